From an optimization exercise on the open Yosys and OpenROAD flow, aimed at small area, a short achievable clock period and few clock cycles; shortcuts taken in it are not production practice. RTL that was checked went through simulation tests only; none was proved equivalent to the original. The runs stand in the order in which they began. Some may have run side by side, so a run need not build on the results above it, and the first need not be the original design. Not every run is shown, and edits may drop behaviour that the tests do not exercise. Function not checked in runs 1 and 2: the RTL went through the layout flow alone. Power is estimated from default activity; no workload was simulated.

==> design/flow/design.v <==
`default_nettype none
package mdd_pkg;
  localparam int TABLE_ENTRIES = 64;
  localparam int MAX_SYMBOLS   = 8;
  localparam int IDX_IN_W = 6;
  localparam int CODE_W   = 16;
  localparam int CHAR_W   = 8;
  localparam int BYTE_W   = 8;
  localparam int CMD_DEPTH = 2;
  localparam int RES_DEPTH = 4;
  localparam logic MODE_LOAD   = 1'b0;
  localparam logic MODE_DECODE = 1'b1;
  localparam logic [1:0] DIBIT_END   = 2'b00;
  localparam logic [1:0] DIBIT_DASH  = 2'b01;
  localparam logic [1:0] DIBIT_DOT   = 2'b10;
  localparam logic [1:0] DIBIT_SPACE = 2'b11;
  localparam logic [CHAR_W-1:0] SPACE_CHAR = 8'd32;
  typedef struct packed {
    logic                is_load;
    logic [IDX_IN_W-1:0] slot;
    logic [CODE_W-1:0]   code;
    logic [CHAR_W-1:0]   chr;
    logic                ent_valid;
    logic [BYTE_W-1:0]   data;
  } cmd_t;
  typedef struct packed {
    logic [CHAR_W-1:0] chr;
    logic              space;
    logic              last;
  } res_t;
  typedef struct packed {
    logic [CODE_W-1:0] code;
    logic [CHAR_W-1:0] chr;
  } entry_t;
  localparam int CMD_W = 1 + IDX_IN_W + CODE_W + CHAR_W + 1 + BYTE_W;
  localparam int RES_W = CHAR_W + 2;
  localparam int ENTRY_W = CODE_W + CHAR_W;
endpackage
`default_nettype wire
`default_nettype none
module mdd_fifo #(
  parameter int Width = 8,
  parameter int Depth = 2
) (
  input  wire logic             clk_i,
  input  wire logic             rst_ni,
  input  wire logic             push_i,
  input  wire logic [Width-1:0] data_i,
  output logic                  full_o,
  input  wire logic             pop_i,
  output logic      [Width-1:0] data_o,
  output logic                  empty_o
);
  localparam int PtrW = (Depth > 1) ? $clog2(Depth) : 1;
  localparam int CntW = $clog2(Depth + 1);
  logic [Width-1:0] mem_q [Depth];
  logic [PtrW-1:0]  wr_ptr_q, wr_ptr_d;
  logic [PtrW-1:0]  rd_ptr_q, rd_ptr_d;
  logic [CntW-1:0]  cnt_q, cnt_d;
  logic             do_push, do_pop;
  assign full_o  = (cnt_q == CntW'(Depth));
  assign empty_o = (cnt_q == '0);
  assign do_push = push_i && !full_o;
  assign do_pop  = pop_i && !empty_o;
  assign data_o  = mem_q[rd_ptr_q];
  always_comb begin
    wr_ptr_d = wr_ptr_q;
    rd_ptr_d = rd_ptr_q;
    cnt_d    = cnt_q;
    if (do_push) begin
      wr_ptr_d = (wr_ptr_q == PtrW'(Depth - 1)) ? '0 : wr_ptr_q + PtrW'(1);
    end
    if (do_pop) begin
      rd_ptr_d = (rd_ptr_q == PtrW'(Depth - 1)) ? '0 : rd_ptr_q + PtrW'(1);
    end
    if (do_push && !do_pop) begin
      cnt_d = cnt_q + CntW'(1);
    end else if (do_pop && !do_push) begin
      cnt_d = cnt_q - CntW'(1);
    end
  end
  always_ff @(posedge clk_i or negedge rst_ni) begin
    if (!rst_ni) begin
      wr_ptr_q <= '0;
      rd_ptr_q <= '0;
      cnt_q    <= '0;
    end else begin
      wr_ptr_q <= wr_ptr_d;
      rd_ptr_q <= rd_ptr_d;
      cnt_q    <= cnt_d;
    end
  end
  always_ff @(posedge clk_i) begin
    if (do_push) begin
      mem_q[wr_ptr_q] <= data_i;
    end
  end
endmodule
`default_nettype wire
`default_nettype none
module mdd_front #(
  parameter int TableEntries = mdd_pkg::TABLE_ENTRIES
) (
  input  wire logic                          clk_i,
  input  wire logic                          rst_ni,
  input  wire logic                          push_i,
  output logic                               full_o,
  input  wire logic                          mode_i,
  input  wire logic [mdd_pkg::IDX_IN_W-1:0]  entry_index_i,
  input  wire logic [mdd_pkg::CODE_W-1:0]    entry_code_i,
  input  wire logic [mdd_pkg::CHAR_W-1:0]    entry_char_i,
  input  wire logic                          entry_valid_i,
  input  wire logic [mdd_pkg::BYTE_W-1:0]    data_byte_i,
  input  wire logic                          cmd_pop_i,
  output mdd_pkg::cmd_t                      cmd_o,
  output logic                               cmd_empty_o
);
  mdd_pkg::cmd_t cmd_in;
  logic          keep;
  assign keep = (mode_i == mdd_pkg::MODE_DECODE) ||
                (32'(entry_index_i) < 32'(TableEntries));
  always_comb begin
    cmd_in.is_load   = (mode_i == mdd_pkg::MODE_LOAD);
    cmd_in.slot      = entry_index_i;
    cmd_in.code      = entry_code_i;
    cmd_in.chr       = entry_char_i;
    cmd_in.ent_valid = entry_valid_i;
    cmd_in.data      = data_byte_i;
  end
  mdd_fifo #(
    .Width(mdd_pkg::CMD_W),
    .Depth(mdd_pkg::CMD_DEPTH)
  ) u_cmd_fifo (
    .clk_i  (clk_i),
    .rst_ni (rst_ni),
    .push_i (push_i && keep),
    .data_i (cmd_in),
    .full_o (full_o),
    .pop_i  (cmd_pop_i),
    .data_o (cmd_o),
    .empty_o(cmd_empty_o)
  );
endmodule
`default_nettype wire
`default_nettype none
module mdd_back #(
  parameter int TableEntries = mdd_pkg::TABLE_ENTRIES,
  parameter int MaxSymbols   = mdd_pkg::MAX_SYMBOLS
) (
  input  wire logic           clk_i,
  input  wire logic           rst_ni,
  input  wire logic           cmd_empty_i,
  input  wire mdd_pkg::cmd_t  cmd_i,
  output logic                cmd_pop_o,
  input  wire logic           res_full_i,
  output logic                res_push_o,
  output mdd_pkg::res_t       res_o
);
  localparam int IdxW = (TableEntries > 1) ? $clog2(TableEntries) : 1;
  localparam int CntW = $clog2(MaxSymbols + 1);
  localparam int CW   = mdd_pkg::CODE_W;
  localparam logic [2:0] S_IDLE  = 3'd0;
  localparam logic [2:0] S_DIBIT = 3'd1;
  localparam logic [2:0] S_READ  = 3'd2;
  localparam logic [2:0] S_CMP   = 3'd3;
  localparam logic [2:0] S_FLUSH = 3'd4;
  logic [2:0]                  state_q, state_d;
  logic [mdd_pkg::BYTE_W-1:0]  byte_q, byte_d;
  logic [1:0]                  pos_q, pos_d;
  logic [CW-1:0]               accum_q, accum_d;
  logic [CntW-1:0]             cnt_q, cnt_d;
  logic                        ovf_q, ovf_d;
  logic [IdxW-1:0]             scan_q, scan_d;
  logic [TableEntries-1:0]     valid_q, valid_d;
  mdd_pkg::res_t               hold_q, hold_d;
  logic                        hold_vld_q, hold_vld_d;
  logic [mdd_pkg::ENTRY_W-1:0] mem_q [TableEntries];
  logic [mdd_pkg::ENTRY_W-1:0] rdata_q;
  logic [mdd_pkg::ENTRY_W-1:0] wdata;
  logic                        mem_we, mem_re;
  logic [IdxW-1:0]             waddr;
  logic [1:0]                  dibit;
  logic                        can_emit;
  logic                        emit_req;
  logic [mdd_pkg::CHAR_W-1:0]  emit_chr;
  logic                        emit_sp;
  logic                        hit;
  assign dibit    = byte_q[mdd_pkg::BYTE_W-1 -: 2];
  assign can_emit = !hold_vld_q || !res_full_i;
  assign waddr    = cmd_i.slot[IdxW-1:0];
  assign wdata    = {cmd_i.code, cmd_i.chr};
  assign hit      = valid_q[scan_q] && (rdata_q[mdd_pkg::ENTRY_W-1 -: CW] == accum_q);
  always_comb begin
    state_d    = state_q;
    byte_d     = byte_q;
    pos_d      = pos_q;
    accum_d    = accum_q;
    cnt_d      = cnt_q;
    ovf_d      = ovf_q;
    scan_d     = scan_q;
    valid_d    = valid_q;
    hold_d     = hold_q;
    hold_vld_d = hold_vld_q;
    cmd_pop_o  = 1'b0;
    mem_we     = 1'b0;
    mem_re     = 1'b0;
    emit_req   = 1'b0;
    emit_chr   = mdd_pkg::SPACE_CHAR;
    emit_sp    = 1'b0;
    res_push_o = 1'b0;
    res_o      = {hold_q.chr, hold_q.space, 1'b0};
    unique case (state_q)
      S_IDLE: begin
        if (!cmd_empty_i) begin
          cmd_pop_o = 1'b1;
          if (cmd_i.is_load) begin
            mem_we         = 1'b1;
            valid_d[waddr] = cmd_i.ent_valid;
          end else begin
            byte_d  = cmd_i.data;
            pos_d   = 2'd0;
            state_d = S_DIBIT;
          end
        end
      end
      S_DIBIT: begin
        unique case (dibit)
          mdd_pkg::DIBIT_DOT, mdd_pkg::DIBIT_DASH: begin
            if (cnt_q == CntW'(MaxSymbols)) begin
              ovf_d = 1'b1;
            end else begin
              accum_d = {accum_q[CW-3:0], dibit};
              cnt_d   = cnt_q + CntW'(1);
            end
            byte_d  = byte_q << 2;
            pos_d   = pos_q + 2'd1;
            state_d = (pos_q == 2'd3) ? S_FLUSH : S_DIBIT;
          end
          mdd_pkg::DIBIT_SPACE: begin
            emit_req = 1'b1;
            emit_sp  = 1'b1;
            if (can_emit) begin
              byte_d  = byte_q << 2;
              pos_d   = pos_q + 2'd1;
              state_d = (pos_q == 2'd3) ? S_FLUSH : S_DIBIT;
            end
          end
          mdd_pkg::DIBIT_END: begin
            if (!ovf_q && (accum_q != '0)) begin
              scan_d  = '0;
              state_d = S_READ;
            end else begin
              accum_d = '0;
              cnt_d   = '0;
              ovf_d   = 1'b0;
              byte_d  = byte_q << 2;
              pos_d   = pos_q + 2'd1;
              state_d = (pos_q == 2'd3) ? S_FLUSH : S_DIBIT;
            end
          end
        endcase
      end
      S_READ: begin
        mem_re  = 1'b1;
        state_d = S_CMP;
      end
      S_CMP: begin
        if (hit) begin
          emit_req = 1'b1;
          emit_chr = rdata_q[mdd_pkg::CHAR_W-1:0];
        end
        if ((hit && can_emit) || (!hit && (scan_q == IdxW'(TableEntries - 1)))) begin
          accum_d = '0;
          cnt_d   = '0;
          ovf_d   = 1'b0;
          byte_d  = byte_q << 2;
          pos_d   = pos_q + 2'd1;
          state_d = (pos_q == 2'd3) ? S_FLUSH : S_DIBIT;
        end else if (!hit) begin
          scan_d  = scan_q + IdxW'(1);
          state_d = S_READ;
        end
      end
      S_FLUSH: begin
        if (!hold_vld_q) begin
          state_d = S_IDLE;
        end else if (!res_full_i) begin
          res_push_o = 1'b1;
          res_o.last = 1'b1;
          hold_vld_d = 1'b0;
          state_d    = S_IDLE;
        end
      end
      default: begin
        state_d = S_IDLE;
      end
    endcase
    if (emit_req && can_emit) begin
      if (hold_vld_q) begin
        res_push_o = 1'b1;
      end
      hold_d     = {emit_chr, emit_sp, 1'b0};
      hold_vld_d = 1'b1;
    end
  end
  always_ff @(posedge clk_i or negedge rst_ni) begin
    if (!rst_ni) begin
      state_q    <= S_IDLE;
      pos_q      <= '0;
      accum_q    <= '0;
      cnt_q      <= '0;
      ovf_q      <= 1'b0;
      scan_q     <= '0;
      valid_q    <= '0;
      hold_vld_q <= 1'b0;
    end else begin
      state_q    <= state_d;
      pos_q      <= pos_d;
      accum_q    <= accum_d;
      cnt_q      <= cnt_d;
      ovf_q      <= ovf_d;
      scan_q     <= scan_d;
      valid_q    <= valid_d;
      hold_vld_q <= hold_vld_d;
    end
  end
  always_ff @(posedge clk_i) begin
    byte_q <= byte_d;
    hold_q <= hold_d;
  end
  always_ff @(posedge clk_i) begin
    if (mem_we) begin
      mem_q[waddr] <= wdata;
    end
  end
  always_ff @(posedge clk_i) begin
    if (mem_re) begin
      rdata_q <= mem_q[scan_q];
    end
  end
endmodule
`default_nettype wire
`default_nettype none
module morse_dibit_decoder #(
  parameter int TableEntries = mdd_pkg::TABLE_ENTRIES,
  parameter int MaxSymbols   = mdd_pkg::MAX_SYMBOLS
) (
  input  wire logic                          clk_i,
  input  wire logic                          rst_ni,
  input  wire logic                          push,
  output logic                               full,
  input  wire logic                          mode_i,
  input  wire logic [mdd_pkg::IDX_IN_W-1:0]  entry_index_i,
  input  wire logic [mdd_pkg::CODE_W-1:0]    entry_code_i,
  input  wire logic [mdd_pkg::CHAR_W-1:0]    entry_char_i,
  input  wire logic                          entry_valid_i,
  input  wire logic [mdd_pkg::BYTE_W-1:0]    data_byte_i,
  output logic                               empty,
  input  wire logic                          pop,
  output logic      [mdd_pkg::CHAR_W-1:0]    out_char_o,
  output logic                               is_space_o,
  output logic                               last_o
);
  mdd_pkg::cmd_t cmd;
  logic          cmd_empty;
  logic          cmd_pop;
  mdd_pkg::res_t res;
  logic          res_push;
  logic          res_full;
  mdd_pkg::res_t res_out;
  mdd_front #(
    .TableEntries(TableEntries)
  ) u_front (
    .clk_i        (clk_i),
    .rst_ni       (rst_ni),
    .push_i       (push),
    .full_o       (full),
    .mode_i       (mode_i),
    .entry_index_i(entry_index_i),
    .entry_code_i (entry_code_i),
    .entry_char_i (entry_char_i),
    .entry_valid_i(entry_valid_i),
    .data_byte_i  (data_byte_i),
    .cmd_pop_i    (cmd_pop),
    .cmd_o        (cmd),
    .cmd_empty_o  (cmd_empty)
  );
  mdd_back #(
    .TableEntries(TableEntries),
    .MaxSymbols  (MaxSymbols)
  ) u_back (
    .clk_i      (clk_i),
    .rst_ni     (rst_ni),
    .cmd_empty_i(cmd_empty),
    .cmd_i      (cmd),
    .cmd_pop_o  (cmd_pop),
    .res_full_i (res_full),
    .res_push_o (res_push),
    .res_o      (res)
  );
  mdd_fifo #(
    .Width(mdd_pkg::RES_W),
    .Depth(mdd_pkg::RES_DEPTH)
  ) u_res_fifo (
    .clk_i  (clk_i),
    .rst_ni (rst_ni),
    .push_i (res_push),
    .data_i (res),
    .full_o (res_full),
    .pop_i  (pop),
    .data_o (res_out),
    .empty_o(empty)
  );
  assign out_char_o = res_out.chr;
  assign is_space_o = res_out.space;
  assign last_o     = res_out.last;
endmodule
`default_nettype wire
==> design/flow/run.sh <==
#!/bin/bash
# synth_recipe.tcl (not shown) runs the flow's synth.tcl, then flattens the netlist and writes it again
# the make line also repeats each setting of config.mk as NAME=value (left out here)
make -C /OpenROAD-flow-scripts/flow DESIGN_CONFIG=/design/flow/config.mk WORK_HOME=/design/flow/orfs CLKGATE_MAP_FILE= SYNTH_SCRIPT=/design/flow/synth_recipe.tcl finish
==> design/flow/config.mk <==
export PLATFORM = sky130hd
export DESIGN_NAME = morse_dibit_decoder
export DESIGN_NICKNAME = morse_dibit_decoder
export VERILOG_FILES = /design/flow/design.v
export SDC_FILE = /design/flow/constraint.sdc
export NUM_CORES = 4
export LEC_CHECK = 0
export CAP_MARGIN = 20
export CORE_MARGIN = 2
export CORE_UTILIZATION = 40
export SLEW_MARGIN = 20
==> design/flow/constraint.sdc <==
create_clock -name core_clock -period 6.0 [get_ports {clk_i}]
set_input_delay 1.2000 -clock core_clock [delete_from_list [all_inputs] [get_ports {clk_i}]]
set_output_delay 1.2000 -clock core_clock [all_outputs]
set_load 0.01 [all_outputs]
==> out/results.env, run 1 <==
REPORT.FINAL.SETUP_VIOL=0
PIN_COUNT_OF_THE_BIGGEST_NET_ENTERING_GLOBAL_ROUTING=139
SYNTHESIS.NETS=3109
GRT_SETUP_UNREPAIRED='no'
OUTCOME='timing/DRC/antenna clean'
GRT.TOTAL_USAGE=0.200
YOSYSWARNINGS=4
LARGEST_FANOUT_ON_THE_CRITICAL_PATH=57
SYNTH-SEQ-CELLS=1805
GRT_PASS1_WL_MM=253
CTS_SINKS=1805
DESIGN_AREA_MM2=0.0804
SYNTH-EDFF-COUNT=1697
FIN_NETS=3306
CLOCK_PATH_BUFFERS=3
POWER.SHARE.SWITCHING=0.284
TOTALWIRELENGTH_MM=178
CRITICAL_PATH_ENDPOINT_CATEGORY='register'
SYNTHDISTINCTLIBCELLS=62
CTS_MAX_LEVEL=4
START_KIND='register'
DRT.ANTENNA.VIOLATING_NETS=0
LAYOUT_COMMONEST_CELL='edfxtp_1'
SHARE_SEQ_OF_TOTAL_POWER=0.470
HPWLAFTERDP_MM=101
TIMING.SETUP.CRITICAL_PATH_CLASS='reg -> reg'
IO_PINS=56
POSTSYNTHCELLCOUNT=3050
INITIAL_CORE_UTIL=0.403
DRIVE_GT1_FRAC=0.310
HOLDBUFCOUNTCTS=0
UTILIZATION=0.463
TOTALNEGATIVESETUPSLACK_NS=0
P_SWITCHING_mW=9.88
BUFFER_PORTS.INSERTED=55
CTS_TREE='built'
CORE_REGION_AREA_MM2=0.174
COMMONEST_CELLS_AFTER_ROUTING_FILL_AND_TAPS_ASIDE='edfxtp_1 (1697), mux4_2 (524), clkbuf_16 (183), dfrtp_1 (101), nand2_1 (90)'
FIRST_ITER_VIOLATIONS=4131
DETAILROUTE.VIA_COUNT=32800
MAXCAPVIOLCOUNT=0
CTS.CLK_SLEW.WORST_PATHS_NS=0.06
ROUTE.DETAILED.DRC=0
CLK-INSERTION-DELAY-LATE_NS=0.84
DPL-INSTANCE-AREA_MM2=0.0743
TIMING_HOLD_VIOLATIONS_FINAL=0
CELLPOWERDENSITY_mW_PER_MM2=433
DIEAREA_MM2=0.178
SYN_TO_FINAL_GROWTH_PCT=14.9
DIE_H_UM=422
NUMBER_OF_ANTENNA_VIOLATIONS_AT_THE_FIRST_CHECK_IN_GLOBAL_ROUTING=9
ROWS=153
POWER.INTERNAL_mW=24.9
SLEW_LIMIT_HEADROOM=0.223
POST_CTS_RESIZE_COUNT=0
DR.PASS1.ITERS=5
POWER.SHARE.CLOCK=0.321
POST_CTS.REPAIR.SETUP_BUFFERS=0
CLOCK_SKEW_NS=0.0444
GP_CONGESTION=0.813
FIN_CRIT_SH=0.707
NUMCTSBUFFERS=183
ARRIVAL_NS=4.80
MAXCLOCKFREQUENCY_MHz=236
DIE_W_UM=422
SYNTH_AREA_MM2=0.0700
ROUTED_WIRE_LENGTH_PER_INSTANCE_UM=31.0
FINAL-MAX-SLEW-VIOLATION-COUNT=0
SYNTH-SEQ-AREA-SHARE=0.767
SYN_AREA_PER_CELL_UM2=22.9
TIGHTESTPINTRANSITION_NS=1.17
CTS_ROOT_BUF='clkbuf_16'
WORST_IR_DROP_VDD_mV=0.342
SYNTH_FF_TYPE='edfxtp_1'
POST_DETAILED_ROUTE_VIA_TO_CELL_RATIO=5.72
POST_LAYOUT_MINIMUM_CYCLE_TIME_NS=4.24
HOLD_PATH_CLASS='reg -> reg'
GLOBALROUTE.TOTALOVERFLOW=0
REQUIRED_NS=6.56
P_LEAK_nW=24.8
POWER.SHARE.COMBINATIONAL=0.209
SYNTH-ASYNC-RESET-RATIO=0.0598
GRT_PASS1_VIAS=33100
-- area by class of cell --
| class | count | area [um2] |
|---|---|---|
| sequential | 1805 | 53700 |
| inverter | 16 | 60.1 |
| multi-input combinational | 1084 | 16200 |
| tap | 2325 | 2910 |
| fill | 14300 | 93400 |
| clock inverter | 103 | 971 |
| antenna | 1 | 2.50 |
| timing repair buffer | 157 | 1700 |
| clock buffer | 240 | 4950 |
-- path summary, 6_finish.rpt --
path | start | cells after the start | slack, ns | end
worst min register to register | u_back.valid_q[62]$_DFFE_PN0P_ | 1 | 0.50 | u_back.valid_q[62]$_DFFE_PN0P_
worst min-delay path | u_back.valid_q[62]$_DFFE_PN0P_ | 1 | 0.50 | u_back.valid_q[62]$_DFFE_PN0P_
worst max register to register | u_back.scan_q[1]$_DFFE_PN0P_ | 5 | 1.76 | u_back.rdata_q[23]$_DFFE_PP_
min in group asynchronous | rst_ni | 1 | 0.54 | u_back.valid_q[9]$_DFFE_PN0P_
worst max-delay path | u_back.scan_q[1]$_DFFE_PN0P_ | 5 | 1.76 | u_back.rdata_q[23]$_DFFE_PP_
max in group asynchronous | rst_ni | 2 | 4.35 | u_back.valid_q[51]$_DFFE_PN0P_
-- cells by family after synthesis --
logic type,after synthesis,synth area share
AOI/OAI and AO/OA,70,0.00756
xor gates and xnor gates,30,0.00375
adders and majority gates,15,0.00279
buffers and inverters,161,0.00967
DFF,1805,0.767
muxes,656,0.190
and+or+nand+nor,313,0.0200
-- layer usage --
| metal | vias to the layer above | part of all wire | track usage |
|---|---|---|---|
| li1 | 13300 | - | - |
| met1 | 18000 | 0.41 | 0.279 |
| met2 | 1276 | 0.49 | 0.324 |
| met3 | 228 | 0.069 | 0.0379 |
| met4 | 2 | 0.025 | 0.0514 |
| met5 | - | 0.00010 | 0 |
-- flip-flops by register name, indices dropped and copies added (netlist names) --
signal / count
u_front.u_cmd_fifo.mem_q: 80
u_res_fifo.mem_q: 40
u_back.pos_q: 2
u_back.state_q: 3
u_back.valid_q: 64
u_back.cnt_q: 4
u_res_fifo.rd_ptr_q: 2
u_back.byte_q: 8
u_back.mem_q: 1536
u_back.rdata_q: 24
u_front.u_cmd_fifo.cnt_q: 2
u_res_fifo.wr_ptr_q: 2
u_res_fifo.cnt_q: 3
u_back.scan_q: 6
u_back.hold_q: 9
u_front.u_cmd_fifo.wr_ptr_q: 1
u_back.accum_q: 16
u_back.hold_vld_q: 1
u_back.ovf_q: 1
u_front.u_cmd_fifo.rd_ptr_q: 1
-- per-stage QoR --
stage	std cells	worst slack, ns	power [mW]	hold WS (ns)
after global routing	5730	1.56	36.1	0.512
final	5731	1.76	34.8	0.498
after CTS	5723	1.77	35.1	0.492
after detailed placement	5380	1.77	24.0	0.485
after global placement	5369	1.82	23.8	0.474
after floorplan	3050	2.49	21.1	0.459
-- worst max-delay path: stages (launching register included) --
cell     delay (ns)
dfrtp_4        1.07
buf_4          0.74
buf_4          0.66
mux4_2         0.41
mux4_2         0.48
mux4_2         0.48
-- power by group through the flow --
stage          Combinational [mW]  Sequential, mW  Clock (mW)
4_1_cts                      7.37            16.4        11.4
3_3_place_gp                 7.24            16.6           0
2_1_floorplan                4.84            16.3           0
5_1_grt                      7.80            16.4        11.9
6_report                     7.27            16.4        11.2
3_5_place_dp                 7.36            16.6           0
-- cells in the mapped netlist, types with 3 or more instances --
library cell / number / area, um2
a21oi_1: 11 / 55.1
a22o_1: 17 / 149
a22oi_1: 8 / 60.1
and2_1: 20 / 125
and3_1: 5 / 31.3
buf_1: 11 / 41.3
buf_2: 37 / 185
buf_4: 3 / 22.5
clkbuf_1: 92 / 345
dfrtp_1: 108 / 2700
edfxtp_1: 1697 / 51000
ha_1: 14 / 175
inv_1: 16 / 60.1
mux2_1: 17 / 191
mux2_2: 78 / 878
mux2i_1: 34 / 340
mux4_2: 524 / 11800
nand2_1: 90 / 338
nand2b_1: 10 / 62.6
nand3_1: 8 / 40.0
nand4_1: 4 / 25.0
nor2_1: 137 / 514
nor2b_1: 7 / 43.8
nor3_1: 6 / 30.0
nor3b_1: 3 / 22.5
nor4_1: 6 / 37.5
o21ai_0: 9 / 45.0
or2_2: 4 / 25.0
or3_1: 3 / 18.8
xnor2_1: 24 / 210
xor2_1: 6 / 52.6
==> run 2, diff against run 1 <==
==> design/flow/design.v (replaced) <==
`default_nettype none
package mdd_pkg;
  localparam int TABLE_ENTRIES = 64;
  localparam int MAX_SYMBOLS   = 8;
  localparam int IDX_IN_W = 6;
  localparam int CODE_W   = 16;
  localparam int CHAR_W   = 8;
  localparam int BYTE_W   = 8;
  localparam int KEY_W = MAX_SYMBOLS + 1;
  localparam int PAY_W = IDX_IN_W + KEY_W + 1 + CHAR_W;
  localparam int CMD_W = 1 + PAY_W;
  localparam int RES_W = CHAR_W + 2;
  localparam int ENTRY_W = 1 + KEY_W + CHAR_W;
  localparam logic [CHAR_W-1:0] SPACE_CHAR = 8'd32;
endpackage
`default_nettype wire
`default_nettype none
module mdd_fifo (
  input  wire logic                       clk_i,
  input  wire logic                       rst_ni,
  input  wire logic                       push_i,
  input  wire logic [mdd_pkg::RES_W-1:0]  data_i,
  input  wire logic                       pop_i,
  output logic      [mdd_pkg::RES_W-1:0]  data_o,
  output logic                            empty_o,
  output logic                            busy_o    
);
  localparam int W = mdd_pkg::RES_W;
  logic [W-1:0] r0_q, r1_q, r2_q;
  logic [1:0]   cnt_q, cnt_d;
  logic         empty_q;
  logic         do_pop;
  assign do_pop  = pop_i && !empty_q;
  assign data_o  = r0_q;
  assign empty_o = empty_q;
  assign busy_o  = cnt_q[1];
  always_comb begin
    cnt_d = cnt_q;
    if (push_i && !do_pop) cnt_d = cnt_q + 2'd1;
    else if (do_pop && !push_i) cnt_d = cnt_q - 2'd1;
  end
  always_ff @(posedge clk_i or negedge rst_ni) begin
    if (!rst_ni) begin
      cnt_q   <= '0;
      empty_q <= 1'b1;
    end else begin
      cnt_q   <= cnt_d;
      empty_q <= (cnt_d == 2'd0);
    end
  end
  always_ff @(posedge clk_i) begin
    if (do_pop) begin
      r0_q <= (cnt_q >= 2'd2) ? r1_q : data_i;
      r1_q <= (cnt_q == 2'd3) ? r2_q : data_i;
      r2_q <= data_i;
    end else begin
      if (cnt_q == 2'd0) r0_q <= data_i;
      if (cnt_q == 2'd1) r1_q <= data_i;
      if (cnt_q == 2'd2) r2_q <= data_i;
    end
  end
endmodule
`default_nettype wire
`default_nettype none
module mdd_front (
  input  wire logic                          clk_i,
  input  wire logic                          rst_ni,
  input  wire logic                          push_i,
  output logic                               full_o,
  input  wire logic                          mode_i,
  input  wire logic [mdd_pkg::IDX_IN_W-1:0]  entry_index_i,
  input  wire logic [mdd_pkg::CODE_W-1:0]    entry_code_i,
  input  wire logic [mdd_pkg::CHAR_W-1:0]    entry_char_i,
  input  wire logic                          entry_valid_i,
  input  wire logic [mdd_pkg::BYTE_W-1:0]    data_byte_i,
  input  wire logic                          cmd_pop_i,
  output logic      [mdd_pkg::CMD_W-1:0]     cmd_o,
  output logic                               cmd_valid_o
);
  localparam int CW = mdd_pkg::CMD_W;
  logic [7:0]  s, z, zab;
  logic        formable;
  logic [8:0]  mk;
  logic [CW-1:0] cmd_in;
  logic [CW-1:0] q0_q, q1_q;
  logic          v0_q, v1_q;
  logic          take;
  logic [1:0]    n_d;
  always_comb begin
    for (int i = 0; i < 8; i++) begin
      s[i] = entry_code_i[2*i+1] ^ entry_code_i[2*i];
      z[i] = !(entry_code_i[2*i+1] | entry_code_i[2*i]);
    end
    zab[7] = z[7];
    for (int i = 6; i >= 0; i--) zab[i] = z[i] & zab[i+1];
    formable = s[0];
    for (int i = 1; i < 8; i++) formable = formable & (s[i] | zab[i]);
    mk[0] = entry_code_i[1];
    for (int k = 1; k < 8; k++) mk[k] = s[k] ? entry_code_i[2*k+1] : s[k-1];
    mk[8] = s[7];
  end
  assign cmd_in = {mode_i, entry_index_i, mk, entry_valid_i & formable,
                   mode_i ? data_byte_i : entry_char_i};
  assign take        = push_i && !v1_q;
  assign full_o      = v1_q;
  assign cmd_o       = q0_q;
  assign cmd_valid_o = v0_q;
  assign n_d = 2'(v0_q) + 2'(v1_q) - 2'(cmd_pop_i) + 2'(take);
  always_ff @(posedge clk_i or negedge rst_ni) begin
    if (!rst_ni) begin
      v0_q <= 1'b0;
      v1_q <= 1'b0;
    end else begin
      v0_q <= (n_d != 2'd0);
      v1_q <= (n_d == 2'd2);
    end
  end
  always_ff @(posedge clk_i) begin
    if (cmd_pop_i) begin
      q0_q <= v1_q ? q1_q : cmd_in;
    end else if (!v0_q) begin
      q0_q <= cmd_in;
    end
    if (v0_q && !v1_q && !cmd_pop_i) begin
      q1_q <= cmd_in;
    end
  end
endmodule
`default_nettype wire
`default_nettype none
module mdd_back (
  input  wire logic                       clk_i,
  input  wire logic                       rst_ni,
  input  wire logic [mdd_pkg::CMD_W-1:0]  cmd_i,
  input  wire logic                       cmd_valid_i,
  output logic                            cmd_pop_o,
  input  wire logic                       res_busy_i,
  output logic                            res_push_o,
  output logic      [mdd_pkg::RES_W-1:0]  res_o
);
  localparam int N  = mdd_pkg::TABLE_ENTRIES;
  localparam int KW = mdd_pkg::KEY_W;
  localparam int CH = mdd_pkg::CHAR_W;
  localparam int EW = mdd_pkg::ENTRY_W;
  logic          c_load;
  logic [5:0]    c_slot;
  logic [KW-1:0] c_code;
  logic          c_valid;
  logic [CH-1:0] c_chr;
  assign c_load  = !cmd_i[mdd_pkg::CMD_W-1];
  assign c_slot  = cmd_i[mdd_pkg::PAY_W-1 -: 6];
  assign c_code  = cmd_i[CH+1 +: KW];
  assign c_valid = cmd_i[CH];
  assign c_chr   = cmd_i[CH-1:0];
  logic [KW-1:0] let_q;         
  logic          ovf_q;         
  logic [3:0]    dr_tok_q;      
  logic [3:0]    dr_sp_q;       
  logic [KW-1:0] dr_ka_q;       
  logic [2:0]    dr_kb_q;       
  logic          dr_used_q;     
  logic          tk_v_q, tk_sp_q, tk_eob_q;
  logic [KW-1:0] tk_key_q;
  logic          mv_v_q, mv_sp_q, mv_eob_q;
  logic [N-1:0]  mv_q;
  logic          p_v_q, p_fin_q, p_sp_q;
  logic [CH-1:0] p_chr_q;
  logic [5:0]    rot_q;
  logic          stall;
  assign stall = res_busy_i;
  logic [KW-1:0] a_let;
  logic          a_ovf;
  logic [3:0]    a_tok, a_sp;
  logic [KW-1:0] a_ka;
  logic [2:0]    a_kb;
  logic          a_got;
  logic [1:0]    a_d;
  always_comb begin
    a_let = let_q;
    a_ovf = ovf_q;
    a_tok = '0;
    a_sp  = '0;
    a_ka  = '0;
    a_kb  = '0;
    a_got = 1'b0;
    for (int i = 0; i < 4; i++) begin
      a_d = c_chr[7-2*i -: 2];
      case (a_d)
        2'b11: begin
          a_tok[i] = 1'b1;
          a_sp[i]  = 1'b1;
        end
        2'b10, 2'b01: begin
          if (a_let[KW-1]) a_ovf = 1'b1;
          else a_let = {a_let[KW-2:0], a_d[1]};
        end
        default: begin
          if (!a_ovf && (a_let != KW'(1))) begin
            a_tok[i] = 1'b1;
            if (!a_got) a_ka = a_let;
            else a_kb = a_let[2:0];
            a_got = 1'b1;
          end
          a_let = KW'(1);
          a_ovf = 1'b0;
        end
      endcase
    end
  end
  logic       b_issue;
  logic [3:0] b_first;      
  logic [3:0] b_rest;
  logic       b_eob;
  logic       b_sp;
  logic       dr_free;
  logic       tk_adv;
  assign tk_adv  = tk_v_q && !stall;
  assign b_first = dr_tok_q & ~(dr_tok_q - 4'd1);
  assign b_rest  = dr_tok_q & ~b_first;
  assign b_eob   = (b_rest == 4'd0);
  assign b_sp    = |(b_first & dr_sp_q);
  assign b_issue = (dr_tok_q != 4'd0) && (!tk_v_q || !stall);
  assign dr_free = (dr_tok_q == 4'd0) || (b_issue && b_eob);
  logic a_take_byte, a_load_ok, a_write;
  assign a_load_ok   = (dr_tok_q == 4'd0) && !tk_v_q && (c_slot == rot_q);
  assign a_write     = cmd_valid_i && c_load && a_load_ok;
  assign a_take_byte = cmd_valid_i && !c_load && ((a_tok == 4'd0) || dr_free);
  assign cmd_pop_o   = a_write || a_take_byte;
  always_ff @(posedge clk_i or negedge rst_ni) begin
    if (!rst_ni) begin
      let_q    <= KW'(1);
      ovf_q    <= 1'b0;
      dr_tok_q <= '0;
      tk_v_q   <= 1'b0;
      mv_v_q   <= 1'b0;
      rot_q    <= 6'd62;
    end else begin
      rot_q <= rot_q + 6'd1;
      if (a_take_byte) begin
        let_q <= a_let;
        ovf_q <= a_ovf;
      end
      if (a_take_byte && (a_tok != 4'd0)) dr_tok_q <= a_tok;
      else if (b_issue) dr_tok_q <= b_rest;
      if (b_issue) tk_v_q <= 1'b1;
      else if (tk_adv) tk_v_q <= 1'b0;
      mv_v_q <= tk_adv;
    end
  end
  always_ff @(posedge clk_i) begin
    if (a_take_byte && (a_tok != 4'd0)) begin
      dr_sp_q   <= a_sp;
      dr_ka_q   <= a_ka;
      dr_kb_q   <= a_kb;
      dr_used_q <= 1'b0;
    end else if (b_issue && !b_sp) begin
      dr_used_q <= 1'b1;
    end
    if (b_issue) begin
      tk_sp_q  <= b_sp;
      tk_eob_q <= b_eob;
      tk_key_q <= dr_used_q ? KW'(dr_kb_q) : dr_ka_q;
    end
  end
  logic [N-1:0] ring_v_q;
  logic [N-1:0][KW+CH-1:0] ring_d_q;
  always_ff @(posedge clk_i or negedge rst_ni) begin
    if (!rst_ni) begin
      ring_v_q <= '0;
    end else begin
      ring_v_q <= {a_write ? c_valid : ring_v_q[0], ring_v_q[N-1:1]};
    end
  end
  always_ff @(posedge clk_i) begin
    for (int j = 0; j < N - 1; j++) ring_d_q[j] <= ring_d_q[j+1];
    ring_d_q[N-1] <= a_write ? {c_code, c_chr} : ring_d_q[0];
  end
  logic [N-1:0] l1_m;
  always_comb begin
    for (int j = 0; j < N; j++) begin
      l1_m[j] = ring_v_q[j] && (ring_d_q[j][CH +: KW] == tk_key_q);
    end
  end
  always_ff @(posedge clk_i) begin
    mv_q     <= {l1_m[0], l1_m[N-1:1]};
    mv_sp_q  <= tk_sp_q;
    mv_eob_q <= tk_eob_q;
  end
  logic [N-1:0]   l2_h;
  logic [2*N-1:0] l2_v, l2_pre, l2_first;
  logic [N-1:0]   l2_sel;
  logic           l2_hit;
  logic [CH-1:0]  l2_chr;
  always_comb begin
    for (int j = 0; j < N; j++) l2_h[j] = (7'(j) + 7'(rot_q)) >= 7'd64;
    l2_v = {mv_q, mv_q & l2_h};
    l2_pre[0] = 1'b0;
    for (int k = 1; k < 2 * N; k++) l2_pre[k] = l2_pre[k-1] | l2_v[k-1];
    l2_first = l2_v & ~l2_pre;
    l2_sel   = l2_first[N-1:0] | l2_first[2*N-1:N];
    l2_hit   = |mv_q;
    l2_chr   = '0;
    for (int j = 0; j < N; j++) l2_chr = l2_chr | ({CH{l2_sel[j]}} & ring_d_q[j][CH-1:0]);
  end
  logic          n_ex;
  logic [CH-1:0] n_chr;
  assign n_ex  = mv_v_q && (mv_sp_q || l2_hit);
  assign n_chr = mv_sp_q ? mdd_pkg::SPACE_CHAR : l2_chr;
  always_comb begin
    res_push_o = 1'b0;
    if (p_v_q) begin
      if (mv_v_q) res_push_o = p_fin_q || n_ex || mv_eob_q;
      else        res_push_o = p_fin_q && !res_busy_i;
    end
    res_o = {p_chr_q, p_sp_q, p_fin_q || !n_ex};
  end
  always_ff @(posedge clk_i or negedge rst_ni) begin
    if (!rst_ni) begin
      p_v_q <= 1'b0;
    end else begin
      if (n_ex) p_v_q <= 1'b1;
      else if (res_push_o) p_v_q <= 1'b0;
    end
  end
  always_ff @(posedge clk_i) begin
    if (n_ex) begin
      p_chr_q <= n_chr;
      p_sp_q  <= mv_sp_q;
      p_fin_q <= mv_eob_q;
    end
  end
endmodule
`default_nettype wire
`default_nettype none
module morse_dibit_decoder (
  input  wire logic                          clk_i,
  input  wire logic                          rst_ni,
  input  wire logic                          push,
  output logic                               full,
  input  wire logic                          mode_i,
  input  wire logic [mdd_pkg::IDX_IN_W-1:0]  entry_index_i,
  input  wire logic [mdd_pkg::CODE_W-1:0]    entry_code_i,
  input  wire logic [mdd_pkg::CHAR_W-1:0]    entry_char_i,
  input  wire logic                          entry_valid_i,
  input  wire logic [mdd_pkg::BYTE_W-1:0]    data_byte_i,
  output logic                               empty,
  input  wire logic                          pop,
  output logic      [mdd_pkg::CHAR_W-1:0]    out_char_o,
  output logic                               is_space_o,
  output logic                               last_o
);
  logic [mdd_pkg::CMD_W-1:0] cmd;
  logic                      cmd_valid;
  logic                      cmd_pop;
  logic [mdd_pkg::RES_W-1:0] res;
  logic                      res_push;
  logic                      res_busy;
  logic [mdd_pkg::RES_W-1:0] res_out;
  mdd_front u_front (
    .clk_i        (clk_i),
    .rst_ni       (rst_ni),
    .push_i       (push),
    .full_o       (full),
    .mode_i       (mode_i),
    .entry_index_i(entry_index_i),
    .entry_code_i (entry_code_i),
    .entry_char_i (entry_char_i),
    .entry_valid_i(entry_valid_i),
    .data_byte_i  (data_byte_i),
    .cmd_pop_i    (cmd_pop),
    .cmd_o        (cmd),
    .cmd_valid_o  (cmd_valid)
  );
  mdd_back u_back (
    .clk_i      (clk_i),
    .rst_ni     (rst_ni),
    .cmd_i      (cmd),
    .cmd_valid_i(cmd_valid),
    .cmd_pop_o  (cmd_pop),
    .res_busy_i (res_busy),
    .res_push_o (res_push),
    .res_o      (res)
  );
  mdd_fifo u_res_fifo (
    .clk_i  (clk_i),
    .rst_ni (rst_ni),
    .push_i (res_push),
    .data_i (res),
    .pop_i  (pop),
    .data_o (res_out),
    .empty_o(empty),
    .busy_o (res_busy)
  );
  assign out_char_o = res_out[mdd_pkg::RES_W-1 -: mdd_pkg::CHAR_W];
  assign is_space_o = res_out[1];
  assign last_o     = res_out[0];
endmodule
`default_nettype wire
==> run 2 against run 1 <==
Effect of this change: the layout now fails its checks (setup timing); sequential power is 38% lower; sequential share of layout area is 14 points lower; register-to-register slack worse by 2.0 ns; non-clock buffer count is 27 higher.
==> out/results.env, run 2 <==
OUTCOME='finished with violations'
CHECK.FAULTS='setup timing'
TOP_REGISTER='u_back.ring_d_q'
SYNTH_AREA_LEADERS='dfxtp_1 (49%), xnor2_1 (11%), edfxtp_1 (7.4%)'
TIMING_HOLD_VIOLATIONS_FINAL=0
DPL-INSTANCE-AREA_MM2=0.0500
YOSYS-TOP-CELLS-COUNT='dfxtp_1 (1155), xnor2_1 (586), nand2_1 (235)'
CTS.CLK_SLEW.WORST_PATHS_NS=0.07
HOLD_SLACK_NS=0.343
POSTSYNTHCELLCOUNT=3976
CRITICAL_PATH.CELL_CHAIN='inv_1, ha_1, nor2b_1, o311a_1, nor4_1, nand4_1, nor4_1, or2_0, a22oi_1, nand3_1, nor4_1, a41oi_1'
CRITPATHTOPFAMILY='simple AND/OR/NAND/NOR gates'
TIMING.CRITICAL_PATH.BUF_INV=1
GP_CONGESTION=1.09
LARGEST_FANOUT_ON_THE_CRITICAL_PATH=13
POWER.INTERNAL_mW=17.0
SYNTH-SEQ-AREA-SHARE=0.613
DIE_H_UM=348
SYNTH-SEQ-CELLS=1364
CPMAXSTAGEDELAYCELL='nor4_1'
COMMONEST_CELLS_AFTER_ROUTING_FILL_AND_TAPS_ASIDE='dfxtp_1 (1155), xnor2_1 (586), nand2_1 (235), nand4_1 (188), clkbuf_16 (143)'
P_LEAK_nW=19.9
CTS_TREE='built'
FIRST_ITER_VIOLATIONS=4297
YOSYSWARNINGS=3
POST_CTS_RESIZE_COUNT=0
LAYOUT_SETUP_WS_NS=-0.201
IO_PINS=56
CRITICAL-PATH-TOP-CELL-BY-COUNT='nor4_1'
POWER.SHARE.COMBINATIONAL=0.215
SYN_TO_FINAL_GROWTH_PCT=15.8
REQUIRED_NS=6.60
START_KIND='register'
POST_LAYOUT_MINIMUM_CYCLE_TIME_NS=6.20
DRIVE_GT1_FRAC=0.124
DIE_W_UM=348
POWER.SHARE.CLOCK=0.364
SYNTH-EDFF-COUNT=117
SYNTH_FF_TYPE='dfxtp_1'
CELLPOWERDENSITY_mW_PER_MM2=443
DIEAREA_MM2=0.121
MAXCAPVIOLCOUNT=0
POST-SYNTH-TOP-AREA-CELL='dfxtp_1'
LAYOUT.CELLS.NON_FILLER=5793
ROUTE.DETAILED.DRC=0
SYNTH_TOP_AREA_SHARE=0.489
TOTALWIRELENGTH_MM=185
FIN_CRIT_SH=1.03
SLEW_LIMIT_HEADROOM=0.128
CTS_SINKS=1364
REG_TOP3='u_back.ring_d_q (1088), u_back.mv_q (64), u_back.ring_v_q (64)'
DESIGN_AREA_MM2=0.0547
SYNTH-ASYNC-RESET-RATIO=0.0674
CLK-INSERTION-DELAY-LATE_NS=0.77
SYNTHDISTINCTLIBCELLS=118
DRT.ANTENNA.VIOLATING_NETS=0
FILLER_CELL_COUNT=10700
DELAY_OF_THE_SLOWEST_CRITICAL_PATH_STAGE_NS=1.30
MAXCLOCKFREQUENCY_MHz=161
DETAILROUTE.VIA_COUNT=33800
HPWLAFTERDP_MM=141
LAYOUT_COMMONEST_CELL='dfxtp_1'
SHARE_SEQ_OF_TOTAL_POWER=0.421
POWER.SHARE.SWITCHING=0.297
CLOCK_PATH_BUFFERS=3
SYN_AREA_PER_CELL_UM2=11.9
PIN_COUNT_OF_THE_BIGGEST_NET_ENTERING_GLOBAL_ROUTING=52
POST_CTS.REPAIR.SETUP_BUFFERS=0
GRT_SETUP_UNREPAIRED='no'
NUMCTSBUFFERS=140
NUMBER_OF_FLIP_FLOPS_IN_THE_LARGEST_REGISTER=1088
SYNTH_AREA_MM2=0.0473
SYNTH.MOST_COMMON_CELL='dfxtp_1'
NUMBER_OF_ANTENNA_VIOLATIONS_AT_THE_FIRST_CHECK_IN_GLOBAL_ROUTING=14
GLOBALROUTE.TOTALOVERFLOW=0
FIN_NETS=4207
INITIAL_CORE_UTIL=0.402
REPORT.FINAL.SETUP_VIOL=4
GRT.TOTAL_USAGE=0.302
DR.PASS1.ITERS=8
DPL.CELL_COUNT=5533
HOLDBUFCOUNTCTS=0
TIMING.SETUP.CRITICAL_PATH_CLASS='reg -> reg'
BUFFER_PORTS.INSERTED=55
ARRIVAL_NS=6.80
WORST_IR_DROP_VDD_mV=0.344
ROWS=126
P_SWITCHING_mW=7.20
TIGHTESTPINTRANSITION_NS=1.30
HOLD_PATH_CLASS='reg -> reg'
ROUTED_WIRE_LENGTH_PER_INSTANCE_UM=31.9
CTS_MAX_LEVEL=4
POST_DETAILED_ROUTE_VIA_TO_CELL_RATIO=5.83
GRT_PASS1_WL_MM=258
FINAL-MAX-SLEW-VIOLATION-COUNT=0
CLOCK_SKEW_NS=0.0304
CTS_ROOT_BUF='clkbuf_16'
CRITICAL_PATH_ENDPOINT_CATEGORY='register'
GRT_PASS1_VIAS=33500
SYNTHESIS.NETS=4044
CORE_REGION_AREA_MM2=0.118
-- run 2: path summary, 6_finish.rpt --
kind,start,to,slack [ns],cells past startpoint
worst max-delay path,u_back.rot_q[0]$_DFF_PN0_,u_back.p_chr_q[4]$_SDFFCE_PP0P_,-0.20,12
worst min-delay path,u_back.tk_sp_q$_DFFE_PP_,u_back.mv_sp_q$_DFF_P_,0.34,0
worst max register to register,u_back.rot_q[0]$_DFF_PN0_,u_back.p_chr_q[4]$_SDFFCE_PP0P_,-0.20,12
worst min register to register,u_back.tk_sp_q$_DFFE_PP_,u_back.mv_sp_q$_DFF_P_,0.34,0
max in group asynchronous,rst_ni,u_back.ring_v_q[31]$_DFF_PN0_,4.27,2
min in group asynchronous,rst_ni,u_back.let_q[7]$_DFFE_PN0P_,0.49,1
-- run 2: cell families after synthesis --
kind of cell    synth area share
simple gates               0.122
compound gates             0.104
xor+xnor                   0.109
fa+ha+maj                0.00715
mux                       0.0224
buf+inv                   0.0227
flops                      0.613
-- run 2: worst reg2reg max path, cell delays in order, from the launching register on --
cell and delay [ns]:
dfrtp_1 0.43, inv_1 0.11, ha_1 0.57, nor2b_1 0.25
o311a_1 0.42, nor4_1 0.53, nand4_1 0.76, nor4_1 1.30
or2_0 0.93, a22oi_1 0.26, nand3_1 0.15, nor4_1 0.10
a41oi_1 0.24
-- run 2: final cells by class --
cell class | count | area, um2 | share of cell area
Sequential cell | 1364 | 28900 | 0.529
Timing Repair Buffer | 184 | 1530 | 0.0279
Antenna cell | 4 | 10.0 | 0.000183
Clock inverter | 52 | 607 | 0.0111
Multi-Input combinational cell | 2379 | 17300 | 0.317
Tap cell | 1536 | 1920 | 0.0351
Clock buffer | 204 | 4110 | 0.0751
Inverter | 70 | 263 | 0.00480
-- run 2: power by group through the flow --
stage	Combinational [mW]	Clock, mW	Sequential, mW
after CTS	5.27	8.94	10.2
after floorplan	3.93	0	10.2
final	5.21	8.82	10.2
after global placement	5.20	0	10.4
after detailed placement	5.24	0	10.4
after global routing	5.75	9.31	10.2
-- run 2: through the flow --
stage / power (mW) / utilization / setup WS, ns / setup TNS (ns)
after detailed placement: 15.6 / 0.425 / 0.331 / 0
after floorplan: 14.2 / - / 0.579 / 0
final: 24.2 / 0.465 / -0.201 / -0.481
after global routing: 25.3 / 0.465 / 0.0149 / 0
after CTS: 24.4 / 0.465 / 0.251 / 0
after global placement: 15.6 / 0.425 / 0.284 / 0
-- run 2: per-layer routing --
layer	global-route usage	wire (um)	vias up
met5	0	62	-
met4	0.181	13100	10
met3	0.0722	16500	567
met2	0.447	77700	1841
met1	0.399	77400	16600
li1	-	-	14700
==> run 3, diff against run 2 <==
--- a/design/flow/design.v
+++ b/design/flow/design.v
@@ -24,15 +24,15 @@
   output logic      [mdd_pkg::RES_W-1:0]  data_o,
   output logic                            empty_o,
-  output logic                            busy_o    
+  output logic                            busy_o
 );
   localparam int W = mdd_pkg::RES_W;
-  logic [W-1:0] r0_q, r1_q, r2_q;
-  logic [1:0]   cnt_q, cnt_d;
-  logic         empty_q;
-  logic         do_pop;
+  logic [2:0][W-1:0] r_q;
+  logic [1:0]        cnt_q, cnt_d;
+  logic              empty_q, busy_q;
+  logic              do_pop;
   assign do_pop  = pop_i && !empty_q;
-  assign data_o  = r0_q;
+  assign data_o  = r_q[0];
   assign empty_o = empty_q;
-  assign busy_o  = cnt_q[1];
+  assign busy_o  = busy_q;
   always_comb begin
     cnt_d = cnt_q;
@@ -44,18 +44,20 @@
       cnt_q   <= '0;
       empty_q <= 1'b1;
+      busy_q  <= 1'b0;
     end else begin
       cnt_q   <= cnt_d;
       empty_q <= (cnt_d == 2'd0);
+      busy_q  <= cnt_d[1];
     end
   end
   always_ff @(posedge clk_i) begin
     if (do_pop) begin
-      r0_q <= (cnt_q >= 2'd2) ? r1_q : data_i;
-      r1_q <= (cnt_q == 2'd3) ? r2_q : data_i;
-      r2_q <= data_i;
+      r_q[0] <= (cnt_q >= 2'd2) ? r_q[1] : data_i;
+      r_q[1] <= (cnt_q == 2'd3) ? r_q[2] : data_i;
+      r_q[2] <= data_i;
     end else begin
-      if (cnt_q == 2'd0) r0_q <= data_i;
-      if (cnt_q == 2'd1) r1_q <= data_i;
-      if (cnt_q == 2'd2) r2_q <= data_i;
+      if (cnt_q == 2'd0) r_q[0] <= data_i;
+      if (cnt_q == 2'd1) r_q[1] <= data_i;
+      if (cnt_q == 2'd2) r_q[2] <= data_i;
     end
   end
@@ -100,6 +102,55 @@
     mk[8] = s[7];
   end
-  assign cmd_in = {mode_i, entry_index_i, mk, entry_valid_i & formable,
-                   mode_i ? data_byte_i : entry_char_i};
+  logic [3:0] bx_nl, bx_lb, bx_tm;
+  logic       bx_iv;
+  logic [2:0] bx_ik;
+  logic [3:0] E, P, S, D, A, Z, LS, TS;
+  always_comb begin
+    for (int i = 0; i < 4; i++) begin
+      E[i] = !(data_byte_i[7-2*i] | data_byte_i[6-2*i]);
+      P[i] = data_byte_i[7-2*i] & data_byte_i[6-2*i];
+      S[i] = data_byte_i[7-2*i] ^ data_byte_i[6-2*i];
+      D[i] = data_byte_i[7-2*i];
+    end
+    A = {E[0] | E[1] | E[2], E[0] | E[1], E[0], 1'b0};
+    Z = {1'b0, E[3], E[3] | E[2], E[3] | E[2] | E[1]};
+    LS = S & ~A;           
+    TS = S & A & ~Z;       
+    bx_nl[0] = |LS;
+    bx_nl[1] = (LS[0] & (LS[1] | LS[2] | LS[3])) | (LS[1] & (LS[2] | LS[3])) |
+               (LS[2] & LS[3]);
+    bx_nl[2] = (LS[0] & LS[1] & (LS[2] | LS[3])) | (LS[2] & LS[3] & (LS[0] | LS[1]));
+    bx_nl[3] = &LS;
+    bx_lb[3] = LS[0] ? D[0] : LS[1] ? D[1] : LS[2] ? D[2] : D[3];
+    bx_lb[2] = (LS[0] & LS[1]) ? D[1] :
+               ((LS[0] ^ LS[1]) & LS[2]) ? D[2] : D[3];
+    bx_lb[1] = (LS[0] & LS[1] & LS[2]) ? D[2] : D[3];
+    bx_lb[0] = D[3];
+    unique case (TS[3:1])
+      3'b000: bx_tm = 4'b0001;
+      3'b001: bx_tm = {3'b001, D[1]};
+      3'b010: bx_tm = {3'b001, D[2]};
+      3'b100: bx_tm = {3'b001, D[3]};
+      3'b011: bx_tm = {2'b01, D[1], D[2]};
+      3'b101: bx_tm = {2'b01, D[1], D[3]};
+      3'b110: bx_tm = {2'b01, D[2], D[3]};
+      default: bx_tm = {1'b1, D[1], D[2], D[3]};
+    endcase
+    bx_iv = 1'b0;
+    bx_ik = 3'b001;
+    if (E[0] & S[1] & E[2]) begin
+      bx_iv = 1'b1;
+      bx_ik = {2'b01, D[1]};
+    end else if (E[1] & S[2] & E[3]) begin
+      bx_iv = 1'b1;
+      bx_ik = {2'b01, D[2]};
+    end else if (E[0] & !E[1] & !E[2] & E[3] & (S[1] | S[2])) begin
+      bx_iv = 1'b1;
+      if (S[1] & S[2]) bx_ik = {1'b1, D[1], D[2]};
+      else bx_ik = {2'b01, S[1] ? D[1] : D[2]};
+    end
+  end
+  assign cmd_in = mode_i ? {1'b1, bx_nl, bx_lb, bx_tm, bx_iv, bx_ik, data_byte_i}
+                         : {1'b0, entry_index_i, mk, entry_valid_i & formable, entry_char_i};
   assign take        = push_i && !v1_q;
   assign full_o      = v1_q;
@@ -142,5 +193,4 @@
   localparam int KW = mdd_pkg::KEY_W;
   localparam int CH = mdd_pkg::CHAR_W;
-  localparam int EW = mdd_pkg::ENTRY_W;
   logic          c_load;
   logic [5:0]    c_slot;
@@ -148,4 +198,7 @@
   logic          c_valid;
   logic [CH-1:0] c_chr;
+  logic [3:0]    x_nl, x_lb, x_tm;
+  logic          x_iv;
+  logic [2:0]    x_ik;
   assign c_load  = !cmd_i[mdd_pkg::CMD_W-1];
   assign c_slot  = cmd_i[mdd_pkg::PAY_W-1 -: 6];
@@ -153,77 +206,98 @@
   assign c_valid = cmd_i[CH];
   assign c_chr   = cmd_i[CH-1:0];
+  assign {x_nl, x_lb, x_tm, x_iv, x_ik} = cmd_i[mdd_pkg::PAY_W-1 -: 16];
   logic [KW-1:0] let_q;         
   logic          ovf_q;         
   logic [3:0]    dr_tok_q;      
   logic [3:0]    dr_sp_q;       
-  logic [KW-1:0] dr_ka_q;       
-  logic [2:0]    dr_kb_q;       
+  logic          dr_fl_q;       
+  logic [KW-1:0] dr_kf_q;       
+  logic [2:0]    dr_ki_q;       
   logic          dr_used_q;     
-  logic          tk_v_q, tk_sp_q, tk_eob_q;
+  logic          tk_v_q, tk_chk_q, tk_sp_q, tk_eob_q;
   logic [KW-1:0] tk_key_q;
-  logic          mv_v_q, mv_sp_q, mv_eob_q;
-  logic [N-1:0]  mv_q;
+  logic          s1_v_q, s1_chk_q, s1_sp_q, s1_eob_q;
+  logic [N-1:0]  s1_m_q;
   logic          p_v_q, p_fin_q, p_sp_q;
   logic [CH-1:0] p_chr_q;
+  logic          dup_q, scan_q, arm_q;
   logic [5:0]    rot_q;
+  logic [N-1:0]  ring_v_q;
+  logic [N-1:0][KW+CH-1:0] ring_d_q;
   logic          stall;
   assign stall = res_busy_i;
-  logic [KW-1:0] a_let;
-  logic          a_ovf;
-  logic [3:0]    a_tok, a_sp;
-  logic [KW-1:0] a_ka;
-  logic [2:0]    a_kb;
-  logic          a_got;
-  logic [1:0]    a_d;
+  logic [3:0] sp, en, e1, inner;
+  logic       has_end;
   always_comb begin
-    a_let = let_q;
-    a_ovf = ovf_q;
-    a_tok = '0;
-    a_sp  = '0;
-    a_ka  = '0;
-    a_kb  = '0;
-    a_got = 1'b0;
+    logic seen_end, sym_since;
+    for (int i = 0; i < 4; i++) begin
+      sp[i] = c_chr[7-2*i] & c_chr[6-2*i];
+      en[i] = !(c_chr[7-2*i] | c_chr[6-2*i]);
+    end
+    has_end = |en;
+    seen_end = 1'b0;
+    sym_since = 1'b0;
     for (int i = 0; i < 4; i++) begin
-      a_d = c_chr[7-2*i -: 2];
-      case (a_d)
-        2'b11: begin
-          a_tok[i] = 1'b1;
-          a_sp[i]  = 1'b1;
-        end
-        2'b10, 2'b01: begin
-          if (a_let[KW-1]) a_ovf = 1'b1;
-          else a_let = {a_let[KW-2:0], a_d[1]};
-        end
-        default: begin
-          if (!a_ovf && (a_let != KW'(1))) begin
-            a_tok[i] = 1'b1;
-            if (!a_got) a_ka = a_let;
-            else a_kb = a_let[2:0];
-            a_got = 1'b1;
-          end
-          a_let = KW'(1);
-          a_ovf = 1'b0;
-        end
-      endcase
-    end
-  end
-  logic       b_issue;
-  logic [3:0] b_first;      
-  logic [3:0] b_rest;
-  logic       b_eob;
-  logic       b_sp;
-  logic       dr_free;
-  logic       tk_adv;
+      e1[i]    = en[i] && !seen_end;
+      inner[i] = en[i] && seen_end && sym_since;
+      if (en[i]) begin
+        seen_end = 1'b1;
+        sym_since = 1'b0;
+      end else if (!sp[i]) begin
+        sym_since = 1'b1;
+      end
+    end
+  end
+  logic ge8, ge7, ge6, ge5, nonempty;
+  assign ge8      = let_q[8];
+  assign ge7      = ge8 | let_q[7];
+  assign ge6      = ge7 | let_q[6];
+  assign ge5      = ge6 | let_q[5];
+  assign nonempty = |let_q[KW-1:1];
+  logic a_fl, a_has_tok;
+  assign a_fl = has_end && !ovf_q && (x_nl[0] || nonempty) &&
+                !(x_nl[0] && ge8) && !(x_nl[1] && ge7) && !(x_nl[2] && ge6);
+  assign a_has_tok = (|sp) || x_iv || a_fl;
+  logic [3:0]    s_ge;
+  logic [KW-1:0] a_shift;
+  assign s_ge = {x_nl[3] && !ge5, x_nl[2] && !ge6, x_nl[1] && !ge7, x_nl[0] && !ge8};
+  always_comb begin
+    if (s_ge[3])      a_shift = {let_q[KW-5:0], x_lb[3:0]};
+    else if (s_ge[2]) a_shift = {let_q[KW-4:0], x_lb[3:1]};
+    else if (s_ge[1]) a_shift = {let_q[KW-3:0], x_lb[3:2]};
+    else if (s_ge[0]) a_shift = {let_q[KW-2:0], x_lb[3]};
+    else              a_shift = let_q;
+  end
+  logic [KW-1:0] a_let;
+  logic          a_ovf;
+  assign a_let = has_end ? KW'(x_tm) : a_shift;
+  assign a_ovf = !has_end && (ovf_q || (x_nl[0] && ge8) || (x_nl[1] && ge7) ||
+                              (x_nl[2] && ge6) || (x_nl[3] && ge5));
+  logic          b_issue;
+  logic [3:0]    b_first;      
+  logic [3:0]    b_rest;
+  logic          b_eob;
+  logic          b_sp;
+  logic [KW-1:0] b_key;
+  logic          dr_free;
+  logic          tk_adv;
+  logic          tk_look, s1_look;
   assign tk_adv  = tk_v_q && !stall;
+  assign tk_look = tk_v_q && !tk_chk_q;
+  assign s1_look = s1_v_q && !s1_chk_q;
   assign b_first = dr_tok_q & ~(dr_tok_q - 4'd1);
   assign b_rest  = dr_tok_q & ~b_first;
   assign b_eob   = (b_rest == 4'd0);
   assign b_sp    = |(b_first & dr_sp_q);
-  assign b_issue = (dr_tok_q != 4'd0) && (!tk_v_q || !stall);
+  assign b_key   = (dr_fl_q && !dr_used_q) ? dr_kf_q : KW'(dr_ki_q);
+  assign b_issue = (dr_tok_q != 4'd0) && (!tk_v_q || !stall) &&
+                   (!dup_q || (!tk_v_q && !s1_v_q && !scan_q));
   assign dr_free = (dr_tok_q == 4'd0) || (b_issue && b_eob);
-  logic a_take_byte, a_load_ok, a_write;
-  assign a_load_ok   = (dr_tok_q == 4'd0) && !tk_v_q && (c_slot == rot_q);
-  assign a_write     = cmd_valid_i && c_load && a_load_ok;
-  assign a_take_byte = cmd_valid_i && !c_load && ((a_tok == 4'd0) || dr_free);
+  logic a_take_byte, a_write, a_fill, a_chk;
+  assign a_write     = cmd_valid_i && c_load && (dr_tok_q == 4'd0) && !tk_look &&
+                       !s1_look && !scan_q && (!tk_v_q || !stall) && (c_slot == rot_q);
+  assign a_chk       = a_write && c_valid;
+  assign a_take_byte = cmd_valid_i && !c_load && (!a_has_tok || dr_free);
+  assign a_fill      = a_take_byte && a_has_tok;
   assign cmd_pop_o   = a_write || a_take_byte;
   always_ff @(posedge clk_i or negedge rst_ni) begin
@@ -233,5 +307,5 @@
       dr_tok_q <= '0;
       tk_v_q   <= 1'b0;
-      mv_v_q   <= 1'b0;
+      s1_v_q   <= 1'b0;
       rot_q    <= 6'd62;
     end else begin
@@ -241,28 +315,28 @@
         ovf_q <= a_ovf;
       end
-      if (a_take_byte && (a_tok != 4'd0)) dr_tok_q <= a_tok;
+      if (a_fill) dr_tok_q <= sp | (e1 & {4{a_fl}}) | inner;
       else if (b_issue) dr_tok_q <= b_rest;
-      if (b_issue) tk_v_q <= 1'b1;
+      if (b_issue || a_chk) tk_v_q <= 1'b1;
       else if (tk_adv) tk_v_q <= 1'b0;
-      mv_v_q <= tk_adv;
+      s1_v_q <= tk_adv;
     end
   end
   always_ff @(posedge clk_i) begin
-    if (a_take_byte && (a_tok != 4'd0)) begin
-      dr_sp_q   <= a_sp;
-      dr_ka_q   <= a_ka;
-      dr_kb_q   <= a_kb;
+    if (a_fill) begin
+      dr_sp_q   <= sp;
+      dr_fl_q   <= a_fl;
+      dr_kf_q   <= a_shift;
+      dr_ki_q   <= x_ik;
       dr_used_q <= 1'b0;
     end else if (b_issue && !b_sp) begin
       dr_used_q <= 1'b1;
     end
-    if (b_issue) begin
-      tk_sp_q  <= b_sp;
+    if (b_issue || a_chk) begin
+      tk_chk_q <= !b_issue;
+      tk_sp_q  <= b_issue && b_sp;
       tk_eob_q <= b_eob;
-      tk_key_q <= dr_used_q ? KW'(dr_kb_q) : dr_ka_q;
+      tk_key_q <= b_issue ? b_key : c_code;
     end
   end
-  logic [N-1:0] ring_v_q;
-  logic [N-1:0][KW+CH-1:0] ring_d_q;
   always_ff @(posedge clk_i or negedge rst_ni) begin
     if (!rst_ni) begin
@@ -283,32 +357,40 @@
   end
   always_ff @(posedge clk_i) begin
-    mv_q     <= {l1_m[0], l1_m[N-1:1]};
-    mv_sp_q  <= tk_sp_q;
-    mv_eob_q <= tk_eob_q;
-  end
-  logic [N-1:0]   l2_h;
-  logic [2*N-1:0] l2_v, l2_pre, l2_first;
-  logic [N-1:0]   l2_sel;
-  logic           l2_hit;
-  logic [CH-1:0]  l2_chr;
+    s1_m_q   <= {l1_m[0], l1_m[N-1:1]};
+    s1_chk_q <= tk_chk_q;
+    s1_sp_q  <= tk_sp_q;
+    s1_eob_q <= tk_eob_q;
+  end
+  logic          l2_hit, l2_dup;
+  logic [CH-1:0] l2_chr;
   always_comb begin
-    for (int j = 0; j < N; j++) l2_h[j] = (7'(j) + 7'(rot_q)) >= 7'd64;
-    l2_v = {mv_q, mv_q & l2_h};
-    l2_pre[0] = 1'b0;
-    for (int k = 1; k < 2 * N; k++) l2_pre[k] = l2_pre[k-1] | l2_v[k-1];
-    l2_first = l2_v & ~l2_pre;
-    l2_sel   = l2_first[N-1:0] | l2_first[2*N-1:N];
-    l2_hit   = |mv_q;
-    l2_chr   = '0;
-    for (int j = 0; j < N; j++) l2_chr = l2_chr | ({CH{l2_sel[j]}} & ring_d_q[j][CH-1:0]);
+    l2_chr = '0;
+    for (int j = 0; j < N; j++) l2_chr = l2_chr | ({CH{s1_m_q[j]}} & ring_d_q[j][CH-1:0]);
+    l2_hit = |s1_m_q;
+    l2_dup = |(s1_m_q & ~(N'(1) << (N - 2)));
   end
-  logic          n_ex;
+  logic start_scan, found, res_ev, n_ex;
   logic [CH-1:0] n_chr;
-  assign n_ex  = mv_v_q && (mv_sp_q || l2_hit);
-  assign n_chr = mv_sp_q ? mdd_pkg::SPACE_CHAR : l2_chr;
+  assign start_scan = s1_look && !s1_sp_q && l2_hit && dup_q;
+  assign found      = arm_q && s1_m_q[N-1];
+  assign res_ev     = (s1_look && !start_scan) || found;
+  assign n_ex       = (s1_look && (s1_sp_q || (l2_hit && !dup_q))) || found;
+  assign n_chr      = found ? ring_d_q[N-1][CH-1:0] :
+                      s1_sp_q ? mdd_pkg::SPACE_CHAR : l2_chr;
+  always_ff @(posedge clk_i or negedge rst_ni) begin
+    if (!rst_ni) begin
+      dup_q  <= 1'b0;
+      scan_q <= 1'b0;
+      arm_q  <= 1'b0;
+    end else begin
+      if (s1_v_q && s1_chk_q && l2_dup) dup_q <= 1'b1;
+      scan_q <= (scan_q && !found) || start_scan;
+      arm_q  <= (scan_q || start_scan) && !found && (arm_q || (rot_q == 6'd0));
+    end
+  end
   always_comb begin
     res_push_o = 1'b0;
     if (p_v_q) begin
-      if (mv_v_q) res_push_o = p_fin_q || n_ex || mv_eob_q;
+      if (res_ev) res_push_o = p_fin_q || n_ex || s1_eob_q;
       else        res_push_o = p_fin_q && !res_busy_i;
     end
@@ -326,6 +408,6 @@
     if (n_ex) begin
       p_chr_q <= n_chr;
-      p_sp_q  <= mv_sp_q;
-      p_fin_q <= mv_eob_q;
+      p_sp_q  <= s1_sp_q && !found;
+      p_fin_q <= s1_eob_q;
     end
   end
--- a/design/flow/config.mk
+++ b/design/flow/config.mk
@@ -6,6 +6,8 @@
 export NUM_CORES = 4
 export LEC_CHECK = 0
+export ABC_CLOCK_PERIOD_IN_PS = 2500
 export CAP_MARGIN = 20
 export CORE_MARGIN = 2
 export CORE_UTILIZATION = 40
+export SETUP_SLACK_MARGIN = 3.2
 export SLEW_MARGIN = 20
==> run 3 against run 2 <==
Effect of this change: the run now finishes clean; worst hold slack worse by 0.028 ns; sequential cell count up 6; die area down 10%; synthesized cell count down 18%; final cell count down 16%; count of clock-buffer cells in the layout unchanged; worst setup slack better by 3.3 ns; core utilization up 0.97 points; combinational power up 3%; clock skew up 0.023 ns; sequential power about the same; wire length down 41%; critical endpoint is now u_front.v1_q$_DFF_PN0_; largest power group unchanged.
==> out/results.env, run 3 <==
SYNTH_AREA_MM2=0.0424
REQUIRED_NS=6.62
TOTALWIRELENGTH_MM=109
DIEAREA_MM2=0.109
DETAILROUTE.VIA_COUNT=25000
BUFFER_PORTS.INSERTED=55
DELAY_OF_THE_SLOWEST_CRITICAL_PATH_STAGE_NS=0.47
CRITICAL_PATH_ENDPOINT_CATEGORY='register'
PIN_COUNT_OF_THE_BIGGEST_NET_ENTERING_GLOBAL_ROUTING=65
CRITICAL_PATH.CELL_CHAIN='or3_4, a2111oi_4, nor4_4, o311ai_4, buf_12, nand2_8, ha_4, fa_2, xnor2_2, and2_1'
REG_TOP3='u_back.ring_d_q (1088), u_back.ring_v_q (64), u_back.s1_m_q (64)'
INITIAL_CORE_UTIL=0.403
LAYOUT_COMMONEST_CELL='dfxtp_1'
COMMONEST_CELLS_AFTER_ROUTING_FILL_AND_TAPS_ASIDE='dfxtp_1 (1144), xnor2_1 (581), nand2_1 (189), nand4_1 (165), clkbuf_16 (138)'
IO_PINS=56
TOTALNEGATIVESETUPSLACK_NS=0
GP_CONGESTION=0.903
SLEW_LIMIT_HEADROOM=0.233
SYNTH-SEQ-CELLS=1370
WORST_IR_DROP_VDD_mV=0.328
GRT_SETUP_UNREPAIRED='yes'
REG2REG_DEPTH=10
DRT.ANTENNA.VIOLATING_NETS=0
SYNTH_TOP_AREA_SHARE=0.546
MAXCLOCKFREQUENCY_MHz=346
FIN_NETS=3460
MAXCAPVIOLCOUNT=0
P_LEAK_nW=18.2
SYNTHESIS.NETS=3315
ROUTED_WIRE_LENGTH_PER_INSTANCE_UM=22.2
FIRST_ITER_VIOLATIONS=2119
SYNTH-SEQ-AREA-SHARE=0.686
ROUTE.DETAILED.DRC=0
CTS_ROOT_BUF='clkbuf_16'
SYN_AREA_PER_CELL_UM2=13.1
CTS_MAX_LEVEL=4
ARRIVAL_NS=3.51
CLK-INSERTION-DELAY-LATE_NS=0.75
HOLD_PATH_CLASS='reg -> reg'
ROWS=119
NUMCTSBUFFERS=135
SYNTH_AREA_LEADERS='dfxtp_1 (55%), xnor2_1 (12%), edfxtp_1 (8.4%)'
YOSYSWARNINGS=3
SYN_TO_FINAL_GROWTH_PCT=17.8
TIMING_HOLD_VIOLATIONS_FINAL=0
DIE_H_UM=330
TOTAL_POWER_mW=24.1
GRT_PASS1_WL_MM=162
TIGHTESTPINTRANSITION_NS=1.14
SYNTHDISTINCTLIBCELLS=66
DRIVE_GT1_FRAC=0.131
CTS_TREE='built'
CELLPOWERDENSITY_mW_PER_MM2=482
YOSYS-TOP-CELLS-COUNT='dfxtp_1 (1156), xnor2_1 (582), nand2_1 (190)'
POSTSYNTHCELLCOUNT=3247
SYNTH.MOST_COMMON_CELL='dfxtp_1'
POST_LAYOUT_MINIMUM_CYCLE_TIME_NS=2.89
DIE_W_UM=330
CLOCK_SKEW_NS=0.0536
HOLDBUFCOUNTCTS=0
POST-SYNTH-TOP-AREA-CELL='dfxtp_1'
SYNTH-ASYNC-RESET-RATIO=0.0693
START_KIND='register'
CLOCK_PATH_BUFFERS=3
LARGEST_FANOUT_ON_THE_CRITICAL_PATH=6
GRT_PASS1_VIAS=25600
ANTENNA_CELLS=0
NUMBER_OF_ANTENNA_VIOLATIONS_AT_THE_FIRST_CHECK_IN_GLOBAL_ROUTING=1
TIMING.SETUP.CRITICAL_PATH_CLASS='reg -> reg'
NUMBER_OF_FLIP_FLOPS_IN_THE_LARGEST_REGISTER=1088
CORE_REGION_AREA_MM2=0.105
POST_DETAILED_ROUTE_VIA_TO_CELL_RATIO=5.12
DR.PASS1.ITERS=5
HPWLAFTERDP_MM=68.0
TOP_REGISTER='u_back.ring_d_q'
FINAL-MAX-SLEW-VIOLATION-COUNT=0
FIN_CRIT_SH=0.482
SYNTH-EDFF-COUNT=119
WHS_PATH_DEPTH=0
SYNTH_FF_TYPE='dfxtp_1'
CPMAXSTAGEDELAYCELL='a2111oi_4'
CTS_SINKS=1370
CTS.CLK_SLEW.WORST_PATHS_NS=0.06
GLOBALROUTE.TOTALOVERFLOW=0
GRT.TOTAL_USAGE=0.200
OUTCOME='timing/DRC/antenna clean'
REPORT.FINAL.SETUP_VIOL=0
==> run 3: changes by cell type in the layout (fill, tap and decap cells not counted), moves of 46 or more <==
cell,change
a221oi_1,+92
nand3_1,-62
and3_1,-50
a22o_1,+92
a32oi_1,-46
a22oi_1,-79
nand2_1,-46
nor2_1,-74
==> run 3: logic make-up (layout without fill, tap and decap cells) <==
logic type,Yosys count,count (layout),share of synthesized area
flops,1370,1370,0.686
xor+xnor,590,590,0.122
simple gates,564,570,0.0679
compound gates,403,403,0.0742
buf+inv,214,461,0.0202
mux,80,80,0.0222
fa+ha+maj,26,26,0.00773
==> run 3: routing by layer <==
metal / GRT usage / vias up / wire [um]
met1: 0.270 / 12200 / 48200
met4: 0.0790 / 2 / 3930
met5: 0 / - / 13
li1: - / 11600 / -
met3: 0.0455 / 253 / 8070
met2: 0.310 / 931 / 48600
==> run 3: what timing repair did <==
item,4_1_cts,5_1_grt
hold endpoints to repair,0,0
setup endpoints to repair,140,96
setup buffers,20,22
resized for setup,44,32
gates cloned,6,1
pin swaps,9,10
==> run 3: through the flow <==
step | instance area, um2 | setup WS, ns | hold slack (ns) | utilization | instances
detailed placement | 44800 | 2.14 | 0.328 | 0.426 | 4597
finish | 50000 | 3.11 | 0.315 | 0.475 | 4891
CTS | 49700 | 2.98 | 0.313 | 0.472 | 4868
global route | 50000 | 3.01 | 0.320 | 0.475 | 4891
global placement | 44800 | 2.15 | 0.326 | 0.426 | 4597
floorplan | 42600 | 2.97 | 0.323 | - | 3247
==> run 3: where the power goes <==
group	internal [mW]	leakage, nW	switching [mW]
Combinational	2.40	4.30	2.97
Sequential	9.92	11.7	0.381
Clock	4.82	2.21	3.59
==> run 3: layout make-up <==
class,count,area [um2]
fillers,9179,55300
flip-flops and latches,1370,29100
multi-input cells,1669,12800
clock buffers,204,4010
well taps,1391,1740
repair buffers,170,1560
clock inverters,41,518
inverters,46,204
==> run 3: final timing paths <==
check	from	endpoint	slack, ns
worst max-delay path	u_front.q0_q[21]$_DFFE_PP_	u_front.v1_q$_DFF_PN0_	3.11
worst min-delay path	u_back.ring_d_q[58]$_DFF_P_	u_back.ring_d_q[41]$_DFF_P_	0.31
worst max register to register	u_front.q0_q[21]$_DFFE_PP_	u_front.v1_q$_DFF_PN0_	3.11
worst min register to register	u_back.ring_d_q[58]$_DFF_P_	u_back.ring_d_q[41]$_DFF_P_	0.31
max in group asynchronous	rst_ni	u_back.ring_v_q[16]$_DFF_PN0_	4.26
min in group asynchronous	rst_ni	u_back.let_q[5]$_DFFE_PN0P_	0.57
==> run 3: worst max-delay path: cells and delay by family, from the launching register on <==
kind,cells,cell delay [ns]
fa+ha+maj,2,0.59
buf+inv,1,0.17
xor+xnor,1,0.14
simple gates,4,0.69
flops,1,0.43
compound gates,2,0.76
Testbench counts for the RTL of run 3, summed over its fixed seeds: cycles 6,565.
==> run 4, diff against run 3 <==
--- a/design/flow/design.v
+++ b/design/flow/design.v
@@ -8,5 +8,5 @@
   localparam int BYTE_W   = 8;
   localparam int KEY_W = MAX_SYMBOLS + 1;
-  localparam int PAY_W = IDX_IN_W + KEY_W + 1 + CHAR_W;
+  localparam int PAY_W = 5 + IDX_IN_W + KEY_W + 1 + CHAR_W;
   localparam int CMD_W = 1 + PAY_W;
   localparam int RES_W = CHAR_W + 2;
@@ -28,36 +28,36 @@
   localparam int W = mdd_pkg::RES_W;
   logic [2:0][W-1:0] r_q;
-  logic [1:0]        cnt_q, cnt_d;
-  logic              empty_q, busy_q;
+  logic [2:0]        occ_q, occ_d;    
   logic              do_pop;
-  assign do_pop  = pop_i && !empty_q;
+  assign do_pop  = pop_i && occ_q[0];
   assign data_o  = r_q[0];
-  assign empty_o = empty_q;
-  assign busy_o  = busy_q;
   always_comb begin
-    cnt_d = cnt_q;
-    if (push_i && !do_pop) cnt_d = cnt_q + 2'd1;
-    else if (do_pop && !push_i) cnt_d = cnt_q - 2'd1;
+    if (push_i && !do_pop) occ_d = {occ_q[1:0], 1'b1};
+    else if (do_pop && !push_i) occ_d = {1'b0, occ_q[2:1]};
+    else occ_d = occ_q;
   end
+  logic empty_q, busy_q;
+  assign empty_o = empty_q;
+  assign busy_o  = busy_q;
   always_ff @(posedge clk_i or negedge rst_ni) begin
     if (!rst_ni) begin
-      cnt_q   <= '0;
+      occ_q   <= '0;
       empty_q <= 1'b1;
       busy_q  <= 1'b0;
     end else begin
-      cnt_q   <= cnt_d;
-      empty_q <= (cnt_d == 2'd0);
-      busy_q  <= cnt_d[1];
+      occ_q   <= occ_d;
+      empty_q <= !occ_d[0];
+      busy_q  <= occ_d[1];
     end
   end
   always_ff @(posedge clk_i) begin
     if (do_pop) begin
-      r_q[0] <= (cnt_q >= 2'd2) ? r_q[1] : data_i;
-      r_q[1] <= (cnt_q == 2'd3) ? r_q[2] : data_i;
+      r_q[0] <= occ_q[1] ? r_q[1] : data_i;
+      r_q[1] <= occ_q[2] ? r_q[2] : data_i;
       r_q[2] <= data_i;
     end else begin
-      if (cnt_q == 2'd0) r_q[0] <= data_i;
-      if (cnt_q == 2'd1) r_q[1] <= data_i;
-      if (cnt_q == 2'd2) r_q[2] <= data_i;
+      if (!occ_q[0]) r_q[0] <= data_i;
+      if (occ_q[0] && !occ_q[1]) r_q[1] <= data_i;
+      if (occ_q[1] && !occ_q[2]) r_q[2] <= data_i;
     end
   end
@@ -88,5 +88,4 @@
   logic          v0_q, v1_q;
   logic          take;
-  logic [1:0]    n_d;
   always_comb begin
     for (int i = 0; i < 8; i++) begin
@@ -102,6 +101,6 @@
     mk[8] = s[7];
   end
-  logic [3:0] bx_nl, bx_lb, bx_tm;
-  logic       bx_iv;
+  logic [3:0] bx_nl, bx_lb, bx_tm, bx_c;
+  logic       bx_iv, bx_st;
   logic [2:0] bx_ik;
   logic [3:0] E, P, S, D, A, Z, LS, TS;
@@ -122,4 +121,8 @@
     bx_nl[2] = (LS[0] & LS[1] & (LS[2] | LS[3])) | (LS[2] & LS[3] & (LS[0] | LS[1]));
     bx_nl[3] = &LS;
+    bx_c[0] = (|E) & !bx_nl[0];
+    bx_c[1] = (|E) & bx_nl[0] & !bx_nl[1];
+    bx_c[2] = (|E) & bx_nl[1] & !bx_nl[2];
+    bx_c[3] = (|E) & bx_nl[2];
     bx_lb[3] = LS[0] ? D[0] : LS[1] ? D[1] : LS[2] ? D[2] : D[3];
     bx_lb[2] = (LS[0] & LS[1]) ? D[1] :
@@ -150,12 +153,25 @@
       else bx_ik = {2'b01, S[1] ? D[1] : D[2]};
     end
+    bx_st = bx_iv | (|P);
   end
-  assign cmd_in = mode_i ? {1'b1, bx_nl, bx_lb, bx_tm, bx_iv, bx_ik, data_byte_i}
-                         : {1'b0, entry_index_i, mk, entry_valid_i & formable, entry_char_i};
+  assign cmd_in = mode_i ? {1'b1, bx_c, bx_st, bx_nl, bx_lb, bx_tm, bx_iv, bx_ik, data_byte_i}
+                         : {1'b0, 5'd0, entry_index_i, mk, entry_valid_i & formable, entry_char_i};
   assign take        = push_i && !v1_q;
   assign full_o      = v1_q;
   assign cmd_o       = q0_q;
   assign cmd_valid_o = v0_q;
-  assign n_d = 2'(v0_q) + 2'(v1_q) - 2'(cmd_pop_i) + 2'(take);
+  logic v0_d, v1_d;
+  always_comb begin
+    if (v1_q) begin
+      v0_d = 1'b1;
+      v1_d = !cmd_pop_i;
+    end else if (v0_q) begin
+      v0_d = !cmd_pop_i || take;
+      v1_d = take && !cmd_pop_i;
+    end else begin
+      v0_d = take;
+      v1_d = 1'b0;
+    end
+  end
   always_ff @(posedge clk_i or negedge rst_ni) begin
     if (!rst_ni) begin
@@ -163,6 +179,6 @@
       v1_q <= 1'b0;
     end else begin
-      v0_q <= (n_d != 2'd0);
-      v1_q <= (n_d == 2'd2);
+      v0_q <= v0_d;
+      v1_q <= v1_d;
     end
   end
@@ -198,13 +214,13 @@
   logic          c_valid;
   logic [CH-1:0] c_chr;
-  logic [3:0]    x_nl, x_lb, x_tm;
-  logic          x_iv;
+  logic [3:0]    x_nl, x_lb, x_tm, x_c;
+  logic          x_iv, x_st;
   logic [2:0]    x_ik;
   assign c_load  = !cmd_i[mdd_pkg::CMD_W-1];
-  assign c_slot  = cmd_i[mdd_pkg::PAY_W-1 -: 6];
+  assign c_slot  = cmd_i[mdd_pkg::PAY_W-6 -: 6];
   assign c_code  = cmd_i[CH+1 +: KW];
   assign c_valid = cmd_i[CH];
   assign c_chr   = cmd_i[CH-1:0];
-  assign {x_nl, x_lb, x_tm, x_iv, x_ik} = cmd_i[mdd_pkg::PAY_W-1 -: 16];
+  assign {x_c, x_st, x_nl, x_lb, x_tm, x_iv, x_ik} = cmd_i[mdd_pkg::PAY_W-1 -: 21];
   logic [KW-1:0] let_q;         
   logic          ovf_q;         
@@ -250,13 +266,10 @@
   end
   logic ge8, ge7, ge6, ge5, nonempty;
-  assign ge8      = let_q[8];
-  assign ge7      = ge8 | let_q[7];
-  assign ge6      = ge7 | let_q[6];
-  assign ge5      = ge6 | let_q[5];
-  assign nonempty = |let_q[KW-1:1];
+  logic [4:0] th_q;
+  assign {ge8, ge7, ge6, ge5, nonempty} = th_q;
   logic a_fl, a_has_tok;
-  assign a_fl = has_end && !ovf_q && (x_nl[0] || nonempty) &&
-                !(x_nl[0] && ge8) && !(x_nl[1] && ge7) && !(x_nl[2] && ge6);
-  assign a_has_tok = (|sp) || x_iv || a_fl;
+  assign a_fl = !ovf_q && ((x_c[0] && nonempty) || (x_c[1] && !ge8) ||
+                            (x_c[2] && !ge7) || (x_c[3] && !ge6));
+  assign a_has_tok = x_st || a_fl;
   logic [3:0]    s_ge;
   logic [KW-1:0] a_shift;
@@ -309,4 +322,5 @@
       s1_v_q   <= 1'b0;
       rot_q    <= 6'd62;
+      th_q     <= '0;
     end else begin
       rot_q <= rot_q + 6'd1;
@@ -314,4 +328,5 @@
         let_q <= a_let;
         ovf_q <= a_ovf;
+        th_q  <= {a_let[8], |a_let[8:7], |a_let[8:6], |a_let[8:5], |a_let[KW-1:1]};
       end
       if (a_fill) dr_tok_q <= sp | (e1 & {4{a_fl}}) | inner;
--- a/design/flow/config.mk
+++ b/design/flow/config.mk
@@ -10,4 +10,6 @@
 export CORE_MARGIN = 2
 export CORE_UTILIZATION = 40
-export SETUP_SLACK_MARGIN = 3.2
+export CTS_CLUSTER_DIAMETER = 60
+export CTS_CLUSTER_SIZE = 30
+export SETUP_SLACK_MARGIN = 3.4
 export SLEW_MARGIN = 20
==> run 4 against run 3 <==
Effect of this change: die area is 1.3% higher; maximum frequency is 11% higher; sequential share of layout area is 2.2 points higher; final cell count is 2.8% lower; via count is 2.3% lower; critical endpoint is now u_back.p_chr_q[0]$_DFFE_PP_; critical path depth is 5 lower; sequential cell count is 15 higher; still clean; largest power group unchanged; area after synthesis is 1.3% higher.
==> out/results.env, run 4 <==
OUTCOME='timing/DRC/antenna clean'
REQUIRED_NS=6.40
SYNTH-EDFF-COUNT=129
SYN_TO_FINAL_GROWTH_PCT=13.9
CLOCK_PATH_BUFFERS=3
YOSYSWARNINGS=3
CTS_ROOT_BUF='clkbuf_16'
ROWS=120
DETAILROUTE.VIA_COUNT=24500
DPL.CELL_COUNT=4574
SYNTH-SEQ-CELLS=1385
SYNTHDISTINCTLIBCELLS=76
GRT_SETUP_UNREPAIRED='yes'
ARRIVAL_NS=3.01
FIN_NETS=3352
GRT_PASS1_WL_MM=160
GP_CONGESTION=0.902
DIE_H_UM=332
CTS_TREE='built'
POST_LAYOUT_MINIMUM_CYCLE_TIME_NS=2.60
GLOBALROUTE.TOTALOVERFLOW=0
TOP_REGISTER='u_back.ring_d_q'
FINAL-MAX-SLEW-VIOLATION-COUNT=0
HOLD_SLACK_NS=0.337
SYN_AREA_PER_CELL_UM2=13.3
TIGHTESTPINTRANSITION_NS=1.12
COMMONEST_CELLS_AFTER_ROUTING_FILL_AND_TAPS_ASIDE='dfxtp_1 (1129), xnor2_1 (578), nand4_1 (166), edfxtp_1 (129), nand2_1 (128)'
DETAILEDPLACE.WORSTSLACK_NS=2.19
UTILIZATION=0.458
P_LEAK_nW=17.5
POST-SYNTH-TOP-AREA-CELL='dfxtp_1'
REPORT.FINAL.SETUP_VIOL=0
POSTSYNTHCELLCOUNT=3225
ROUTED_WIRE_LENGTH_PER_INSTANCE_UM=22.6
DIE_W_UM=332
HPWLAFTERDP_MM=68.5
DRT.ANTENNA.VIOLATING_NETS=0
NUMCTSBUFFERS=81
LAYOUT_SETUP_WS_NS=3.40
TOTAL_POWER_mW=22.3
WORST_IR_DROP_VDD_mV=0.292
SYNTH_AREA_LEADERS='dfxtp_1 (54%), xnor2_1 (12%), edfxtp_1 (9.0%)'
NUMBER_OF_ANTENNA_VIOLATIONS_AT_THE_FIRST_CHECK_IN_GLOBAL_ROUTING=1
HOLD_PATH_CLASS='reg -> reg'
CORE_REGION_AREA_MM2=0.107
GRT.TOTAL_USAGE=0.192
CRITPATHTOPFAMILY='simple AND/OR/NAND/NOR gates'
DESIGN_AREA_MM2=0.0489
IO_PINS=56
CRITICAL_PATH_ENDPOINT_CATEGORY='register'
CTS_SINKS=1385
TIMING.CRITICAL_PATH.BUF_INV=0
DELAY_OF_THE_SLOWEST_CRITICAL_PATH_STAGE_NS=0.97
PIN_COUNT_OF_THE_BIGGEST_NET_ENTERING_GLOBAL_ROUTING=65
FIRST_ITER_VIOLATIONS=2222
YOSYS-TOP-CELLS-COUNT='dfxtp_1 (1156), xnor2_1 (578), nand4_1 (166)'
CTS.CLK_SLEW.WORST_PATHS_NS=0.10
DR.PASS1.ITERS=6
START_KIND='register'
SYNTH_TOP_AREA_SHARE=0.539
TIMING.SETUP.CRITICAL_PATH_CLASS='reg -> reg'
CELLPOWERDENSITY_mW_PER_MM2=455
INITIAL_CORE_UTIL=0.403
SYNTH-ASYNC-RESET-RATIO=0.0722
SYNTH_AREA_MM2=0.0430
REG_TOP3='u_back.ring_d_q (1088), u_back.ring_v_q (64), u_back.s1_m_q (64)'
GRT_PASS1_VIAS=24700
TOTALWIRELENGTH_MM=107
SYNTH-SEQ-AREA-SHARE=0.687
TOTALNEGATIVESETUPSLACK_NS=0
FIN_CRIT_SH=0.434
MAXCAPVIOLCOUNT=0
CTS_MAX_LEVEL=3
DIEAREA_MM2=0.110
MAXCLOCKFREQUENCY_MHz=384
SLEW_LIMIT_HEADROOM=0.245
TIMING_HOLD_VIOLATIONS_FINAL=0
DRIVE_GT1_FRAC=0.130
DPL-INSTANCE-AREA_MM2=0.0453
LAYOUT_COMMONEST_CELL='dfxtp_1'
SYNTH_FF_TYPE='dfxtp_1'
ANTENNA_CELLS=0
CRITICAL_PATH.CELL_CHAIN='a22o_1, a221oi_1, nand4_1, nor4_1, o31ai_1'
HOLDBUFCOUNTCTS=0
LAYOUT.CELLS.NON_FILLER=4753
POST_DETAILED_ROUTE_VIA_TO_CELL_RATIO=5.15
CPMAXSTAGEDELAYCELL='nor4_1'
LARGEST_FANOUT_ON_THE_CRITICAL_PATH=9
CLOCK_SKEW_NS=0.0468
SYNTHESIS.NETS=3293
NUMBER_OF_FLIP_FLOPS_IN_THE_LARGEST_REGISTER=1088
ROUTE.DETAILED.DRC=0
SYNTH.MOST_COMMON_CELL='dfxtp_1'
BUFFER_PORTS.INSERTED=55
CLK-INSERTION-DELAY-LATE_NS=0.69
run 4: layout make-up:
cell class,instances,area [um2]
timing repair buffer,140,1280
clock inverter,62,855
fill,9432,57800
sequential,1385,29600
tap,1403,1760
inverter,45,218
multi-input combinational,1631,13100
clock buffer,87,2130
run 4: kinds of logic (layout without fill, tap and decap cells):
kind of cell,after synthesis,in the layout,synth area share
AND/OR/NAND/NOR,511,514,0.0639
AO/OA/AOI/OAI,408,410,0.0753
flip-flops,1385,1385,0.687
buffers and inverters,214,334,0.0200
adder cells (fa/ha/maj),26,26,0.00748
XOR/XNOR,588,588,0.120
multiplexers,93,93,0.0264
run 4: where the power goes:
group / leakage [nW] / internal (mW) / switching [mW]
Clock: 1.43 / 2.88 / 3.57
Sequential: 11.9 / 10.1 / 0.411
Combinational: 4.18 / 2.31 / 2.98
Total: 17.5 / 15.3 / 6.96
run 4: routing by layer:
metal	share of wire	wire length, um	up-vias	track usage
li1	-	-	11400	-
met1	0.45	48200	12000	0.267
met2	0.44	47600	787	0.298
met3	0.071	7630	236	0.0363
met4	0.036	3830	0	0.0673
met5	0	0	-	0
run 4: timing repair:
action / in CTS / in global routing
cloned: 4 / 1
setup buffers: 22 / 3
gates resized for setup: 92 / 63
setup endpoints to repair: 165 / 65
pin swaps: 14 / 13
run 4: worst paths after layout:
kind	start	to	slack (ns)	cells after the start
max reg2reg	u_back.s1_m_q[36]$_DFF_P_	u_back.p_chr_q[0]$_DFFE_PP_	3.40	5
min reg2reg	u_back.ring_d_q[323]$_DFF_P_	u_back.ring_d_q[306]$_DFF_P_	0.34	0
max in group asynchronous	rst_ni	u_back.ring_v_q[23]$_DFF_PN0_	4.55	2
min in group asynchronous	rst_ni	u_res_fifo.occ_q[1]$_DFFE_PN0P_	0.49	1
min	u_back.ring_d_q[323]$_DFF_P_	u_back.ring_d_q[306]$_DFF_P_	0.34	0
max	u_back.s1_m_q[36]$_DFF_P_	u_back.p_chr_q[0]$_DFFE_PP_	3.40	5
Testbench counts for the RTL of run 4, summed over its fixed seeds: cycles 6,565.
==> run 5, diff against run 4 <==
--- a/design/flow/design.v
+++ b/design/flow/design.v
@@ -231,4 +231,9 @@
   logic [2:0]    dr_ki_q;       
   logic          dr_used_q;     
+  logic          d1_v_q;        
+  logic [3:0]    d1_tok_q, d1_sp_q;
+  logic          d1_fl_q;
+  logic [KW-1:0] d1_kf_q;
+  logic [2:0]    d1_ki_q;
   logic          tk_v_q, tk_chk_q, tk_sp_q, tk_eob_q;
   logic [KW-1:0] tk_key_q;
@@ -306,7 +311,11 @@
   assign b_issue = (dr_tok_q != 4'd0) && (!tk_v_q || !stall) &&
                    (!dup_q || (!tk_v_q && !s1_v_q && !scan_q));
-  assign dr_free = (dr_tok_q == 4'd0) || (b_issue && b_eob);
+  logic d0_avail;
+  assign d0_avail = (dr_tok_q == 4'd0) || (b_issue && b_eob);
+  assign dr_free  = !d1_v_q || d0_avail;
   logic a_take_byte, a_write, a_fill, a_chk;
-  assign a_write     = cmd_valid_i && c_load && (dr_tok_q == 4'd0) && !tk_look &&
+  logic [3:0] a_tok;
+  assign a_tok = sp | (e1 & {4{a_fl}}) | inner;
+  assign a_write     = cmd_valid_i && c_load && (dr_tok_q == 4'd0) && !d1_v_q && !tk_look &&
                        !s1_look && !scan_q && (!tk_v_q || !stall) && (c_slot == rot_q);
   assign a_chk       = a_write && c_valid;
@@ -319,4 +328,5 @@
       ovf_q    <= 1'b0;
       dr_tok_q <= '0;
+      d1_v_q   <= 1'b0;
       tk_v_q   <= 1'b0;
       s1_v_q   <= 1'b0;
@@ -330,6 +340,13 @@
         th_q  <= {a_let[8], |a_let[8:7], |a_let[8:6], |a_let[8:5], |a_let[KW-1:1]};
       end
-      if (a_fill) dr_tok_q <= sp | (e1 & {4{a_fl}}) | inner;
-      else if (b_issue) dr_tok_q <= b_rest;
+      if (d0_avail) begin
+        if (d1_v_q) dr_tok_q <= d1_tok_q;
+        else if (a_fill) dr_tok_q <= a_tok;
+        else dr_tok_q <= '0;
+        d1_v_q <= d1_v_q && a_fill;
+      end else begin
+        if (b_issue) dr_tok_q <= b_rest;
+        d1_v_q <= d1_v_q || a_fill;
+      end
       if (b_issue || a_chk) tk_v_q <= 1'b1;
       else if (tk_adv) tk_v_q <= 1'b0;
@@ -338,13 +355,27 @@
   end
   always_ff @(posedge clk_i) begin
-    if (a_fill) begin
-      dr_sp_q   <= sp;
-      dr_fl_q   <= a_fl;
-      dr_kf_q   <= a_shift;
-      dr_ki_q   <= x_ik;
+    if (d0_avail) begin
+      if (d1_v_q) begin
+        dr_sp_q <= d1_sp_q;
+        dr_fl_q <= d1_fl_q;
+        dr_kf_q <= d1_kf_q;
+        dr_ki_q <= d1_ki_q;
+      end else begin
+        dr_sp_q <= sp;
+        dr_fl_q <= a_fl;
+        dr_kf_q <= a_shift;
+        dr_ki_q <= x_ik;
+      end
       dr_used_q <= 1'b0;
     end else if (b_issue && !b_sp) begin
       dr_used_q <= 1'b1;
     end
+    if (!d1_v_q || d0_avail) begin
+      d1_tok_q <= a_tok;
+      d1_sp_q  <= sp;
+      d1_fl_q  <= a_fl;
+      d1_kf_q  <= a_shift;
+      d1_ki_q  <= x_ik;
+    end
     if (b_issue || a_chk) begin
       tk_chk_q <= !b_issue;
--- a/design/flow/config.mk
+++ b/design/flow/config.mk
@@ -12,4 +12,4 @@
 export CTS_CLUSTER_DIAMETER = 60
 export CTS_CLUSTER_SIZE = 30
-export SETUP_SLACK_MARGIN = 3.4
+export SETUP_SLACK_MARGIN = 3.6
 export SLEW_MARGIN = 20
==> run 5 against run 4 <==
Effect of this change: global-route usage is 0.36 points higher; total power rose by 3.7%; core utilization is 0.93 points higher; highest routed layer unchanged; design area up 4.2%; critical path depth down 4; combinational power rose by 9.6%.
==> out/results.env, run 5 <==
FIN_NETS=3481
CRITICAL_PATH_ENDPOINT_CATEGORY='primary output'
SYNTH-ASYNC-RESET-RATIO=0.0718
SYNTH.MUX.AREA_FRACTION=0.0298
SYNTH_AREA_MM2=0.0440
ROWS=121
YOSYSWARNINGS=3
SLEW_LIMIT_HEADROOM=0.384
GLOBALROUTE.TOTALOVERFLOW=0
IO_PINS=56
DIEAREA_MM2=0.113
TIMING_HOLD_VIOLATIONS_FINAL=0
GP_CONGESTION=0.915
FINAL-MAX-SLEW-VIOLATION-COUNT=0
CLOCK_SKEW_NS=0.0579
REPORT.FINAL.SETUP_VIOL=0
WORST_IR_DROP_VDD_mV=0.252
PIN_COUNT_OF_THE_BIGGEST_NET_ENTERING_GLOBAL_ROUTING=65
CLOCK_PATH_BUFFERS=3
DIE_H_UM=336
CPMAXSTAGEDELAYCELL='dfstp_2'
LAYOUT_SETUP_WS_NS=3.53
REG_TOP3='u_back.ring_d_q (1088), u_back.ring_v_q (64), u_back.s1_m_q (64)'
LARGEST_FANOUT_ON_THE_CRITICAL_PATH=1
ROUTE.DETAILED.DRC=0
SYNTHESIS.NETS=3372
SYNTH_XOR_AREA_FRAC=0.117
REG2REG_DEPTH=12
CORE_REGION_AREA_MM2=0.109
YOSYS-TOP-CELLS-COUNT='dfxtp_1 (1156), xnor2_1 (582), nand4_1 (167)'
P_LEAK_nW=18.3
COMMONEST_CELLS_AFTER_ROUTING_FILL_AND_TAPS_ASIDE='dfxtp_1 (1117), xnor2_1 (582), nand4_1 (167), edfxtp_1 (150), nand2_1 (145)'
BUFFER_PORTS.INSERTED=55
DETAILEDPLACE.WORSTSLACK_NS=2.10
POST_LAYOUT_MINIMUM_CYCLE_TIME_NS=2.47
TOTALWIRELENGTH_MM=111
WORST_REG2REG_PATH_ENDPOINT='u_res_fifo.busy_q$_DFFE_PN0P_'
CELLPOWERDENSITY_mW_PER_MM2=453
CRIT-REG2REG-LAUNCH='u_back.s1_m_q[42]$_DFF_P_'
HOLDBUFCOUNTCTS=0
SYN_AREA_PER_CELL_UM2=13.3
FIRST_ITER_VIOLATIONS=2550
CTS.CLK_SLEW.WORST_PATHS_NS=0.10
FILLER_CELL_COUNT=9614
GRT_SETUP_UNREPAIRED='yes'
SYNTH_COMPOUND_GATE_AREA_SHARE=0.0748
MAXCLOCKFREQUENCY_MHz=404
PATH_DEPTH=1
CTS_SINKS=1407
GRT.TOTAL_USAGE=0.195
ANTENNA_CELLS=0
INITIAL_CORE_UTIL=0.404
TIMING.CRITICAL_PATH.TO='empty'
DR.PASS1.ITERS=7
TIMING.CRITICAL_PATH.BUF_INV=1
GRT_PASS1_VIAS=25600
ROUTED_WIRE_LENGTH_PER_INSTANCE_UM=22.7
OUTCOME='timing/DRC/antenna clean'
POSTSYNTHCELLCOUNT=3304
MAXCAPVIOLCOUNT=0
HOLD_PATH_CLASS='reg -> reg'
NUMBER_OF_ANTENNA_VIOLATIONS_AT_THE_FIRST_CHECK_IN_GLOBAL_ROUTING=1
TIMING.REG2REG.SETUP_SLACK_NS=3.53
CLK-INSERTION-DELAY-LATE_NS=0.69
CTS_ROOT_BUF='clkbuf_16'
SYNTH-SEQ-CELLS=1407
ARRIVAL_NS=1.27
NUMCTSBUFFERS=79
SYNTH-SEQ-AREA-SHARE=0.686
POST_DETAILED_ROUTE_VIA_TO_CELL_RATIO=5.19
START_KIND='register'
DETAILROUTE.VIA_COUNT=25400
SYNTH_FF_TYPE='dfxtp_1'
CTS_MAX_LEVEL=3
SYNTH_FA_HA_AREA_FRAC=0.00776
COMBINATIONAL_FAMILY_WITH_THE_MOST_AREA_AFTER_SYNTHESIS='XOR/XNOR gates'
CRITICAL_PATH.CELL_CHAIN='buf_6'
LAYOUT_COMMONEST_CELL='dfxtp_1'
SYNTH_SIMPLE_GATE_AREA_FRAC=0.0638
REQUIRED_NS=4.80
CRITICAL_PATH.STARTPOINT='u_res_fifo.empty_q$_DFF_PN1_'
DELAY_OF_THE_SLOWEST_CRITICAL_PATH_STAGE_NS=0.54
TOP_REGISTER='u_back.ring_d_q'
DRIVE_GT1_FRAC=0.167
TOTALNEGATIVESETUPSLACK_NS=0
CRITPATHTOPFAMILY='flip-flops'
DRT.ANTENNA.VIOLATING_NETS=0
GRT_PASS1_WL_MM=166
DIE_W_UM=336
SYNTH-EDFF-COUNT=150
HPWLAFTERDP_MM=70.1
TIGHTESTPINTRANSITION_NS=0.922
FIN_CRIT_SH=0.412
POST-SYNTH-TOP-AREA-CELL='dfxtp_1'
TIMING.SETUP.CRITICAL_PATH_CLASS='reg -> out'
SYNTH_TOP_AREA_SHARE=0.526
SYNTH_AREA_LEADERS='dfxtp_1 (53%), xnor2_1 (12%), edfxtp_1 (10%)'
SYNTHDISTINCTLIBCELLS=72
CTS_TREE='built'
SYNTH.MOST_COMMON_CELL='dfxtp_1'
SYN_TO_FINAL_GROWTH_PCT=15.8
NUMBER_OF_FLIP_FLOPS_IN_THE_LARGEST_REGISTER=1088
[run 5: worst min path at each step]
stage,endpoint,start,cells past startpoint
finish,u_back.ring_d_q[957]$_DFF_P_,u_back.ring_d_q[974]$_DFF_P_,0
global route,u_back.ring_d_q[957]$_DFF_P_,u_back.ring_d_q[974]$_DFF_P_,0
CTS,u_back.ring_d_q[395]$_DFF_P_,u_back.ring_d_q[412]$_DFF_P_,0
detailed placement,u_back.s1_sp_q$_DFF_P_,u_back.tk_sp_q$_DFFE_PP_,0
global placement,u_back.s1_eob_q$_DFF_P_,u_back.tk_eob_q$_DFFE_PP_,0
floorplan,u_back.s1_eob_q$_DFF_P_,u_back.tk_eob_q$_DFFE_PP_,0
[run 5: report_power, final]
group / switching (mW) / internal (mW)
Combinational: 3.21 / 2.59
Sequential: 0.478 / 10.4
Clock: 3.54 / 2.88
Total: 7.23 / 15.9
[run 5: logic make-up (layout without fill, tap and decap cells)]
kind of cell | Yosys count | after routing
flops | 1407 | 1407
xor+xnor | 588 | 588
simple gates | 533 | 535
compound gates | 414 | 415
buf+inv | 225 | 395
mux | 109 | 109
fa+ha+maj | 28 | 28
[run 5: repair_timing]
item	4_1_cts	5_1_grt
setup endpoints to repair	219	174
gates cloned	5	0
setup buffers	52	36
pin swaps	33	31
gates resized for setup	256	87
[run 5: stage by stage]
stage	hold WS, ns	instance area, um2	util	power (mW)	instances
6_report	0.314	51000	0.468	23.1	4891
4_1_cts	0.323	50300	0.461	23.1	4855
5_1_grt	0.322	51000	0.468	24.2	4891
3_5_place_dp	0.328	46400	0.426	16.4	4653
3_3_place_gp	0.324	46400	0.426	16.3	4653
2_1_floorplan	0.323	44500	-	15.0	3304
[run 5: layout make-up]
| type | instances | area [um2] | share of cell area |
|---|---|---|---|
| Clock inverter | 54 | 820 | 0.0161 |
| Sequential cell | 1407 | 30300 | 0.594 |
| Inverter | 47 | 221 | 0.00434 |
| Clock buffer | 91 | 2080 | 0.0409 |
| Multi-Input combinational cell | 1675 | 13800 | 0.270 |
| Timing Repair Buffer | 203 | 2010 | 0.0395 |
| Tap cell | 1414 | 1770 | 0.0347 |
[run 5: metal layers]
| metal | global-route usage | wire, um | vias up |
|---|---|---|---|
| met5 | 0 | 0 | - |
| met4 | 0.0655 | 3220 | 0 |
| met3 | 0.0359 | 7920 | 193 |
| met2 | 0.302 | 49300 | 886 |
| met1 | 0.275 | 50600 | 12500 |
| li1 | - | - | 11800 |
Testbench counts for the RTL of run 5, summed over its fixed seeds: cycles 6,290.
==> run 6, diff against run 5 <==
--- a/design/flow/design.v
+++ b/design/flow/design.v
@@ -37,16 +37,16 @@
     else occ_d = occ_q;
   end
-  logic empty_q, busy_q;
-  assign empty_o = empty_q;
+  logic nempty_q, busy_q;
+  assign empty_o = !nempty_q;
   assign busy_o  = busy_q;
   always_ff @(posedge clk_i or negedge rst_ni) begin
     if (!rst_ni) begin
-      occ_q   <= '0;
-      empty_q <= 1'b1;
-      busy_q  <= 1'b0;
+      occ_q    <= '0;
+      nempty_q <= 1'b0;
+      busy_q   <= 1'b0;
     end else begin
-      occ_q   <= occ_d;
-      empty_q <= !occ_d[0];
-      busy_q  <= occ_d[1];
+      occ_q    <= occ_d;
+      nempty_q <= occ_d[0];
+      busy_q   <= occ_d[1];
     end
   end
@@ -189,5 +189,5 @@
       q0_q <= cmd_in;
     end
-    if (v0_q && !v1_q && !cmd_pop_i) begin
+    if (!v1_q) begin
       q1_q <= cmd_in;
     end
@@ -240,4 +240,5 @@
   logic          s1_v_q, s1_chk_q, s1_sp_q, s1_eob_q;
   logic [N-1:0]  s1_m_q;
+  logic [7:0]    s1_gh_q;       
   logic          p_v_q, p_fin_q, p_sp_q;
   logic [CH-1:0] p_chr_q;
@@ -404,4 +405,5 @@
   always_ff @(posedge clk_i) begin
     s1_m_q   <= {l1_m[0], l1_m[N-1:1]};
+    for (int g = 0; g < 8; g++) s1_gh_q[g] <= |l1_m[8*g +: 8];
     s1_chk_q <= tk_chk_q;
     s1_sp_q  <= tk_sp_q;
@@ -413,5 +415,5 @@
     l2_chr = '0;
     for (int j = 0; j < N; j++) l2_chr = l2_chr | ({CH{s1_m_q[j]}} & ring_d_q[j][CH-1:0]);
-    l2_hit = |s1_m_q;
+    l2_hit = |s1_gh_q;
     l2_dup = |(s1_m_q & ~(N'(1) << (N - 2)));
   end
--- a/design/flow/config.mk
+++ b/design/flow/config.mk
@@ -9,5 +9,5 @@
 export CAP_MARGIN = 20
 export CORE_MARGIN = 2
-export CORE_UTILIZATION = 40
+export CORE_UTILIZATION = 65
 export CTS_CLUSTER_DIAMETER = 60
 export CTS_CLUSTER_SIZE = 30
==> run 6 against run 5 <==
Effect of this change: core utilization is 26 points higher; wire length rose by 1.9%; synthesized cell count rose by 4.3%; combinational power about the same; final cell count is 10% lower; area after synthesis rose by 0.44%; critical path depth rose by 6; via count increased by 4.8%; clock skew shrank 0.0082 ns; highest routed layer unchanged.
==> out/results.env, run 6 <==
ARRIVAL_NS=2.92
TOTALNEGATIVESETUPSLACK_NS=0
DPL-INSTANCE-AREA_MM2=0.0457
SYNTH_AREA_MM2=0.0442
YOSYS-TOP-CELLS-COUNT='dfxtp_1 (1194), xnor2_1 (579), nand2_1 (220)'
SYNTH-EDFF-COUNT=120
CLOCK_PATH_BUFFERS=3
NUMBER_OF_FLIP_FLOPS_IN_THE_LARGEST_REGISTER=1088
DR.PASS1.ITERS=6
LAYOUT_SETUP_WS_NS=3.45
GP_CONGESTION=0.949
POST-SYNTH-TOP-AREA-CELL='dfxtp_1'
ROUTED_WIRE_LENGTH_PER_INSTANCE_UM=25.8
MAXCAPVIOLCOUNT=0
DIE_W_UM=265
POST_DETAILED_ROUTE_VIA_TO_CELL_RATIO=6.06
DIEAREA_MM2=0.0701
LAUNCH_POINT_OF_THE_WORST_HOLD_PATH='u_back.ring_d_q[991]$_DFF_P_'
HOLD_SLACK_NS=0.304
ROUTE.DETAILED.DRC=0
START_KIND='register'
ROWS=95
CORE_REGION_AREA_MM2=0.0673
NUMCTSBUFFERS=70
POWER.SHARE.CLOCK=0.255
DELAY_OF_THE_SLOWEST_CRITICAL_PATH_STAGE_NS=0.45
CELLPOWERDENSITY_mW_PER_MM2=454
CTS_ROOT_BUF='clkbuf_16'
DETAILROUTE.VIA_COUNT=26600
SYNTH-SEQ-AREA-SHARE=0.679
GRT_PASS1_VIAS=27500
POST_LAYOUT_MINIMUM_CYCLE_TIME_NS=2.55
POWER.SHARE.SWITCHING=0.310
CRITICAL_PATH_ENDPOINT_CATEGORY='register'
GRT_PASS1_WL_MM=171
POSTSYNTHCELLCOUNT=3445
GRT_SETUP_UNREPAIRED='yes'
WHS_PATH_DEPTH=0
DETAILEDPLACE.WORSTSLACK_NS=2.11
REPORT.FINAL.SETUP_VIOL=0
FINAL-MAX-SLEW-VIOLATION-COUNT=0
SYNTH_AREA_LEADERS='dfxtp_1 (54%), xnor2_1 (11%), edfxtp_1 (8.2%)'
CTS.CLK_SLEW.WORST_PATHS_NS=0.11
CPMAXSTAGEDELAYCELL='dfrtp_2'
P_SWITCHING_mW=6.92
SYNTH.MOST_COMMON_CELL='dfxtp_1'
TIMING_HOLD_VIOLATIONS_FINAL=0
INITIAL_CORE_UTIL=0.657
SYN_TO_FINAL_GROWTH_PCT=11.0
BUFFER_PORTS.INSERTED=55
SYNTH-SEQ-CELLS=1414
DESIGN_AREA_MM2=0.0491
DRIVE_GT1_FRAC=0.121
POWER.SHARE.COMBINATIONAL=0.260
DRT.ANTENNA.VIOLATING_NETS=0
TOTALWIRELENGTH_MM=113
HOLDBUFCOUNTCTS=0
CTS_MAX_LEVEL=3
CRITICAL_PATH.CELL_CHAIN='buf_6, or2_4, a2111oi_4, nor4_4, a221o_4, buf_12, mux2_4'
OUTCOME='timing/DRC/antenna clean'
CRIT-REG2REG-LAUNCH='u_back.dr_tok_q[1]$_DFFE_PN0P_'
SHARE_SEQ_OF_TOTAL_POWER=0.485
COMMONEST_CELLS_AFTER_ROUTING_FILL_AND_TAPS_ASIDE='dfxtp_1 (1177), xnor2_1 (579), nand2_1 (215), nand4_1 (166), a221oi_1 (123)'
REQUIRED_NS=6.37
REG2REG_DEPTH=7
SYN_AREA_PER_CELL_UM2=12.8
FIRST_ITER_VIOLATIONS=2487
SLEW_LIMIT_HEADROOM=0.301
FIN_NETS=3535
REG_TOP3='u_back.ring_d_q (1088), u_back.ring_v_q (64), u_back.s1_m_q (64)'
CTS_TREE='built'
HPWLAFTERDP_MM=70.9
GRT.TOTAL_USAGE=0.324
IO_PINS=56
CLOCK_SKEW_NS=0.0498
FIN_CRIT_SH=0.424
MAXCLOCKFREQUENCY_MHz=393
GLOBALROUTE.TOTALOVERFLOW=0
CRITICAL_PATH.STARTPOINT='u_back.dr_tok_q[1]$_DFFE_PN0P_'
SYNTHDISTINCTLIBCELLS=68
POWER.INTERNAL_mW=15.4
LARGEST_FANOUT_ON_THE_CRITICAL_PATH=7
SYNTH_FF_TYPE='dfxtp_1'
SYNTH-ASYNC-RESET-RATIO=0.0707
TOTAL_POWER_mW=22.3
CLK-INSERTION-DELAY-LATE_NS=0.66
TIGHTESTPINTRANSITION_NS=1.05
HOLD_PATH_CLASS='reg -> reg'
LAYOUT_COMMONEST_CELL='dfxtp_1'
CTS_SINKS=1414
PIN_COUNT_OF_THE_BIGGEST_NET_ENTERING_GLOBAL_ROUTING=65
SYNTHESIS.NETS=3513
DIE_H_UM=265
NUMBER_OF_ANTENNA_VIOLATIONS_AT_THE_FIRST_CHECK_IN_GLOBAL_ROUTING=0
TIMING.SETUP.CRITICAL_PATH_CLASS='reg -> reg'
TOP_REGISTER='u_back.ring_d_q'
SYNTH_TOP_AREA_SHARE=0.541
WORST_IR_DROP_VDD_mV=0.362
YOSYSWARNINGS=3
P_LEAK_nW=17.8
[run 6: kinds of logic after synthesis]
group | after synthesis | share of synthesized area
buffers and inverters | 239 | 0.0215
multiplexers | 97 | 0.0246
flip-flops | 1414 | 0.679
XOR/XNOR | 587 | 0.116
AO/OA/AOI/OAI | 451 | 0.0785
adder cells (fa/ha/maj) | 28 | 0.00770
AND/OR/NAND/NOR | 629 | 0.0723
[run 6: final cells by class]
type,instances,area [um2]
Sequential cell,1414,30100
Fill cell,4470,18200
Multi-Input combinational cell,1796,14000
Clock buffer,87,1910
Timing Repair Buffer,126,1250
Tap cell,873,1090
Clock inverter,39,487
Inverter,59,292
Antenna cell,1,2.50
[run 6: stage by stage]
step	util	std cells
detailed placement	0.679	4218
finish	0.730	4395
CTS	0.725	4386
floorplan	-	3445
global placement	0.679	4217
global route	0.729	4394
[run 6: final timing paths]
kind / end / slack, ns
setup / recovery: u_front.q0_q[23]$_DFFE_PP_ / 3.45
hold / removal: u_back.ring_d_q[974]$_DFF_P_ / 0.30
setup reg to reg: u_front.q0_q[23]$_DFFE_PP_ / 3.45
hold reg to reg: u_back.ring_d_q[974]$_DFF_P_ / 0.30
max in group asynchronous: u_front.v1_q$_DFF_PN0_ / 4.51
min in group asynchronous: u_back.ring_v_q[29]$_DFF_PN0_ / 0.50
[run 6: repair_timing]
item	CTS	global route
endpoints found under the setup margin	220	129
setup buffers	38	7
pin swaps	25	11
gates resized for setup	190	65
cloned	4	1
[run 6: metal layers]
layer | global-route usage | vias to the layer above | routed length [um]
met5 | 0 | - | 0
met4 | 0.114 | 0 | 4130
met3 | 0.0688 | 276 | 9720
met2 | 0.518 | 1161 | 51400
met1 | 0.441 | 13100 | 48000
li1 | - | 12100 | -
[run 6: critical path, delay by kind of cell, from the launching register on]
family / cells / cell delay, ns
multiplexers: 1 / 0.29
flip-flops: 1 / 0.45
AND/OR/NAND/NOR: 2 / 0.40
AO/OA/AOI/OAI: 2 / 0.85
buffers and inverters: 2 / 0.28
[run 6: power groups by stage]
stage	Combinational (mW)	Sequential [mW]	Clock, mW
after floorplan	4.18	10.7	0
after global placement	5.08	11.0	0
after detailed placement	5.23	11.0	0
after CTS	5.66	10.8	5.73
after global routing	6.32	10.9	6.07
final	5.80	10.8	5.68
Testbench counts for the RTL of run 6, summed over its fixed seeds: cycles 6,290.
==> run 7, diff against run 6 <==
--- a/design/flow/design.v
+++ b/design/flow/design.v
@@ -278,4 +278,6 @@
                             (x_c[2] && !ge7) || (x_c[3] && !ge6));
   assign a_has_tok = x_st || a_fl;
+  logic a_may_tok;
+  assign a_may_tok = x_st || (|x_c);
   logic [3:0]    s_ge;
   logic [KW-1:0] a_shift;
@@ -321,6 +323,6 @@
                        !s1_look && !scan_q && (!tk_v_q || !stall) && (c_slot == rot_q);
   assign a_chk       = a_write && c_valid;
-  assign a_take_byte = cmd_valid_i && !c_load && (!a_has_tok || dr_free);
-  assign a_fill      = a_take_byte && a_has_tok;
+  assign a_take_byte = cmd_valid_i && !c_load && (!a_may_tok || dr_free);
+  assign a_fill      = a_take_byte && a_may_tok;
   assign cmd_pop_o   = a_write || a_take_byte;
   always_ff @(posedge clk_i or negedge rst_ni) begin
==> run 7 against run 6 <==
Effect of this change: still clean; final cell count decreased by 1.4%; wire length decreased by 1.3%; maximum frequency increased by 0.55%; register-to-register slack improved by 0.11 ns; area after synthesis increased by 0.18%; worst hold slack improved by 0.018 ns; design area decreased by 0.28%.
==> out/results.env, run 7 <==
SYNTHESIS.NETS=3456
COMBINATIONAL_FAMILY_WITH_THE_MOST_AREA_AFTER_SYNTHESIS='XOR/XNOR gates'
CPMAXSTAGEDELAYCELL='ha_4'
CTS_SINKS=1414
WORST_IR_DROP_VDD_mV=0.332
POST_DETAILED_ROUTE_VIA_TO_CELL_RATIO=6.09
BUFFER_PORTS.INSERTED=55
CLK-INSERTION-DELAY-LATE_NS=0.65
FIN_CRIT_SH=0.422
YOSYS-TOP-CELLS-COUNT='dfxtp_1 (1194), xnor2_1 (582), nand4_1 (168)'
MAXCAPVIOLCOUNT=0
CRITPATHTOPFAMILY='adder cells'
FIN_NETS=3483
MAXCLOCKFREQUENCY_MHz=395
P_LEAK_nW=17.7
HOLD_PATH_CLASS='reg -> reg'
POWER.INTERNAL_mW=15.4
START_KIND='input port'
DR.PASS1.ITERS=6
GRT_PASS1_VIAS=26700
CORE_REGION_AREA_MM2=0.0673
DIE_H_UM=265
SYNTH_AREA_MM2=0.0443
DIE_W_UM=265
TIMING_HOLD_VIOLATIONS_FINAL=0
DIEAREA_MM2=0.0702
PIN_COUNT_OF_THE_BIGGEST_NET_ENTERING_GLOBAL_ROUTING=65
NUMBER_OF_ANTENNA_VIOLATIONS_AT_THE_FIRST_CHECK_IN_GLOBAL_ROUTING=1
POWER.SHARE.SWITCHING=0.303
LARGEST_FANOUT_ON_THE_CRITICAL_PATH=3
TOP_REGISTER='u_back.ring_d_q'
COMMONEST_CELLS_AFTER_ROUTING_FILL_AND_TAPS_ASIDE='dfxtp_1 (1179), xnor2_1 (582), nand4_1 (168), nand2_1 (158)'
TIMING.SETUP.CRITICAL_PATH_CLASS='in -> reg'
TIMING.CRITICAL_PATH.BUF_INV=3
GRT-BUSIEST-LAYER='met2'
DELAY_OF_THE_SLOWEST_CRITICAL_PATH_STAGE_NS=0.27
ROWS=95
HPWLAFTERDP_MM=71.6
SYNTH_SIMPLE_GATE_AREA_FRAC=0.0671
CLOCK_SKEW_NS=0.0450
POWER.SHARE.COMBINATIONAL=0.261
SYN_TO_FINAL_GROWTH_PCT=10.5
GRT_PASS1_WL_MM=168
SYNTH_COMPOUND_GATE_AREA_SHARE=0.0767
GRT_USE_MET1=0.448
SYN_AREA_PER_CELL_UM2=13.1
YOSYSWARNINGS=3
SYNTH-ASYNC-RESET-RATIO=0.0707
POST_LAYOUT_MINIMUM_CYCLE_TIME_NS=2.53
AREA_USED_BY_SEQUENTIAL_LOGIC_IN_THE_LAYOUT_MM2=0.0300
POSTSYNTHCELLCOUNT=3388
CTS_ROOT_BUF='clkbuf_16'
CTS_TREE='built'
POST-SYNTH-TOP-AREA-CELL='dfxtp_1'
SYNTH_AREA_LEADERS='dfxtp_1 (54%), xnor2_1 (12%), edfxtp_1 (8.1%)'
DRIVE_GT1_FRAC=0.125
FILLER_CELL_COUNT=4456
ROUTE.DETAILED.DRC=0
ROUTED_WIRE_LENGTH_PER_INSTANCE_UM=25.8
CRITICAL_PATH.CELL_CHAIN='buf_12, inv_8, ha_4, nor2b_4, inv_2, ha_4, a21oi_2, a31oi_1, o21ai_1, mux2_4, mux2_4'
FINAL-MAX-SLEW-VIOLATION-COUNT=0
REQUIRED_NS=6.36
REG_TOP3='u_back.ring_d_q (1088), u_back.ring_v_q (64), u_back.s1_m_q (64)'
IO_PINS=56
SYNTH.MUX.AREA_FRACTION=0.0327
GRT_SETUP_UNREPAIRED='yes'
SYNTH-SEQ-AREA-SHARE=0.678
UTILIZATION=0.727
SYNTH_TOP_AREA_SHARE=0.540
GLOBALROUTE.TOTALOVERFLOW=0
NUMBER_OF_FLIP_FLOPS_IN_THE_LARGEST_REGISTER=1088
CTS.CLK_SLEW.WORST_PATHS_NS=0.10
ARRIVAL_NS=2.89
REPORT.FINAL.SETUP_VIOL=0
SHARE_SEQ_OF_TOTAL_POWER=0.490
CTS_MAX_LEVEL=3
LAYOUT_COMMONEST_CELL='dfxtp_1'
MET3_ROUTING_RESOURCE_USAGE_AFTER_GLOBAL_ROUTING=0.0632
FIRST_ITER_VIOLATIONS=2745
SYNTH-EDFF-COUNT=120
SLEW_LIMIT_HEADROOM=0.283
SYNTHDISTINCTLIBCELLS=73
CLOCK_PATH_BUFFERS=3
SYNTH_FA_HA_AREA_FRAC=0.00701
DRT.ANTENNA.VIOLATING_NETS=0
INITIAL_CORE_UTIL=0.658
CELLPOWERDENSITY_mW_PER_MM2=452
SYNTH_XOR_AREA_FRAC=0.116
NUMCTSBUFFERS=66
POWER.SHARE.CLOCK=0.249
GRT_UTIL_MET2=0.498
GP_CONGESTION=0.919
TOTAL_AREA_OF_MULTI_INPUT_COMBINATIONAL_CELLS_MM2=0.0139
HOLDBUFCOUNTCTS=0
OUTCOME='timing/DRC/antenna clean'
SYNTH-SEQ-CELLS=1414
GRT.TOTAL_USAGE=0.319
DETAILROUTE.VIA_COUNT=26400
TOTALWIRELENGTH_MM=112
SYNTH_FF_TYPE='dfxtp_1'
P_SWITCHING_mW=6.70
TIGHTESTPINTRANSITION_NS=1.07
CRITICAL_PATH_ENDPOINT_CATEGORY='register'
TOTALNEGATIVESETUPSLACK_NS=0
SYNTH.MOST_COMMON_CELL='dfxtp_1'
## run 7: cell count changes after synthesis, sizes merged, moves of 4 or more
cell    delta
a211oi     -4
a31oi      -5
and3b      -4
buf       +29
clkbuf    -33
inv        -4
mux2      +28
mux2i      +6
nand2     -58
nor2       -4
o21ai     -11
or2        -5
## run 7: per-stage QoR
stage / power [mW] / area, um2 / hold WS [ns] / cells / setup slack [ns]
after floorplan: 15.0 / 44600 / 0.323 / 3388 / 3.02
after CTS: 22.0 / 48700 / 0.338 / 4322 / 3.50
after global routing: 23.1 / 48900 / 0.332 / 4334 / 3.44
after detailed placement: 16.3 / 45700 / 0.332 / 4167 / 1.94
final: 22.1 / 48900 / 0.322 / 4335 / 3.47
after global placement: 16.1 / 45700 / 0.325 / 4167 / 1.99
## run 7: metal layers
layer  vias to the layer above  wire [um]
met5                         -          0
met4                         0       4320
met3                       289       9910
met2                      1144      50100
met1                     13100      47300
li1                      11900          -
## run 7: cell families after synthesis
logic type	after synthesis
adders and majority gates	25
DFF	1414
AOI/OAI and AO/OA	433
buffers and inverters	231
xor gates and xnor gates	587
and+or+nand+nor	567
muxes	131
## run 7: power groups by stage
stage	Combinational, mW	Sequential (mW)	Clock, mW
after floorplan	4.26	10.7	0
after global placement	5.15	11.0	0
after detailed placement	5.29	11.0	0
after CTS	5.67	10.8	5.55
after global routing	6.29	10.9	5.88
final	5.78	10.8	5.50
## run 7: worst paths after layout
kind / startpoint / to / slack, ns / cells after the start
worst max register to register: u_back.s1_m_q[44]$_DFF_P_ / u_back.p_chr_q[1]$_DFFE_PP_ / 3.56 / 5
worst min-delay path: u_back.ring_d_q[941]$_DFF_P_ / u_back.ring_d_q[924]$_DFF_P_ / 0.32 / 0
worst min register to register: u_back.ring_d_q[941]$_DFF_P_ / u_back.ring_d_q[924]$_DFF_P_ / 0.32 / 0
worst max-delay path: data_byte_i[5] / u_front.q0_q[18]$_DFFE_PP_ / 3.47 / 11
min in group asynchronous: rst_ni / u_back.rot_q[0]$_DFF_PN0_ / 0.69 / 1
max in group asynchronous: rst_ni / u_back.ring_v_q[9]$_DFF_PN0_ / 4.12 / 2
## run 7: cell type report
type,instances,area share
Sequential cell,1414,0.614
Multi-Input combinational cell,1745,0.284
Clock buffer,90,0.0390
Timing Repair Buffer,133,0.0280
Tap cell,873,0.0223
Clock inverter,24,0.00721
Inverter,55,0.00547
Antenna cell,1,0.0000511
## run 7: timing repair
action                                  in CTS  in global routing
resized for setup                          191                 48
hold endpoints to repair                     0                  0
setup buffers                               36                 12
pin swaps                                   17                 15
endpoints found under the setup margin     222                119
gates cloned                                 5                  0
Testbench counts for the RTL of run 7, summed over its fixed seeds: cycles 6,290.

==> re-timing with driven ports <==
How much do the figures lean on ideal ports? The routed layouts below were timed once more, with nothing changed but the port constraints.
Step 1 (the two cells are an assumption about what drives the block):
set clk [get_ports {clk_i}]
set_driving_cell -lib_cell sky130_fd_sc_hd__clkbuf_16 $clk
set_driving_cell -lib_cell sky130_fd_sc_hd__buf_2 [delete_from_list [all_inputs] $clk]
Step 2 also shifts input and output timing later by t, the mid clock arrival at the registers, as if the neighbouring blocks saw the same clock.
Three values: ideal, step 1, step 2; two values: the first two.
run | shift t [ns] | slack for setup (ns) | worst setup path after step 2 | cell pins on the clock port's net
run 1 | 0.899 | 1.756 / 1.756 / 1.756 | register to register | 1
run 2 | 0.827 | -0.201 / -0.201 / -0.201 | register to register | 1
run 3 | 0.791 | 3.106 / 3.106 / 2.615 | input to register | 1
run 4 | 0.731 | 3.397 / 3.381 / 2.751 | input to register | 1
run 5 | 0.731 | 3.525 / 3.455 / 2.819 | input to register | 1
run 6 | 0.701 | 3.454 / 3.454 / 2.856 | input to register | 1
run 7 | 0.693 | 3.468 / 3.455 / 2.777 | input to register | 1
For run 5, which loses most, drivers alone change the setup slack by -0.070 ns; drivers and shift together by -0.706 ns.
